This is an optimization exercise on Yosys and OpenROAD, whose aim is small area, a short achievable clock period and few clock cycles, not a production implementation. Where RTL was checked, it was by simulation tests only, not by an equivalence proof against the original. Order is by start time. A run may have started before the one above it ended, and the first run may already hold edits. Not every run is shown, and edits may drop behaviour that the tests do not exercise. The RTL of run 6 was laid out without a check of its function.

==> design.v <==
module dlog_search #(
  parameter int unsigned len = 16
) (
  input  logic           clk,
  input  logic           rst,
  input  logic           start,
  input  logic [len-1:0] g_in,
  input  logic [len-1:0] y_in,
  input  logic [len-1:0] r,
  input  logic [len-1:0] max_exp,
  output logic [len-1:0] x_out,
  output logic           found,
  output logic           done,
  output logic           busy
);
  typedef enum logic [2:0] {
    StIdle,
    StInit,
    StCompare,
    StMul,
    StMulWait,
    StDone
  } state_e;
  state_e state_q, state_d;
  logic [len-1:0] acc_q, acc_d;
  logic [len-1:0] x_q, x_d;
  logic [len-1:0] g_q, g_d;
  logic [len-1:0] y_q, y_d;
  logic [len-1:0] lim_q, lim_d;
  logic [len-1:0] mul_a_q, mul_a_d;
  logic [len-1:0] mul_b_q, mul_b_d;
  logic [len-1:0] x_out_q, x_out_d;
  logic           found_q, found_d;
  logic           done_q, done_d;
  logic [2*len-1:0] prod;
  logic [2*len-1:0] r_ext;
  logic [len-1:0]   mul_c;
  always_comb begin
    prod  = mul_a_q * mul_b_q;
    r_ext = {{len{1'b0}}, r};
    mul_c = '0;
    if (r != '0) begin
      mul_c = len'(prod % r_ext);
    end
  end
  always_comb begin
    state_d = state_q;
    acc_d   = acc_q;
    x_d     = x_q;
    g_d     = g_q;
    y_d     = y_q;
    lim_d   = lim_q;
    mul_a_d = mul_a_q;
    mul_b_d = mul_b_q;
    x_out_d = x_out_q;
    found_d = found_q;
    done_d  = 1'b0;
    unique case (state_q)
      StIdle: begin
        if (start) begin
          state_d = StInit;
        end
      end
      StInit: begin
        g_d     = g_in;
        y_d     = y_in;
        lim_d   = max_exp;
        acc_d   = len'(1);
        x_d     = '0;
        found_d = 1'b0;
        x_out_d = '0;
        if (r < len'(2)) begin
          state_d = StDone;
        end else begin
          state_d = StCompare;
        end
      end
      StCompare: begin
        if (acc_q == y_q) begin
          found_d = 1'b1;
          x_out_d = x_q;
          state_d = StDone;
        end else if (x_q == lim_q) begin
          x_out_d = x_q;
          state_d = StDone;
        end else begin
          state_d = StMul;
        end
      end
      StMul: begin
        mul_a_d = acc_q;
        mul_b_d = g_q;
        state_d = StMulWait;
      end
      StMulWait: begin
        acc_d   = mul_c;
        x_d     = x_q + len'(1);
        state_d = StCompare;
      end
      StDone: begin
        done_d  = 1'b1;
        state_d = StIdle;
      end
      default: begin
        state_d = StIdle;
      end
    endcase
  end
  always_ff @(posedge clk or negedge rst) begin
    if (!rst) begin
      state_q <= StIdle;
      acc_q   <= '0;
      x_q     <= '0;
      g_q     <= '0;
      y_q     <= '0;
      lim_q   <= '0;
      mul_a_q <= '0;
      mul_b_q <= '0;
      x_out_q <= '0;
      found_q <= 1'b0;
      done_q  <= 1'b0;
    end else begin
      state_q <= state_d;
      acc_q   <= acc_d;
      x_q     <= x_d;
      g_q     <= g_d;
      y_q     <= y_d;
      lim_q   <= lim_d;
      mul_a_q <= mul_a_d;
      mul_b_q <= mul_b_d;
      x_out_q <= x_out_d;
      found_q <= found_d;
      done_q  <= done_d;
    end
  end
  assign x_out = x_out_q;
  assign found = found_q;
  assign done  = done_q;
  assign busy  = (state_q != StIdle);
endmodule
==> run.sh <==
#!/bin/bash
# synth_recipe.tcl (not shown) runs the flow's synth.tcl, then flattens the netlist and writes it again
# the make line also repeats each setting of config.mk as NAME=value (left out here)
make -C /OpenROAD-flow-scripts/flow DESIGN_CONFIG=/design/flow/config.mk WORK_HOME=/design/flow/orfs CLKGATE_MAP_FILE= SYNTH_SCRIPT=/design/flow/synth_recipe.tcl finish
==> config.mk <==
export PLATFORM = sky130hd
export DESIGN_NAME = dlog_search
export DESIGN_NICKNAME = dlog_search
export VERILOG_FILES = /design/flow/design.v
export SDC_FILE = /design/flow/constraint.sdc
export NUM_CORES = 4
export LEC_CHECK = 0
export CAP_MARGIN = 20
export CORE_MARGIN = 2
export CORE_UTILIZATION = 40
export SLEW_MARGIN = 20
==> constraint.sdc <==
create_clock -name core_clock -period 125.0 [get_ports {clk}]
set_input_delay 25.0000 -clock core_clock [delete_from_list [all_inputs] [get_ports {clk}]]
set_output_delay 25.0000 -clock core_clock [all_outputs]
set_load 0.01 [all_outputs]
==> run_results.csv, run 1 <==
group,metric,value,unit
cts,clock_sinks,133,
timing,tightestPinTransition,974.8,ps
die,core,91390,um^2
min_path,hold_start,"g_q[12]",
synth,synth_enable_flop_cells,0,
synth,synth_area,36790,um^2
die,io_pins,86,
synth,postSynth.asyncResetShare,100.0,%
placed_design,gp_congestion,0.9392,
run_status,status,"no timing/DRC/antenna violations",
critical_path,reg2reg_from,"mul_a_q[6]",
synth,synth_comb_area_leader,"adder cells",
timing,slew_viol_final,0,
drt,met1_length,49720,um
die,die_h,307.3,um
placed_design,dp_hpwl,86460,um
timing,fmax,8.510,MHz
synth,ys.flop_type,"dfrtp_1",
finish,diodes,0,
placed_design,numPortBuffers,85,
cts,htree_levels,4,
drt,first_pass_iters,5,
drt,drt_iter0_markers,2650,
synth,synth_mux_area_share,3.697,%
timing,finalCritPeriodShare,94.01,%
grt,grt_usage,22.77,%
cts,clk_pin_slew,50,ps
synth,synth-adder-area-share,27.58,%
finish,fin_area,40480,um^2
drt,totalWireLength,109800,um
synth,syn_inst,4832,
critical_path,cp_slowest_cell,"or4_4",
synth,synth_xor_area_share,6.115,%
grt,overflow,0,
finish,final_common_cell,"nand2_1",
drt,wl_met2,53460,um
synth,ys_seq_area_share,9.046,%
synth,postSynthAreaPerCell,7.614,um^2
timing,finalClockSkew,8.082,ps
timing,hold_violations,0,
critical_path,startpoint_type,"input port",
critical_path,max_stage_delay,570,ps
critical_path,arrival,117800,ps
synth,synth_compound_area_share,23.53,%
finish,layout_common_cells,"nand2_1 (684), ha_1 (498), nor2_1 (337)",
critical_path,critPathMaxFanout,31,
cts,cts_buffer_depth,2,
timing,hold_slack,475.8,ps
die,dieArea,94420,um^2
grt,grt_max_degree,78,
timing,maxSlewHeadroom,34.77,%
synth,synth_seq_cells,133,
synth,synth_nets,5593,
synth,synth_cell_types,116,
job,drv_cap,0,
finish,fin_nets,5646,
min_path,hp-class,"flip-flop to flip-flop",
cts,cts-root-buf,"clkbuf_16",
timing,setup_viol,0,
synth,yosys.area_share.simple,24.99,%
placed_design,placedInstanceArea,38920,um^2
critical_path,worstSetupPathType,"input port to flip-flop",
drt,wl_per_cell,18.05,um
synth,ys_warn_count,1,
finish,drive_above_1_share,8.534,%
grt,grt_first_pass_wirelength,178600,um
critical_path,cp_common_cell,"o21a_1",
die,std_cell_rows,111,
drt,routed.top_layer,"met4",
critical_path,crit_path_start,"r[13]",
cts,cts-buffers-inserted,17,
die,start_util,40.26,%
drt,drc_errors,0,
cts,cts_tree,"done",
critical_path,end_kind,"flip-flop",
finish,area_growth_syn_to_layout,10.04,%
timing,setup_tns,0,ps
drt,via_per_inst,5.842,
timing,post-route-min-period,117510,ps
die,chipWidth,307.3,um
grt,first_global_vias,34320,
finish,final_util,44.30,%
cts,hold_buffers,0,
finish,fill_cells,9288,
grt,grt_antenna_before_repair,0,
drt,dr_wl_met3,4856,um
drt,dr_total_vias,35540,
critical_path,critical_path_required,125290,ps
cts,clkLatencyLatePin,410,ps
drt,antenna_left,0,
area by class of cell:
| cell class | instances | area [um^2] | area share (%) |
|---|---|---|---|
| Clock buffer | 20 | 456.7 | 1.128 |
| Tap cell | 1186 | 1484 | 3.665 |
| Timing Repair Buffer | 187 | 1669 | 4.123 |
| Clock inverter | 12 | 224.0 | 0.5532 |
| Multi-Input combinational cell | 4230 | 32140 | 79.38 |
| Inverter | 316 | 1186 | 2.930 |
| Sequential cell | 133 | 3328 | 8.221 |
cell families (layout without fill, tap and decap cells):
family,after synthesis,in the layout
multiplexers,124,124
AO/OA/AOI/OAI,1249,1249
AND/OR/NAND/NOR,1907,1907
buffers and inverters,469,535
flip-flops,133,133
XOR/XNOR,256,256
adder cells (fa/ha/maj),694,694
stage by stage:
step,cells,setup slack (ps)
floorplan,4832,4967
global route,6084,-243.0
finish,6084,7493
CTS,6041,158.1
global placement,6009,1932
detailed placement,6009,156.6
sequential cells by signal (all words and copies together), names as in the netlist:
signal   count
mul_a_q     16
mul_b_q     16
acc_q       16
lim_q       16
state_q      3
x_q         16
done_q       1
y_q         16
x_out_q     16
g_q         16
found_q      1
cells in the mapped netlist, types with 9 or more instances:
library cell | count | area (um^2)
a211oi_1 | 36 | 270.3
a21o_1 | 106 | 795.8
a21oi_1 | 238 | 1191
a221o_1 | 9 | 90.09
a31o_2 | 10 | 87.58
a31oi_1 | 36 | 225.2
and2_1 | 162 | 1013
and3_1 | 31 | 193.9
and4_1 | 9 | 78.83
buf_2 | 15 | 75.07
clkbuf_1 | 120 | 450.4
dfrtp_1 | 133 | 3328
fa_1 | 195 | 3904
ha_1 | 499 | 6243
inv_1 | 316 | 1186
mux2_2 | 92 | 1036
mux2i_1 | 31 | 310.3
nand2_1 | 688 | 2582
nand2b_1 | 54 | 337.8
nand3_1 | 112 | 560.5
nand4_1 | 67 | 419.2
nor2_1 | 340 | 1276
nor2b_1 | 37 | 231.5
nor3_1 | 219 | 1096
nor3b_1 | 9 | 67.56
nor4_1 | 29 | 181.4
o211ai_1 | 52 | 390.4
o21a_1 | 200 | 1501
o21ai_0 | 203 | 1016
o21ai_1 | 13 | 65.06
o21bai_1 | 17 | 127.6
o22ai_1 | 13 | 81.33
o31a_1 | 13 | 113.9
o31ai_1 | 128 | 960.9
or2_2 | 38 | 237.7
or3_1 | 52 | 325.3
or4_1 | 9 | 67.56
xnor2_1 | 168 | 1471
xor2_1 | 87 | 762.0
critical path: cells and delay by family:
family / cells / cell delay, ps
buffers and inverters: 24 / 4520
AO/OA/AOI/OAI: 279 / 55970
adder cells (fa/ha/maj): 31 / 9540
multiplexers: 6 / 1620
AND/OR/NAND/NOR: 116 / 20930
per-layer routing:
metal | GRT usage [%] | vias up
met5 | 0 | -
met4 | 4.039 | 0
met1 | 30.77 | 17040
li1 | - | 17520
met2 | 40.07 | 859
met3 | 1.617 | 120
path summary, 6_finish.rpt:
check                         endpoint  slack, ps  depth (start not counted)
setup / recovery              acc_q[1]       7490                        456
hold / removal                 g_q[12]        480                          2
setup reg to reg              acc_q[1]      26590                        473
hold reg to reg                g_q[12]        480                          2
max in group asynchronous    acc_q[10]      99090                          2
min in group asynchronous  x_out_q[11]      24570                          1
timing repair:
action / CTS / global route
endpoints found under the setup margin: 0 / 16
resized for setup: 0 / 122
hold endpoints to repair: 0 / 0
setup buffers: 0 / 43
Testbench counts, summed over its fixed seeds: cycles 215,611.
Power of run 1 is not shown: default switching activity piles up to over one toggle a cycle in this logic, so the estimate is an artifact.
==> run 2, diff against run 1 <==
==> design.v (replaced) <==
module dlog_search #(
  parameter int unsigned len = 16
) (
  input  logic           clk,
  input  logic           rst,
  input  logic           start,
  input  logic [len-1:0] g_in,
  input  logic [len-1:0] y_in,
  input  logic [len-1:0] r,
  input  logic [len-1:0] max_exp,
  output logic [len-1:0] x_out,
  output logic           found,
  output logic           done,
  output logic           busy
);
  localparam logic [2:0] StIdle = 3'd0;
  localparam logic [2:0] StFin  = 3'd1;
  localparam logic [2:0] StNorm = 3'd2;
  localparam logic [2:0] StDiv  = 3'd3;
  localparam logic [2:0] StIter = 3'd4;
  logic [2:0]  state_q, state_d;
  logic [15:0] x_q, x_d;
  logic        found_q, found_d;
  logic        done_d, done_q;
  logic [15:0] n_q, n_d;       
  logic [15:0] g_q, g_d;       
  logic [15:0] w_q, w_d;       
  logic [15:0] b_q, b_d;       
  logic [16:0] bn_q, bn_d;     
  logic [15:0] acc_q, acc_d;   
  logic [15:0] accv_q, accv_d; 
  logic [3:0]  s_q, s_d;       
  logic [3:0]  cnt_q, cnt_d;
  logic        first_q, first_d;
  logic        ylt_q, ylt_d;
  logic        ph_q, ph_d;
  logic        even, vmode;
  logic [15:0] abits, bop, dbits, mont;
  logic [15:0] sv [0:16];
  logic [16:0] cv [0:16];
  assign even  = (s_q != 4'd0);
  assign vmode = even & ~ph_q;
  always_comb begin
    for (int i = 0; i < 16; i++) abits[i] = vmode ? accv_q[15-i] : acc_q[i];
    bop = vmode ? g_q : b_q;
  end
  always_comb begin
    logic        a, q;
    logic [16:0] xs, ss, cc, sx;
    sv[0] = '0;
    cv[0] = '0;
    for (int i = 0; i < 16; i++) begin
      a  = abits[i];
      q  = ~vmode & (sv[i][0] ^ cv[i][0] ^ (a & bop[0]));
      xs = q ? (a ? bn_q : {1'b0, n_q}) : (a ? {1'b0, bop} : 17'd0);
      sx = {1'b0, sv[i]};
      ss = sx ^ cv[i] ^ xs;
      cc = (sx & cv[i]) | (sx & xs) | (cv[i] & xs);
      dbits[i] = ss[0];
      sv[i+1]  = ss[16:1];
      cv[i+1]  = cc;
    end
  end
  logic [17:0] tsum, tdif;
  always_comb begin
    tsum = {2'b0, sv[16]} + {1'b0, cv[16]};
    tdif = tsum - {2'b0, n_q};
    mont = tdif[17] ? tsum[15:0] : tdif[15:0];
  end
  logic [15:0] nh, wred;
  logic [16:0] wdif;
  logic [15:0] tm_next, revy;
  logic [3:0]  s_inc;
  always_comb begin
    nh    = n_q >> 1;
    wdif  = {1'b0, w_q} - {1'b0, nh};
    wred  = wdif[16] ? w_q : wdif[15:0];
    s_inc = s_q + 4'd1;
    for (int k = 0; k < 16; k++) begin
      tm_next[k] = (5'(k) + 5'(s_inc) >= 5'd16);
      revy[k]    = y_in[15-k];
    end
  end
  logic        bit1, bit2;
  logic [16:0] t1, t2, d1, d2;
  logic [15:0] b1, b2;
  always_comb begin
    bit1 = ~cnt_q[3] & g_q[15];
    bit2 = ~cnt_q[3] & g_q[14];
    t1   = {b_q, bit1};
    d1   = t1 - {1'b0, n_q};
    b1   = d1[16] ? t1[15:0] : d1[15:0];
    t2   = {b1, bit2};
    d2   = t2 - {1'b0, n_q};
    b2   = d2[16] ? t2[15:0] : d2[15:0];
  end
  logic [15:0] tm, cmpv;
  logic        match;
  always_comb begin
    for (int k = 0; k < 16; k++) tm[k] = (5'(k) + 5'(s_q) >= 5'd16);
    cmpv  = acc_q | (accv_q & tm);
    match = ylt_q & (cmpv == w_q);
  end
  always_comb begin
    state_d = state_q;
    x_d     = x_q;
    found_d = found_q;
    done_d  = 1'b0;
    n_d     = n_q;
    g_d     = g_q;
    w_d     = w_q;
    b_d     = b_q;
    bn_d    = bn_q;
    acc_d   = acc_q;
    accv_d  = accv_q;
    s_d     = s_q;
    cnt_d   = cnt_q;
    first_d = 1'b0;
    ylt_d   = first_q ? (w_q < n_q) : ylt_q;
    ph_d    = ph_q;
    case (state_q)
      StIdle: begin
        if (start) begin
          n_d     = r;
          g_d     = g_in;
          w_d     = y_in;
          b_d     = '0;
          s_d     = '0;
          cnt_d   = '0;
          ph_d    = 1'b0;
          first_d = 1'b1;
          x_d     = '0;
          found_d = (r[15:1] != '0) && (y_in == 16'd1);
          if ((r[15:1] == '0) || (y_in == 16'd1) || (max_exp == '0)) begin
            state_d = StFin;
          end else if (!r[0]) begin
            state_d = StNorm;
          end else begin
            state_d = StDiv;
          end
        end
      end
      StFin: begin
        done_d  = 1'b1;
        state_d = StIdle;
      end
      StNorm: begin
        n_d = nh;
        s_d = s_inc;
        if (n_q[1]) begin
          w_d     = wred | (revy & tm_next);
          state_d = StDiv;
        end else begin
          w_d = wred;
        end
      end
      StDiv: begin
        b_d   = b2;
        bn_d  = {1'b0, b2} + {1'b0, n_q};
        cnt_d = cnt_q + 4'd1;
        if (!cnt_q[3]) g_d = {g_q[13:0], g_q[15:14]};
        if (cnt_q == 4'd7) acc_d = b2;            
        if (cnt_q == 4'd15) begin
          for (int i = 0; i < 16; i++) accv_d[15-i] = g_q[i];   
          x_d     = 16'd1;
          ph_d    = 1'b0;
          state_d = StIter;
        end
      end
      StIter: begin
        if (vmode || !even) begin
          if (match) begin
            found_d = 1'b1;
            done_d  = 1'b1;
            state_d = StIdle;
          end else if (x_q == max_exp) begin
            found_d = 1'b0;
            done_d  = 1'b1;
            state_d = StIdle;
          end else if (even) begin
            for (int i = 0; i < 16; i++) accv_d[15-i] = dbits[i];
            ph_d = 1'b1;
          end else begin
            acc_d = mont;
            x_d   = x_q + 16'd1;
          end
        end else begin
          acc_d = mont;
          x_d   = x_q + 16'd1;
          ph_d  = 1'b0;
        end
      end
      default: state_d = StIdle;
    endcase
  end
  always_ff @(posedge clk or negedge rst) begin
    if (!rst) begin
      state_q <= StIdle;
      x_q     <= '0;
      found_q <= 1'b0;
      done_q  <= 1'b0;
    end else begin
      state_q <= state_d;
      x_q     <= x_d;
      found_q <= found_d;
      done_q  <= done_d;
    end
  end
  always_ff @(posedge clk) begin
    n_q     <= n_d;
    g_q     <= g_d;
    w_q     <= w_d;
    b_q     <= b_d;
    bn_q    <= bn_d;
    acc_q   <= acc_d;
    accv_q  <= accv_d;
    s_q     <= s_d;
    cnt_q   <= cnt_d;
    first_q <= first_d;
    ylt_q   <= ylt_d;
    ph_q    <= ph_d;
  end
  assign x_out = x_q;
  assign found = found_q;
  assign done  = done_q;
  assign busy  = (state_q != StIdle);
endmodule
==> run 2 against run 1 <==
Still clean on timing, DRC and antenna. Via count decreased by 36%. Count of clock-buffer cells in the layout decreased by 2. Global-route usage increased by 7.7 points. Register-to-register slack improved by 52000 ps. Flip-flop and latch count increased by 12. Area after synthesis decreased by 36%. First-iteration DRC count increased by 10%. Non-clock buffer count decreased by 33. Worst hold slack got worse by 6.1 ps. Critical path depth decreased by 327. Die area decreased by 35%. Critical path type is now flip-flop to flip-flop.
==> run_results.csv, run 2 <==
group,metric,value,unit
timing,rsz0062_at_grt,"no",
drt,via_per_inst,6.301,
placed_design,gp_congestion,1.013,
timing,fmax,21.73,MHz
drt,drt_iter0_markers,2920,
grt,grt_usage,30.48,%
timing,post-route-min-period,46020,ps
finish,layout_common_cells,"nor2_1 (342), a21oi_1 (326), nand2_1 (278)",
critical_path,critical_path_required,125180,ps
synth,ys_top_cells_by_area,"fa_1 (19%), edfxtp_1 (16%), ha_1 (7.7%)",
drt,antenna_left,0,
synth,postSynth.asyncResetShare,14.48,%
synth,synth_common_cells,"nor2_1 (343), a21oi_1 (326), nand2_1 (278)",
critical_path,worstSetupPathType,"flip-flop to flip-flop",
die,die_h,247.1,um
critical_path,reg2reg_from,"s_q[1]",
synth,synth_enable_flop_cells,123,
min_path,hp-class,"flip-flop to flip-flop",
critical_path,reg2regPathDepth,129,
die,start_util,40.27,%
die,chipWidth,247.1,um
drt,routed.top_layer,"met5",
finish,regMostFlops,"bn_q",
cts,cts-buffers-inserted,17,
critical_path,r2r_end,"acc_q[7]",
cts,cts_tree,"done",
timing,slew_viol_final,0,
timing,tightestPinTransition,1114,ps
critical_path,max_stage_delay,890,ps
synth,ys_seq_area_share,17.94,%
finish,fin_nets,3259,
critical_path,critPathMaxFanout,32,
grt,first_global_vias,22010,
finish,final_common_cell,"nor2_1",
synth,ys.flop_type,"edfxtp_1",
job,drv_cap,0,
drt,first_pass_iters,7,
finish,fill_cells,5701,
drt,met1_length,36520,um
synth,synth_cell_types,83,
die,std_cell_rows,89,
cts,clock_sinks,145,
critical_path,cp_slowest_cell,"nor2_1",
timing,finalClockSkew,16.91,ps
drt,wl_met2,39590,um
min_path,worstHoldEndpoint,"ylt_q",
synth,synth_nets,3319,
min_path,hold_start,"first_q",
placed_design,numPortBuffers,85,
synth,synth_seq_cells,145,
timing,maxSlewHeadroom,25.69,%
die,core,58690,um^2
timing,setup_tns,0,ps
drt,drc_errors,0,
die,io_pins,86,
finish,area_growth_syn_to_layout,8.445,%
synth,syn_inst,2877,
drt,totalWireLength,92750,um
die,dieArea,61040,um^2
cts,cts_buffer_depth,2,
critical_path,arrival,46200,ps
cts,postCtsSetupRepairBufs,0,
timing,finalCritPeriodShare,36.81,%
cts,hold_buffers,0,
synth,ys_warn_count,3,
finish,diodes,0,
cts,clkLatencyLatePin,440,ps
drt,dr_total_vias,22700,
grt,grt_antenna_before_repair,1,
placed_design,dp_hpwl,68590,um
critical_path,startpoint_type,"flip-flop",
cts,htree_levels,4,
synth,yosys.cell_count.top_type,"nor2_1",
synth,synth_area,23630,um^2
drt,dr_wl_met3,10820,um
drt,wl_per_cell,25.74,um
timing,hold_violations,0,
run_status,status,"no timing/DRC/antenna violations",
grt,overflow,0,
finish,drive_above_1_share,6.184,%
grt,grt_max_degree,53,
synth,postSynthAreaPerCell,8.213,um^2
critical_path,rrSetupSlack,78980,ps
grt,grt_first_pass_wirelength,139200,um
critical_path,cp_common_cell,"ha_1",
finish,largest_reg_flops,17,
cts,cts.repair.resized,0,
synth,synth_top_cell_area_share,19.49,%
cts,clk_pin_slew,70,ps
min_path,holdPathStages,0,
critical_path,end_kind,"flip-flop",
synth,synth_top_area_cell,"fa_1",
timing,setup_viol,0,
cts,cts-root-buf,"clkbuf_16",
-- run 2: kinds of logic after synthesis --
group | synth area share (%)
AOI/OAI and AO/OA | 23.89
and+or+nand+nor | 16.35
buffers and inverters | 6.846
adders and majority gates | 27.16
DFF | 17.94
xor gates and xnor gates | 4.850
muxes | 2.960
-- run 2: how the worst max path moves through the flow --
stage	start	endpoint	slack (ps)	cells past startpoint
after floorplan	s_q[1]	acc_q[4]	88480	156
after global placement	s_q[1]	acc_q[6]	81220	129
after detailed placement	s_q[1]	acc_q[7]	79720	129
after CTS	s_q[1]	acc_q[7]	79650	129
after global routing	s_q[1]	acc_q[7]	75810	129
final	s_q[1]	acc_q[7]	78980	129
-- run 2: cell type report --
class,count,area (um^2),area share (%)
multi-input cells,2318,17800,69.45
flip-flops and latches,145,4239,16.54
repair buffers,154,1369,5.342
well taps,773,967.2,3.774
inverters,181,679.4,2.651
clock buffers,18,429.2,1.675
clock inverters,14,145.1,0.5664
-- run 2: critical path: cells and delay by family, from the launching register on --
family | cells | cell delay, ps
simple gates | 35 | 20040
fa+ha+maj | 33 | 14240
compound gates | 25 | 5400
xor+xnor | 16 | 2720
buf+inv | 18 | 2190
mux | 2 | 520
flops | 1 | 510
-- run 2: through the flow --
| step | util [%] | cell area [um^2] | worst slack [ps] | instances | hold WS (ps) |
|---|---|---|---|---|---|
| finish | 43.67 | 25630 | 78980 | 3603 | 469.7 |
| global route | 43.67 | 25630 | 75810 | 3603 | 467.8 |
| CTS | 43.67 | 25630 | 79650 | 3603 | 454.7 |
| detailed placement | 42.69 | 25050 | 79720 | 3571 | 439.4 |
| global placement | 42.69 | 25050 | 81220 | 3571 | 428.0 |
| floorplan | - | 23630 | 88480 | 2877 | 412.8 |
-- run 2: per-layer routing --
| metal | vias to the layer above | global-route usage [%] |
|---|---|---|
| met5 | - | 0 |
| met4 | 2 | 15.91 |
| met3 | 325 | 7.478 |
| met2 | 1461 | 46.19 |
| met1 | 10900 | 40.10 |
| li1 | 10010 | - |
Testbench counts for the RTL of run 2, summed over its fixed seeds: cycles 77,616.
Power of run 2 is left out for the same reason.
==> run 3, diff against run 2 <==
--- a/design.v
+++ b/design.v
@@ -34,24 +34,30 @@
   logic        first_q, first_d;
   logic        ylt_q, ylt_d;
-  logic        ph_q, ph_d;
-  logic        even, vmode;
+  logic        ph_q, ph_d;     
+  logic        vm_q, vm_d;     
+  logic [15:0] lim_q, lim_d;   
+  logic        even;
   logic [15:0] abits, bop, dbits, mont;
   logic [15:0] sv [0:16];
   logic [16:0] cv [0:16];
-  assign even  = (s_q != 4'd0);
-  assign vmode = even & ~ph_q;
-  always_comb begin
-    for (int i = 0; i < 16; i++) abits[i] = vmode ? accv_q[15-i] : acc_q[i];
-    bop = vmode ? g_q : b_q;
+  logic [16:0] qv;
+  assign even = (s_q != 4'd0);
+  always_comb begin
+    for (int i = 0; i < 16; i++) abits[i] = vm_q ? accv_q[15-i] : acc_q[i];
+    bop = vm_q ? g_q : b_q;
   end
   always_comb begin
     logic        a, q;
-    logic [16:0] xs, ss, cc, sx;
+    logic [16:0] xs, ys, zs, ss, cc, sx;
+    logic        ss1_1, ss1_0, cc0_1, cc0_0, f1, f0, abn;
     sv[0] = '0;
     cv[0] = '0;
+    qv[0] = ~vm_q & abits[0] & bop[0];
     for (int i = 0; i < 16; i++) begin
       a  = abits[i];
-      q  = ~vmode & (sv[i][0] ^ cv[i][0] ^ (a & bop[0]));
-      xs = q ? (a ? bn_q : {1'b0, n_q}) : (a ? {1'b0, bop} : 17'd0);
+      q  = qv[i];
+      ys = a ? bn_q : {1'b0, n_q};
+      zs = a ? {1'b0, bop} : 17'd0;
+      xs = q ? ys : zs;
       sx = {1'b0, sv[i]};
       ss = sx ^ cv[i] ^ xs;
@@ -60,4 +66,12 @@
       sv[i+1]  = ss[16:1];
       cv[i+1]  = cc;
+      abn   = (i < 15) ? (abits[(i+1)%16] & bop[0]) : 1'b0;
+      ss1_1 = sx[1] ^ cv[i][1] ^ ys[1];
+      ss1_0 = sx[1] ^ cv[i][1] ^ zs[1];
+      cc0_1 = (sx[0] & cv[i][0]) | (sx[0] & ys[0]) | (cv[i][0] & ys[0]);
+      cc0_0 = (sx[0] & cv[i][0]) | (sx[0] & zs[0]) | (cv[i][0] & zs[0]);
+      f1 = ss1_1 ^ cc0_1 ^ abn;
+      f0 = ss1_0 ^ cc0_0 ^ abn;
+      qv[i+1] = ~vm_q & (q ? f1 : f0);
     end
   end
@@ -101,4 +115,11 @@
     cmpv  = acc_q | (accv_q & tm);
     match = ylt_q & (cmpv == w_q);
+  end
+  logic fin_now, gskip;
+  logic [15:0] xn;
+  always_comb begin
+    fin_now = (n_q[15:1] == '0) || (w_q == 16'd1) || (lim_q == '0);
+    gskip   = (g_q < n_q);
+    xn      = (state_q == StDiv) ? 16'd1 : x_q + 16'd1;
   end
   always_comb begin
@@ -119,24 +140,20 @@
     ylt_d   = first_q ? (w_q < n_q) : ylt_q;
     ph_d    = ph_q;
+    vm_d    = vm_q;
+    lim_d   = lim_q;
     case (state_q)
       StIdle: begin
+        n_d     = r;
+        g_d     = g_in;
+        w_d     = y_in;
+        lim_d   = max_exp;
+        b_d     = '0;
+        s_d     = '0;
+        cnt_d   = '0;
+        ph_d    = 1'b0;
+        vm_d    = 1'b0;
+        first_d = 1'b1;
         if (start) begin
-          n_d     = r;
-          g_d     = g_in;
-          w_d     = y_in;
-          b_d     = '0;
-          s_d     = '0;
-          cnt_d   = '0;
-          ph_d    = 1'b0;
-          first_d = 1'b1;
-          x_d     = '0;
-          found_d = (r[15:1] != '0) && (y_in == 16'd1);
-          if ((r[15:1] == '0) || (y_in == 16'd1) || (max_exp == '0)) begin
-            state_d = StFin;
-          end else if (!r[0]) begin
-            state_d = StNorm;
-          end else begin
-            state_d = StDiv;
-          end
+          state_d = r[0] ? StDiv : StNorm;
         end
       end
@@ -156,23 +173,30 @@
       end
       StDiv: begin
-        b_d   = b2;
-        bn_d  = {1'b0, b2} + {1'b0, n_q};
         cnt_d = cnt_q + 4'd1;
-        if (!cnt_q[3]) g_d = {g_q[13:0], g_q[15:14]};
-        if (cnt_q == 4'd7) acc_d = b2;            
+        if ((cnt_q == 4'd0) && gskip) begin
+          b_d   = g_q;
+          acc_d = g_q;
+          cnt_d = 4'd8;
+        end else begin
+          b_d  = b2;
+          if (!cnt_q[3]) g_d = {g_q[13:0], g_q[15:14]};
+          if (cnt_q == 4'd7) acc_d = b2;            
+        end
+        bn_d = {1'b0, b2} + {1'b0, n_q};
         if (cnt_q == 4'd15) begin
           for (int i = 0; i < 16; i++) accv_d[15-i] = g_q[i];   
           x_d     = 16'd1;
           ph_d    = 1'b0;
+          vm_d    = even;
           state_d = StIter;
         end
       end
       StIter: begin
-        if (vmode || !even) begin
+        if (vm_q || !even) begin
           if (match) begin
             found_d = 1'b1;
             done_d  = 1'b1;
             state_d = StIdle;
-          end else if (x_q == max_exp) begin
+          end else if (x_q == lim_q) begin
             found_d = 1'b0;
             done_d  = 1'b1;
@@ -181,16 +205,23 @@
             for (int i = 0; i < 16; i++) accv_d[15-i] = dbits[i];
             ph_d = 1'b1;
+            vm_d = 1'b0;
           end else begin
-            acc_d = mont;
-            x_d   = x_q + 16'd1;
+            acc_d  = mont;
+            x_d    = xn;
           end
         end else begin
-          acc_d = mont;
-          x_d   = x_q + 16'd1;
-          ph_d  = 1'b0;
+          acc_d  = mont;
+          x_d    = xn;
+          ph_d   = 1'b0;
+          vm_d   = 1'b1;
         end
       end
       default: state_d = StIdle;
     endcase
+    if (first_q && (state_q != StIdle) && fin_now) begin
+      found_d = (n_q[15:1] != '0) && (w_q == 16'd1);
+      x_d     = '0;
+      state_d = StFin;
+    end
   end
   always_ff @(posedge clk or negedge rst) begin
@@ -220,4 +251,6 @@
     ylt_q   <= ylt_d;
     ph_q    <= ph_d;
+    vm_q    <= vm_d;
+    lim_q   <= lim_d;
   end
   assign x_out = x_q;
--- a/config.mk
+++ b/config.mk
@@ -6,4 +6,5 @@
 export NUM_CORES = 4
 export LEC_CHECK = 0
+export ABC_AREA = 1
 export CAP_MARGIN = 20
 export CORE_MARGIN = 2
==> run 3 against run 2 <==
Still clean on timing, DRC and antenna. Sequential share of layout area rose by 0.77 points. Critical path depth decreased by 123. Maximum frequency up 69%. Final area up 6.4%. Flip-flop and latch count increased by 16. Count of clock-buffer cells in the layout shrank 1. Worst hold slack better by 55 ps. First-iteration DRC count is 20% lower. Global-route usage fell by 3.9 points. Routed wire length fell by 9.1%. Synthesized cell count grew 14%. Critical path type is now flip-flop to output pin. Critical endpoint is now busy. Highest routed layer is now met4.
==> run_results.csv, run 3 <==
group,metric,value,unit
timing,post-route-min-period,27210,ps
drt,antenna_left,0,
critical_path,reg2regPathDepth,114,
placed_design,numPortBuffers,85,
drt,drc_errors,0,
drt,routed.top_layer,"met4",
critical_path,startpoint_type,"flip-flop",
critical_path,rrSetupSlack,98800,ps
finish,area_growth_syn_to_layout,8.637,%
drt,wl_per_cell,20.58,um
drt,dr_total_vias,23020,
drt,first_pass_iters,6,
die,dieArea,64740,um^2
cts,clock_sinks,161,
die,chipWidth,254.4,um
finish,fin_nets,3718,
critical_path,critical_path_required,100000,ps
timing,hold_slack,524.5,ps
grt,grt_antenna_before_repair,3,
synth,ys_top_cells_by_area,"fa_1 (18%), edfxtp_1 (17%), ha_1 (8.7%)",
cts,cts_tree,"done",
die,start_util,40.58,%
finish,largest_reg_flops,17,
finish,diodes,0,
die,io_pins,86,
finish,final_common_cell,"nand2_1",
timing,maxSlewHeadroom,33.11,%
placed_design,gp_congestion,0.8946,
cts,hold_buffers,0,
timing,finalClockSkew,24.79,ps
critical_path,end_kind,"output pin",
synth,synth_cell_types,54,
die,core,61830,um^2
synth,synth_nets,3758,
grt,grt_max_degree,56,
drt,totalWireLength,84330,um
synth,synth_seq_cells,161,
die,std_cell_rows,91,
critical_path,arrival,2210,ps
synth,postSynth.asyncResetShare,13.04,%
synth,ys.flop_type,"edfxtp_1",
timing,fmax,36.75,MHz
drt,via_per_inst,5.617,
finish,fin_area,27260,um^2
cts,cts-root-buf,"clkbuf_16",
critical_path,reg2reg_from,"vm_q",
synth,synth_enable_flop_cells,139,
cts,postCtsSetupRepairBufs,0,
grt,grt_first_pass_wirelength,132100,um
job,drv_cap,0,
grt,first_global_vias,22170,
critical_path,crit_path_start,"state_q[2]",
synth,ys_seq_area_share,18.81,%
cts,cts-buffers-inserted,17,
synth,synth_common_cells,"nand2_1 (474), inv_1 (443), o21ai_0 (304)",
grt,overflow,0,
timing,setup_viol,0,
drt,dr_wl_met3,6043,um
timing,slew_viol_final,0,
cts,cts.repair.resized,0,
critical_path,endpoint,"busy",
timing,tightestPinTransition,1001,ps
timing,rsz0062_at_grt,"no",
cts,clk_pin_slew,80,ps
drt,wl_met2,37720,um
placed_design,placedInstanceArea,26630,um^2
finish,drive_above_1_share,4.569,%
timing,hold_violations,0,
cts,htree_levels,4,
synth,synth_area,25090,um^2
grt,grt_usage,26.62,%
synth,postSynthAreaPerCell,7.630,um^2
placed_design,dp_hpwl,65050,um
cts,cts_buffer_depth,2,
critical_path,r2r_end,"acc_q[11]",
timing,setup_tns,0,ps
drt,met1_length,38120,um
finish,layout_common_cells,"nand2_1 (474), inv_1 (443), o21ai_0 (303)",
drt,drt_iter0_markers,2334,
run_status,status,"no timing/DRC/antenna violations",
cts,clkLatencyLatePin,450,ps
critical_path,worstSetupPathType,"flip-flop to output pin",
synth,yosys.cell_count.top_type,"nand2_1",
synth,synth_top_area_cell,"fa_1",
finish,regMostFlops,"bn_q",
synth,syn_inst,3288,
min_path,hp-class,"flip-flop to flip-flop",
die,die_h,254.4,um
synth,synth_top_cell_area_share,18.27,%
synth,ys_warn_count,3,
critical_path,critPathMaxFanout,19,
timing,finalCritPeriodShare,21.77,%
==> run 3: cell count changes in the layout (fill, tap and decap cells not counted), moves of 48 or more <==
cell / before / now
xnor2_1: 82 / 31
inv_1: 181 / 443
a31oi_1: 29 / 178
nand3_1: 53 / 114
xor2_1: 42 / 126
a211oi_1: 26 / 170
nand2_1: 278 / 474
a22oi_1: 191 / 1
nor2_1: 342 / 294
a21oi_1: 326 / 132
mux2i_1: 52 / 0
o21ai_0: 94 / 303
==> run 3: critical path: stages (launching register included) <==
cell,delay (ps)
dfrtp_1,460
nor2_4,130
inv_1,80
nor2_1,90
buf_4,260
inv_1,210
clkdlybuf4s50_1,530
==> run 3: how the worst min path moves through the flow <==
stage	cells past startpoint	endpoint	start	slack [ps]
2_1_floorplan	0	ylt_q	first_q	430
5_1_grt	0	ylt_q	first_q	530
3_3_place_gp	0	ylt_q	first_q	470
4_1_cts	0	ylt_q	first_q	510
3_5_place_dp	0	ylt_q	first_q	480
6_report	0	ylt_q	first_q	520
==> run 3: final cells by class <==
type / count / area, um^2
fillers: 6284 / 34570
multi-input cells: 2472 / 17890
flip-flops and latches: 161 / 4720
inverters: 456 / 1712
repair buffers: 140 / 1259
well taps: 837 / 1047
clock buffers: 17 / 425.4
clock inverters: 15 / 202.7
==> run 3: layer usage <==
layer	up-vias	global-route usage, %
li1	11090	-
met1	10920	38.32
met2	916	42.16
met3	93	2.745
met4	0	8.000
met5	-	0
==> run 3: kinds of logic after synthesis <==
family	share of synthesized area [%]
simple gates	17.09
buf+inv	10.00
compound gates	21.66
flops	18.81
xor+xnor	5.481
fa+ha+maj	26.95
==> run 3: per-stage QoR <==
stage / util, % / setup WS (ps) / std cells
3_5_place_dp: 43.08 / 98270 / 4066
5_1_grt: 44.09 / 96830 / 4098
2_1_floorplan: - / 96630 / 3288
4_1_cts: 44.09 / 97770 / 4098
6_report: 44.09 / 97790 / 4098
3_3_place_gp: 43.08 / 98270 / 4066
Testbench counts for the RTL of run 3, summed over its fixed seeds: cycles 75,910.
Power of run 3 is left out for the same reason.
==> run 4, diff against run 3 <==
--- a/config.mk
+++ b/config.mk
@@ -9,4 +9,4 @@
 export CAP_MARGIN = 20
 export CORE_MARGIN = 2
-export CORE_UTILIZATION = 40
+export CORE_UTILIZATION = 65
 export SLEW_MARGIN = 20
==> run 4 against run 3 <==
Still clean on timing, DRC and antenna. Global-route usage is 15 points higher. Via count rose by 5.8%. Flip-flop and latch count stayed put. Largest cell class unchanged. Highest routed layer is now met5.
==> run_results.csv, run 4 <==
group,metric,value,unit
placed_design,dp_hpwl,63690,um
finish,fin_nets,3713,
synth,yosys.cell_count.top_type,"nand2_1",
timing,setup_tns,0,ps
synth,synth_seq_cells,161,
critical_path,critPathMaxFanout,19,
synth,postSynth.asyncResetShare,13.04,%
cts,postCtsSetupRepairBufs,0,
grt,overflow,0,
synth,synth_area,25090,um^2
timing,finalCritPeriodShare,22.22,%
timing,finalClockSkew,17.22,ps
synth,ys_seq_area_share,18.81,%
synth,synth_nets,3758,
finish,fin_area,26840,um^2
min_path,hp-class,"flip-flop to flip-flop",
cts,clk_pin_slew,70,ps
timing,maxSlewHeadroom,33.53,%
finish,final_common_cell,"nand2_1",
grt,grt_first_pass_wirelength,131000,um
synth,postSynthAreaPerCell,7.630,um^2
synth,synth_common_cells,"nand2_1 (474), inv_1 (443), o21ai_0 (304)",
job,drv_cap,0,
synth,ys.flop_type,"edfxtp_1",
timing,rsz0062_at_grt,"no",
drt,totalWireLength,83050,um
critical_path,critical_path_required,100000,ps
grt,first_global_vias,23380,
placed_design,placedInstanceArea,26180,um^2
critical_path,end_kind,"output pin",
drt,wl_per_cell,22.04,um
die,std_cell_rows,71,
synth,syn_inst,3288,
cts,cts-root-buf,"clkbuf_16",
timing,setup_viol,0,
finish,area_growth_syn_to_layout,6.977,%
timing,slew_viol_final,0,
die,start_util,66.30,%
synth,synth_enable_flop_cells,139,
finish,largest_reg_flops,17,
die,chipWidth,200.5,um
drt,first_pass_iters,8,
timing,hold_violations,0,
critical_path,startpoint_type,"flip-flop",
synth,ys_warn_count,3,
grt,grt_max_degree,56,
placed_design,numPortBuffers,85,
critical_path,arrival,2780,ps
die,io_pins,86,
finish,final_util,70.92,%
drt,drc_errors,0,
synth,synth_cell_types,54,
die,core,37840,um^2
cts,cts_tree,"done",
grt,grt_antenna_before_repair,1,
grt,grt_usage,41.68,%
drt,via_per_inst,6.464,
synth,synth_top_area_cell,"fa_1",
timing,tightestPinTransition,994.6,ps
drt,dr_total_vias,24360,
synth,synth_top_cell_area_share,18.27,%
critical_path,worstSetupPathType,"flip-flop to output pin",
finish,layout_common_cells,"nand2_1 (474), inv_1 (443), o21ai_0 (303)",
timing,fmax,36.00,MHz
placed_design,gp_congestion,0.9880,
cts,hold_buffers,0,
cts,htree_levels,4,
die,die_h,200.5,um
run_status,status,"no timing/DRC/antenna violations",
cts,cts-buffers-inserted,17,
cts,clkLatencyLatePin,460,ps
finish,drive_above_1_share,4.423,%
cts,cts_buffer_depth,2,
die,dieArea,40190,um^2
finish,regMostFlops,"bn_q",
timing,post-route-min-period,27780,ps
synth,ys_top_cells_by_area,"fa_1 (18%), edfxtp_1 (17%), ha_1 (8.7%)",
cts,cts.repair.resized,0,
drt,drt_iter0_markers,3053,
cts,clock_sinks,161,
drt,antenna_left,0,
-- run 4: changes by cell type in the layout (fill, tap and decap cells not counted), sizes merged --
| cell | before | now |
|---|---|---|
| diode | 0 | 1 |
| clkinv | 11 | 10 |
| buf | 56 | 51 |
| clkbuf | 17 | 18 |
-- run 4: layer usage --
metal | track usage, % | up-vias | wire (um) | share of wire (%)
li1 | - | 11080 | - | -
met3 | 8.912 | 261 | 11020 | 13
met1 | 57.81 | 11330 | 31950 | 38
met5 | 0 | - | 12 | 0.014
met4 | 21.32 | 2 | 4862 | 5.9
met2 | 61.82 | 1685 | 35210 | 42
-- run 4: path summary, 6_finish.rpt --
check                            from   endpoint  slack (ps)  depth (start not counted)
setup / recovery           state_q[2]       busy       97220                          6
hold / removal                first_q      ylt_q         520                          0
setup reg to reg                 vm_q  acc_q[11]       98080                        113
hold reg to reg               first_q      ylt_q         520                          0
max in group asynchronous         rst     done_q      100150                          1
min in group asynchronous         rst     x_q[2]       24500                          1
-- run 4: area by class of cell --
type	count	area [um^2]
clock buffers	18	450.4
fillers	3145	11000
diodes	1	2.502
clock inverters	14	183.9
well taps	511	639.4
flip-flops and latches	161	4720
repair buffers	135	1241
multi-input cells	2472	17890
inverters	456	1712
-- run 4: per-stage QoR --
| stage | setup slack (ps) | instances | hold WS [ps] |
|---|---|---|---|
| after CTS | 96690 | 3766 | 522.1 |
| final | 97220 | 3768 | 524.7 |
| after global routing | 96500 | 3767 | 535.0 |
| after global placement | 97270 | 3734 | 502.6 |
| after detailed placement | 97210 | 3734 | 502.0 |
| after floorplan | 96630 | 3288 | 434.2 |
-- run 4: kinds of logic after synthesis --
| family | synth area share, % |
|---|---|
| AND/OR/NAND/NOR | 17.09 |
| AO/OA/AOI/OAI | 21.66 |
| flip-flops | 18.81 |
| adder cells (fa/ha/maj) | 26.95 |
| buffers and inverters | 10.00 |
| XOR/XNOR | 5.481 |
-- run 4: critical path: stages (launching register included) --
cell and delay, ps:
dfrtp_1 470, nor2_4 500, inv_1 190, nor2_1 130, buf_4 270, inv_1 220
clkdlybuf4s50_1 530
Power of run 4 is left out for the same reason.
==> run 5, diff against run 4 <==
==> design.v (replaced) <==
module dlog_mont (
  input  logic [15:0] abits,
  input  logic [15:0] bop,
  input  logic [15:0] n_q,
  input  logic [16:0] bn_q,    
  input  logic        vm,
  output logic [15:0] mont,
  output logic [15:0] dbits
);
  logic [15:0] sv [0:16];
  logic [16:0] cv [0:16];
  logic [16:0] qv;
  always_comb begin
    logic        a, q;
    logic [16:0] xs, ys, zs, ss, cc, sx;
    logic        ss1_1, ss1_0, cc0_1, cc0_0, f1, f0, abn;
    sv[0] = '0;
    cv[0] = '0;
    qv[0] = ~vm & abits[0] & bop[0];
    for (int i = 0; i < 16; i++) begin
      a  = abits[i];
      q  = qv[i];
      ys = a ? bn_q : {1'b0, n_q};
      zs = a ? {1'b0, bop} : 17'd0;
      xs = q ? ys : zs;
      sx = {1'b0, sv[i]};
      ss = sx ^ cv[i] ^ xs;
      cc = (sx & cv[i]) | (sx & xs) | (cv[i] & xs);
      dbits[i] = ss[0];
      sv[i+1]  = ss[16:1];
      cv[i+1]  = cc;
      abn   = (i < 15) ? (abits[(i+1)%16] & bop[0]) : 1'b0;
      ss1_1 = sx[1] ^ cv[i][1] ^ ys[1];
      ss1_0 = sx[1] ^ cv[i][1] ^ zs[1];
      cc0_1 = (sx[0] & cv[i][0]) | (sx[0] & ys[0]) | (cv[i][0] & ys[0]);
      cc0_0 = (sx[0] & cv[i][0]) | (sx[0] & zs[0]) | (cv[i][0] & zs[0]);
      f1 = ss1_1 ^ cc0_1 ^ abn;
      f0 = ss1_0 ^ cc0_0 ^ abn;
      qv[i+1] = ~vm & (q ? f1 : f0);
    end
  end
  logic [17:0] tsum, tdif;
  always_comb begin
    tsum = {2'b0, sv[16]} + {1'b0, cv[16]};
    tdif = tsum - {2'b0, n_q};
    mont = tdif[17] ? tsum[15:0] : tdif[15:0];
  end
endmodule
module dlog_search #(
  parameter int unsigned len = 16
) (
  input  logic           clk,
  input  logic           rst,
  input  logic           start,
  input  logic [len-1:0] g_in,
  input  logic [len-1:0] y_in,
  input  logic [len-1:0] r,
  input  logic [len-1:0] max_exp,
  output logic [len-1:0] x_out,
  output logic           found,
  output logic           done,
  output logic           busy
);
  localparam logic [2:0] StIdle = 3'd0;
  localparam logic [2:0] StFin  = 3'd1;
  localparam logic [2:0] StNorm = 3'd2;
  localparam logic [2:0] StDiv  = 3'd3;
  localparam logic [2:0] StSq   = 3'd4;
  localparam logic [2:0] StSq2  = 3'd5;
  localparam logic [2:0] StIter = 3'd6;
  logic [2:0]  state_q, state_d;
  logic [15:0] x_q, x_d;
  logic        found_q, found_d;
  logic        done_d, done_q;
  logic [15:0] n_q, n_d;         
  logic [15:0] g_q, g_d;         
  logic [15:0] w_q, w_d;         
  logic [15:0] b_q, b_d;         
  logic [16:0] bn_q, bn_d;       
  logic [15:0] acc0_q, acc0_d;   
  logic [15:0] acc1_q, acc1_d;   
  logic [15:0] accv0_q, accv0_d; 
  logic [15:0] accv1_q, accv1_d; 
  logic [15:0] lim_q, lim_d;     
  logic [3:0]  s_q, s_d;         
  logic [3:0]  cnt_q, cnt_d;
  logic        first_q, first_d;
  logic        ylt_q, ylt_d;
  logic        ph_q, ph_d;       
  logic        vm_q, vm_d;       
  logic        even;
  assign even = (s_q != 4'd0);
  logic [15:0] abits0, abits1, bop, mont0, mont1, dbits0, dbits1;
  always_comb begin
    for (int i = 0; i < 16; i++) begin
      abits0[i] = vm_q ? accv0_q[15-i] : acc0_q[i];
      abits1[i] = vm_q ? accv1_q[15-i] : acc1_q[i];
    end
    bop = vm_q ? g_q : b_q;
  end
  dlog_mont u_lane0 (.abits(abits0), .bop(bop), .n_q(n_q), .bn_q(bn_q), .vm(vm_q),
                     .mont(mont0), .dbits(dbits0));
  dlog_mont u_lane1 (.abits(abits1), .bop(bop), .n_q(n_q), .bn_q(bn_q), .vm(vm_q),
                     .mont(mont1), .dbits(dbits1));
  logic [15:0] nh, wred;
  logic [16:0] wdif;
  logic [15:0] tm_next, revy;
  logic [3:0]  s_inc;
  always_comb begin
    nh    = n_q >> 1;
    wdif  = {1'b0, w_q} - {1'b0, nh};
    wred  = wdif[16] ? w_q : wdif[15:0];
    s_inc = s_q + 4'd1;
    for (int k = 0; k < 16; k++) begin
      tm_next[k] = (5'(k) + 5'(s_inc) >= 5'd16);
      revy[k]    = y_in[15-k];
    end
  end
  logic        bit1, bit2;
  logic [16:0] t1, t2, d1, d2;
  logic [15:0] b1, b2, bsum_in;
  always_comb begin
    bit1 = ~cnt_q[3] & g_q[15];
    bit2 = ~cnt_q[3] & g_q[14];
    t1   = {b_q, bit1};
    d1   = t1 - {1'b0, n_q};
    b1   = d1[16] ? t1[15:0] : d1[15:0];
    t2   = {b1, bit2};
    d2   = t2 - {1'b0, n_q};
    b2   = d2[16] ? t2[15:0] : d2[15:0];
    bsum_in = (state_q == StDiv) ? b2 : b_q;
  end
  logic [15:0] tm, cmpv0, cmpv1, xp1;
  logic        match0, match1, lim0, lim1;
  always_comb begin
    for (int k = 0; k < 16; k++) tm[k] = (5'(k) + 5'(s_q) >= 5'd16);
    cmpv0  = acc0_q | (accv0_q & tm);
    cmpv1  = acc1_q | (accv1_q & tm);
    match0 = ylt_q & (cmpv0 == w_q);
    match1 = ylt_q & (cmpv1 == w_q);
    xp1    = x_q + 16'd1;
    lim0   = (x_q == lim_q);
    lim1   = (xp1 == lim_q);
  end
  logic fin_now, gskip;
  always_comb begin
    fin_now = (n_q[15:1] == '0) || (w_q == 16'd1) || (lim_q == '0);
    gskip   = (g_q < n_q);
  end
  always_comb begin
    state_d = state_q;
    x_d     = x_q;
    found_d = found_q;
    done_d  = 1'b0;
    n_d     = n_q;
    g_d     = g_q;
    w_d     = w_q;
    b_d     = b_q;
    bn_d    = {1'b0, bsum_in} + {1'b0, n_q};
    acc0_d  = acc0_q;
    acc1_d  = acc1_q;
    accv0_d = accv0_q;
    accv1_d = accv1_q;
    lim_d   = lim_q;
    s_d     = s_q;
    cnt_d   = cnt_q;
    first_d = 1'b0;
    ylt_d   = first_q ? (w_q < n_q) : ylt_q;
    ph_d    = ph_q;
    vm_d    = vm_q;
    case (state_q)
      StIdle: begin
        n_d     = r;
        g_d     = g_in;
        w_d     = y_in;
        lim_d   = max_exp;
        b_d     = '0;
        s_d     = '0;
        cnt_d   = '0;
        ph_d    = 1'b0;
        vm_d    = 1'b0;
        first_d = 1'b1;
        if (start) begin
          state_d = r[0] ? StDiv : StNorm;
        end
      end
      StFin: begin
        done_d  = 1'b1;
        state_d = StIdle;
      end
      StNorm: begin
        n_d = nh;
        s_d = s_inc;
        if (n_q[1]) begin
          w_d     = wred | (revy & tm_next);
          state_d = StDiv;
        end else begin
          w_d = wred;
        end
      end
      StDiv: begin
        cnt_d = cnt_q + 4'd1;
        if ((cnt_q == 4'd0) && gskip) begin
          b_d    = g_q;
          acc0_d = g_q;
          cnt_d  = 4'd8;
        end else begin
          b_d  = b2;
          if (!cnt_q[3]) g_d = {g_q[13:0], g_q[15:14]};
          if (cnt_q == 4'd7) acc0_d = b2;           
        end
        if (cnt_q == 4'd15) begin
          acc1_d = b2;                              
          for (int i = 0; i < 16; i++) begin
            accv0_d[15-i] = g_q[i];                 
            accv1_d[15-i] = g_q[i];
          end
          state_d = StSq;
        end
      end
      StSq: begin
        acc1_d  = mont0;
        b_d     = mont1;
        vm_d    = even;
        state_d = StSq2;
      end
      StSq2: begin
        if (vm_q) begin
          for (int i = 0; i < 16; i++) accv1_d[15-i] = dbits1[i];
          g_d     = dbits0;
        end
        x_d     = 16'd1;
        ph_d    = 1'b0;
        vm_d    = even;
        state_d = StIter;
      end
      StIter: begin
        if (vm_q || !even) begin
          if (match0) begin
            found_d = 1'b1;
            done_d  = 1'b1;
            state_d = StIdle;
          end else if (lim0) begin
            found_d = 1'b0;
            done_d  = 1'b1;
            state_d = StIdle;
          end else if (match1) begin
            found_d = 1'b1;
            x_d     = xp1;
            done_d  = 1'b1;
            state_d = StIdle;
          end else if (lim1) begin
            found_d = 1'b0;
            x_d     = xp1;
            done_d  = 1'b1;
            state_d = StIdle;
          end else if (even) begin
            for (int i = 0; i < 16; i++) begin
              accv0_d[15-i] = dbits0[i];
              accv1_d[15-i] = dbits1[i];
            end
            ph_d    = 1'b1;
            vm_d    = 1'b0;
          end else begin
            acc0_d = mont0;
            acc1_d = mont1;
            x_d    = x_q + 16'd2;
          end
        end else begin
          acc0_d = mont0;
          acc1_d = mont1;
          x_d    = x_q + 16'd2;
          ph_d   = 1'b0;
          vm_d   = 1'b1;
        end
      end
      default: state_d = StIdle;
    endcase
    if (first_q && (state_q != StIdle) && fin_now) begin
      found_d = (n_q[15:1] != '0) && (w_q == 16'd1);
      x_d     = '0;
      state_d = StFin;
    end
  end
  always_ff @(posedge clk or negedge rst) begin
    if (!rst) begin
      state_q <= StIdle;
      x_q     <= '0;
      found_q <= 1'b0;
      done_q  <= 1'b0;
    end else begin
      state_q <= state_d;
      x_q     <= x_d;
      found_q <= found_d;
      done_q  <= done_d;
    end
  end
  always_ff @(posedge clk) begin
    n_q     <= n_d;
    g_q     <= g_d;
    w_q     <= w_d;
    b_q     <= b_d;
    bn_q    <= bn_d;
    acc0_q  <= acc0_d;
    acc1_q  <= acc1_d;
    accv0_q <= accv0_d;
    accv1_q <= accv1_d;
    lim_q   <= lim_d;
    s_q     <= s_d;
    cnt_q   <= cnt_d;
    first_q <= first_d;
    ylt_q   <= ylt_d;
    ph_q    <= ph_d;
    vm_q    <= vm_d;
  end
  assign x_out = x_q;
  assign found = found_q;
  assign done  = done_q;
  assign busy  = (state_q != StIdle);
endmodule
--- a/config.mk
+++ b/config.mk
@@ -9,4 +9,4 @@
 export CAP_MARGIN = 20
 export CORE_MARGIN = 2
-export CORE_UTILIZATION = 65
+export CORE_UTILIZATION = 40
 export SLEW_MARGIN = 20
==> run 5 against run 4 <==
Routed wire length increased by 120%. Flip-flop and latch count increased by 32. Still clean on timing, DRC and antenna. Final cell count grew 88%. Largest cell class unchanged. Die area rose to 2.7 times the previous value. Count of clock-buffer cells in the layout rose by 1. Worst hold slack lost 60 ps. Via count up 78%. Maximum frequency is 2.6% higher. Core utilization fell by 28 points. Area after synthesis is 69% higher. Clock skew fell by 1.4 ps.
==> run_results.csv, run 5 <==
group,metric,value,unit
run_status,status,"no timing/DRC/antenna violations",
critical_path,end_kind,"flip-flop",
die,die_h,330.0,um
timing,tightestPinTransition,1154,ps
synth,postSynthAreaPerCell,7.235,um^2
cts,clk_pin_slew,80,ps
grt,grt_max_degree,102,
cts,clock_sinks,193,
timing,maxSlewHeadroom,22.99,%
grt,overflow,0,
finish,layout_common_cells,"nand2_1 (939), inv_1 (790), nor2_1 (530)",
synth,ys_warn_count,4,
timing,setup_tns,0,ps
critical_path,arrival,27240,ps
critical_path,rrSetupSlack,97920,ps
timing,finalCritPeriodShare,21.66,%
synth,postSynth.asyncResetShare,10.88,%
timing,slew_viol_final,0,
min_path,holdPathStages,0,
synth,synth_enable_flop_cells,154,
critical_path,cp_common_cell,"inv_1",
critical_path,critical_path_required,125160,ps
critical_path,reg2regPathDepth,114,
timing,rsz0062_at_grt,"no",
synth,synth_top_area_cell,"fa_1",
cts,cts.repair.resized,0,
drt,via_per_inst,6.109,
critical_path,startpoint_type,"flip-flop",
cts,htree_levels,4,
die,dieArea,108900,um^2
die,chipWidth,330.0,um
placed_design,gp_congestion,1.006,
job,drv_cap,0,
critical_path,r2r_end,"acc1_q[10]",
critical_path,critPathMaxFanout,101,
cts,cts_buffer_depth,2,
min_path,worstHoldEndpoint,"ylt_q",
die,core,105300,um^2
synth,ys.flop_type,"edfxtp_1",
synth,synth_top_cell_area_share,21.38,%
finish,regMostFlops,"bn_q",
die,io_pins,86,
synth,ys_top_cells_by_area,"fa_1 (21%), edfxtp_1 (11%), nand2_1 (8.3%)",
timing,finalClockSkew,15.81,ps
cts,cts-buffers-inserted,17,
finish,fin_nets,6448,
finish,largest_reg_flops,17,
synth,synth_common_cells,"nand2_1 (939), inv_1 (794), nor2_1 (534)",
drt,first_pass_iters,10,
timing,fmax,36.93,MHz
timing,hold_violations,0,
die,std_cell_rows,119,
cts,postCtsSetupRepairBufs,0,
synth,synth_seq_cells,193,
cts,hold_buffers,0,
drt,wl_per_cell,25.82,um
grt,grt_antenna_before_repair,6,
synth,ys_seq_area_share,12.96,%
synth,synth_area,42500,um^2
timing,setup_viol,0,
critical_path,max_stage_delay,1020,ps
finish,drive_above_1_share,4.852,%
critical_path,cp_slowest_cell,"o21ai_0",
synth,synth_nets,6646,
grt,grt_usage,33.18,%
critical_path,cp_top_family,"adder cells",
grt,first_global_vias,40360,
drt,drt_iter0_markers,5985,
cts,clkLatencyLatePin,470,ps
placed_design,placedInstanceArea,44410,um^2
cts,cts_tree,"done",
die,start_util,40.38,%
synth,syn_inst,5875,
finish,area_growth_syn_to_layout,5.958,%
critical_path,reg2reg_from,"vm_q",
finish,final_common_cell,"nand2_1",
finish,fin_area,45040,um^2
synth,yosys.cell_count.top_type,"nand2_1",
drt,totalWireLength,182900,um
drt,dr_total_vias,43280,
timing,post-route-min-period,27080,ps
min_path,hp-class,"flip-flop to flip-flop",
placed_design,dp_hpwl,134800,um
drt,antenna_left,0,
cts,cts-root-buf,"clkbuf_16",
placed_design,numPortBuffers,85,
synth,synth_cell_types,62,
grt,grt_first_pass_wirelength,267700,um
critical_path,crit_buf_inv,20,
min_path,hold_start,"first_q",
drt,drc_errors,0,
critical_path,worstSetupPathType,"flip-flop to flip-flop",
==> run 5: cell count changes in the layout (fill, tap and decap cells not counted), sizes merged, moves of 34 or more <==
cell and change:
nand2 +471, inv +357, nor2 +240, fa +225
o21ai +217, a211oi +171, a31oi +168, ha +76
buf +74, nand3 +72, xor2 +72, a21oi +69
nand4 +46, xnor2 +34
==> run 5: worst max path at each step <==
stage            endpoint  depth (start not counted)       start
3_5_place_dp         busy                          3  state_q[2]
3_3_place_gp         busy                          3  state_q[2]
6_report       acc1_q[10]                        114        vm_q
4_1_cts              busy                          3  state_q[2]
5_1_grt         acc1_q[3]                        118        vm_q
2_1_floorplan        busy                          3  state_q[0]
==> run 5: kinds of logic after synthesis <==
group | after synthesis | synth area share [%]
DFF | 193 | 12.96
and+or+nand+nor | 1875 | 18.73
buffers and inverters | 1245 | 11.27
xor gates and xnor gates | 263 | 5.437
adders and majority gates | 704 | 28.74
muxes | 4 | 0.09714
AOI/OAI and AO/OA | 1591 | 22.76
==> run 5: cell type report <==
class                           instances  area [um^2]
Clock buffer                           19        432.9
Timing Repair Buffer                  210         1809
Tap cell                             1391         1740
Clock inverter                         11        157.7
Fill cell                           10770        60230
Inverter                              818         3073
Sequential cell                       193         5510
Antenna cell                            6        15.01
Multi-Input combinational cell       4437        32300
==> run 5: worst reg2reg max path, delay by kind of cell (launching register included) <==
kind | cells | cell delay [ps]
adders and majority gates | 19 | 7590
and+or+nand+nor | 32 | 7510
AOI/OAI and AO/OA | 28 | 6020
xor gates and xnor gates | 15 | 2780
buffers and inverters | 20 | 2530
DFF | 1 | 390
==> run 5: per-stage QoR <==
stage | setup slack (ps) | std cells | hold WS [ps] | utilization [%]
after global placement | 98580 | 7048 | 458.0 | 42.19
final | 97920 | 7085 | 464.3 | 42.78
after floorplan | 99240 | 5875 | 434.2 | -
after global routing | 95980 | 7079 | 488.6 | 42.77
after detailed placement | 98550 | 7048 | 454.8 | 42.19
after CTS | 98060 | 7078 | 467.8 | 42.75
==> run 5: routing by layer <==
metal | routed length [um] | share of wire [%] | GRT usage [%]
met5 | 28 | 0.015 | 0
met4 | 11440 | 6.3 | 16.68
met3 | 22350 | 12 | 8.221
met2 | 77050 | 42 | 49.38
met1 | 72070 | 39 | 44.74
Testbench counts for the RTL of run 5, summed over its fixed seeds: cycles 39,841.
Power of run 5 is left out for the same reason.
==> run 6, diff against run 5 <==
--- a/design.v
+++ b/design.v
@@ -14,5 +14,5 @@
     logic        a, q;
     logic [16:0] xs, ys, zs, ss, cc, sx;
-    logic        ss1_1, ss1_0, cc0_1, cc0_0, f1, f0, abn;
+    logic        sa, sq, sb, ss1_1, ss1_0, cc0_1, cc0_0, f1, f0, abn;
     sv[0] = '0;
     cv[0] = '0;
@@ -23,5 +23,8 @@
       ys = a ? bn_q : {1'b0, n_q};
       zs = a ? {1'b0, bop} : 17'd0;
-      xs = q ? ys : zs;
+      sa = a & ~q;
+      sq = ~a & q;
+      sb = a & q;
+      xs = ({17{sa}} & {1'b0, bop}) | ({17{sq}} & {1'b0, n_q}) | ({17{sb}} & bn_q);
       sx = {1'b0, sv[i]};
       ss = sx ^ cv[i] ^ xs;
==> flow/run.sh (new file) <==
#!/bin/bash
# The standard layout (standard synthesis, floorplan, placement, CTS, routing),
# with ORFS's timing repair asked to keep 98 ns of setup slack at the design's
# 125 ns clock, so that it works on the register-to-register paths.
bash standard.sh SETUP_SLACK_MARGIN=98 finish > standard.log 2>&1
==> standard.sh (new file) <==
#!/bin/bash
# synth_recipe.tcl (not shown) runs the flow's synth.tcl, then flattens the netlist and writes it again
# the make line also repeats each setting of config.mk as NAME=value (left out here)
make -C /OpenROAD-flow-scripts/flow DESIGN_CONFIG=/design/flow/config.mk WORK_HOME=/design/flow/orfs CLKGATE_MAP_FILE= SYNTH_SCRIPT=/design/flow/synth_recipe.tcl "${@:-finish}"
removed: run.sh
==> run 6 against run 5 <==
Non-clock buffer count is 32 higher. Die area is 5.1% lower. Register-to-register slack better by 1700 ps. Critical path type is now flip-flop to output pin. Core utilization is 0.50 points higher. Via count is 7.3% lower. Flip-flop and latch count stayed put. Largest cell class unchanged. Final cell count is 8.8% lower.
==> run_results.csv, run 6 <==
group,metric,value,unit
run_status,status,"no timing/DRC/antenna violations",
synth,synth_enable_flop_cells,154,
drt,via_per_inst,6.210,
finish,final_common_cell,"nand2_1",
synth,synth_common_cells,"nand2_1 (708), inv_1 (687), a21oi_1 (516)",
die,core,100000,um^2
finish,fin_nets,5917,
die,die_h,321.5,um
drt,totalWireLength,175600,um
cts,clk_pin_slew,90,ps
synth,synth_cell_types,70,
timing,hold_slack,473.9,ps
critical_path,worstSetupPathType,"flip-flop to output pin",
finish,regMostFlops,"bn_q",
timing,rsz0062_at_grt,"no",
placed_design,placedInstanceArea,42220,um^2
grt,first_global_vias,38860,
cts,cts-root-buf,"clkbuf_16",
cts,cts_buffer_depth,2,
drt,drc_errors,0,
finish,largest_reg_flops,17,
critical_path,critPathMaxFanout,4,
timing,slew_viol_final,0,
timing,setup_tns,0,ps
drt,drt_iter0_markers,4851,
cts,cts_tree,"done",
synth,synth_top_area_cell,"fa_1",
synth,postSynthAreaPerCell,7.743,um^2
min_path,hp-class,"flip-flop to flip-flop",
timing,maxSlewHeadroom,18.68,%
cts,clkLatencyLatePin,510,ps
synth,synth_nets,5978,
cts,htree_levels,4,
synth,yosys.cell_count.top_type,"nand2_1",
critical_path,end_kind,"output pin",
die,dieArea,103300,um^2
drt,dr_total_vias,40110,
finish,seqCellArea,5510,um^2
synth,postSynth.asyncResetShare,10.88,%
placed_design,numPortBuffers,85,
synth,synth_seq_cells,193,
timing,hold_violations,0,
synth,ys_top_cells_by_area,"fa_1 (23%), edfxtp_1 (11%), ha_1 (7.8%)",
finish,area_growth_syn_to_layout,7.364,%
grt,grt_antenna_before_repair,3,
placed_design,gp_congestion,1.023,
timing,setup_viol,0,
job,drv_cap,0,
grt,grt_usage,33.30,%
synth,ys_warn_count,4,
finish,multiInputGateArea,30820,um^2
grt,grt_first_pass_wirelength,254700,um
finish,layout_common_cells,"nand2_1 (688), inv_1 (673), a21oi_1 (516)",
placed_design,dp_hpwl,133100,um
timing,finalCritPeriodShare,21.53,%
timing,fmax,37.16,MHz
timing,post-route-min-period,26910,ps
synth,ys.flop_type,"edfxtp_1",
drt,first_pass_iters,6,
drt,wl_per_cell,27.19,um
die,std_cell_rows,116,
synth,synth_top_cell_area_share,22.54,%
timing,tightestPinTransition,1207,ps
grt,grt_max_degree,57,
die,chipWidth,321.5,um
drt,antenna_left,0,
timing,finalClockSkew,14.80,ps
synth,syn_inst,5207,
synth,synth_area,40320,um^2
cts,cts-buffers-inserted,17,
finish,fin_area,43290,um^2
die,io_pins,86,
critical_path,arrival,1910,ps
finish,fill_cells,10100,
finish,drive_above_1_share,9.963,%
grt,overflow,0,
die,start_util,40.32,%
critical_path,startpoint_type,"flip-flop",
synth,ys_seq_area_share,13.67,%
cts,clock_sinks,193,
critical_path,critical_path_required,100000,ps
==> run 6: changes by cell type after synthesis, moves of 47 or more <==
cell      change
a21oi_1     +315
nand2_2      +47
o21ai_0     -155
o22ai_1     +391
inv_1       -107
a211oi_1    -339
nand2_1     -231
nor2_1      -260
clkbuf_1     -88
a31oi_1     -332
==> run 6: logic make-up (layout without fill, tap and decap cells) <==
kind of cell,after synthesis,after routing,share of synthesized area (%)
XOR/XNOR,248,248,5.387
other,0,1,0
AND/OR/NAND/NOR,1490,1491,18.01
AO/OA/AOI/OAI,1541,1541,22.01
multiplexers,3,3,0.07758
adder cells (fa/ha/maj),704,704,30.30
buffers and inverters,1028,979,10.54
flip-flops,193,193,13.67
==> run 6: final timing paths <==
path,end,slack (ps),from,cells past startpoint
worst max register to register,acc1_q[10],99590,vm_q,121
worst min register to register,ylt_q,470,first_q,0
worst max-delay path,busy,98090,state_q[0],5
max in group asynchronous,state_q[1],99720,rst,2
worst min-delay path,ylt_q,470,first_q,0
min in group asynchronous,x_q[4],24800,rst,1
==> run 6: final cells by class <==
type,instances,area share [%]
antenna,1,0.005781
clock buffer,18,0.9914
clock inverter,14,0.3758
inverter,704,6.171
multi-input combinational,3987,71.21
sequential,193,12.73
tap,1298,3.752
timing repair buffer,242,4.749
timing repair inverter,1,0.01734
==> run 6: metal layers <==
| metal | GRT usage, % | part of all wire [%] | vias up |
|---|---|---|---|
| met5 | 0 | 0.0085 | - |
| met4 | 19.82 | 7.2 | 4 |
| met3 | 6.388 | 10 | 616 |
| met2 | 52.50 | 44 | 2493 |
| met1 | 42.38 | 38 | 19330 |
| li1 | - | - | 17670 |
==> run 6: repair_timing <==
action                                  in CTS  in global routing
hold buffers                                 0                  0
setup buffers                                3                 24
pin swaps                                    3                  9
gates cloned                                 1                  1
gates resized for setup                     21                 77
endpoints found under the setup margin      49                 49
==> run 6: critical path, stage by stage, from the launching register on <==
cell and delay [ps]:
dfrtp_1 460, nor2_2 170, inv_2 90, nor2_4 150
clkinvlp_4 190, dlygate4sd2_1 320
==> run 6: metrics by stage <==
step	instances	worst slack, ps	util (%)
finish	6458	98090	43.29
CTS	6432	98000	42.90
global route	6457	98020	43.28
floorplan	5207	98320	-
global placement	6394	96060	42.19
detailed placement	6396	96250	42.22
Power of run 6 is left out for the same reason.
==> run 7, diff against run 6 <==
--- a/design.v
+++ b/design.v
@@ -83,6 +83,4 @@
   logic [15:0] acc0_q, acc0_d;   
   logic [15:0] acc1_q, acc1_d;   
-  logic [15:0] accv0_q, accv0_d; 
-  logic [15:0] accv1_q, accv1_d; 
   logic [15:0] lim_q, lim_d;     
   logic [3:0]  s_q, s_d;         
@@ -90,19 +88,10 @@
   logic        first_q, first_d;
   logic        ylt_q, ylt_d;
-  logic        ph_q, ph_d;       
-  logic        vm_q, vm_d;       
-  logic        even;
-  assign even = (s_q != 4'd0);
-  logic [15:0] abits0, abits1, bop, mont0, mont1, dbits0, dbits1;
-  always_comb begin
-    for (int i = 0; i < 16; i++) begin
-      abits0[i] = vm_q ? accv0_q[15-i] : acc0_q[i];
-      abits1[i] = vm_q ? accv1_q[15-i] : acc1_q[i];
-    end
-    bop = vm_q ? g_q : b_q;
-  end
-  dlog_mont u_lane0 (.abits(abits0), .bop(bop), .n_q(n_q), .bn_q(bn_q), .vm(vm_q),
+  logic        ev_q, ev_d;       
+  logic [15:0] bop1, mont0, mont1, dbits0, dbits1;
+  assign bop1 = ev_q ? g_q : b_q;
+  dlog_mont u_lane0 (.abits(acc0_q), .bop(b_q), .n_q(n_q), .bn_q(bn_q), .vm(1'b0),
                      .mont(mont0), .dbits(dbits0));
-  dlog_mont u_lane1 (.abits(abits1), .bop(bop), .n_q(n_q), .bn_q(bn_q), .vm(vm_q),
+  dlog_mont u_lane1 (.abits(acc1_q), .bop(bop1), .n_q(n_q), .bn_q(bn_q), .vm(ev_q),
                      .mont(mont1), .dbits(dbits1));
   logic [15:0] nh, wred;
@@ -134,15 +123,18 @@
     bsum_in = (state_q == StDiv) ? b2 : b_q;
   end
-  logic [15:0] tm, cmpv0, cmpv1, xp1;
+  logic [15:0] tm, cmpv0, cmpv1, rev1, xp1;
   logic        match0, match1, lim0, lim1;
   always_comb begin
-    for (int k = 0; k < 16; k++) tm[k] = (5'(k) + 5'(s_q) >= 5'd16);
-    cmpv0  = acc0_q | (accv0_q & tm);
-    cmpv1  = acc1_q | (accv1_q & tm);
+    for (int k = 0; k < 16; k++) begin
+      tm[k]   = (5'(k) + 5'(s_q) >= 5'd16);
+      rev1[k] = acc1_q[15-k];
+    end
+    cmpv0  = acc0_q | (rev1 & tm);
+    cmpv1  = acc1_q;
     match0 = ylt_q & (cmpv0 == w_q);
-    match1 = ylt_q & (cmpv1 == w_q);
+    match1 = ylt_q & ~ev_q & (cmpv1 == w_q);
     xp1    = x_q + 16'd1;
     lim0   = (x_q == lim_q);
-    lim1   = (xp1 == lim_q);
+    lim1   = ~ev_q & (xp1 == lim_q);
   end
   logic fin_now, gskip;
@@ -163,6 +155,4 @@
     acc0_d  = acc0_q;
     acc1_d  = acc1_q;
-    accv0_d = accv0_q;
-    accv1_d = accv1_q;
     lim_d   = lim_q;
     s_d     = s_q;
@@ -170,6 +160,5 @@
     first_d = 1'b0;
     ylt_d   = first_q ? (w_q < n_q) : ylt_q;
-    ph_d    = ph_q;
-    vm_d    = vm_q;
+    ev_d    = ev_q;
     case (state_q)
       StIdle: begin
@@ -178,9 +167,8 @@
         w_d     = y_in;
         lim_d   = max_exp;
+        ev_d    = ~r[0];
         b_d     = '0;
         s_d     = '0;
         cnt_d   = '0;
-        ph_d    = 1'b0;
-        vm_d    = 1'b0;
         first_d = 1'b1;
         if (start) begin
@@ -214,10 +202,12 @@
         end
         if (cnt_q == 4'd15) begin
-          acc1_d = b2;                              
-          for (int i = 0; i < 16; i++) begin
-            accv0_d[15-i] = g_q[i];                 
-            accv1_d[15-i] = g_q[i];
+          if (ev_q) begin
+            acc1_d  = g_q;                          
+            x_d     = 16'd1;
+            state_d = StIter;
+          end else begin
+            acc1_d  = b2;                           
+            state_d = StSq;
           end
-          state_d = StSq;
         end
       end
@@ -225,55 +215,33 @@
         acc1_d  = mont0;
         b_d     = mont1;
-        vm_d    = even;
         state_d = StSq2;
       end
       StSq2: begin
-        if (vm_q) begin
-          for (int i = 0; i < 16; i++) accv1_d[15-i] = dbits1[i];
-          g_d     = dbits0;
-        end
         x_d     = 16'd1;
-        ph_d    = 1'b0;
-        vm_d    = even;
         state_d = StIter;
       end
       StIter: begin
-        if (vm_q || !even) begin
-          if (match0) begin
-            found_d = 1'b1;
-            done_d  = 1'b1;
-            state_d = StIdle;
-          end else if (lim0) begin
-            found_d = 1'b0;
-            done_d  = 1'b1;
-            state_d = StIdle;
-          end else if (match1) begin
-            found_d = 1'b1;
-            x_d     = xp1;
-            done_d  = 1'b1;
-            state_d = StIdle;
-          end else if (lim1) begin
-            found_d = 1'b0;
-            x_d     = xp1;
-            done_d  = 1'b1;
-            state_d = StIdle;
-          end else if (even) begin
-            for (int i = 0; i < 16; i++) begin
-              accv0_d[15-i] = dbits0[i];
-              accv1_d[15-i] = dbits1[i];
-            end
-            ph_d    = 1'b1;
-            vm_d    = 1'b0;
-          end else begin
-            acc0_d = mont0;
-            acc1_d = mont1;
-            x_d    = x_q + 16'd2;
-          end
+        if (match0) begin
+          found_d = 1'b1;
+          done_d  = 1'b1;
+          state_d = StIdle;
+        end else if (lim0) begin
+          found_d = 1'b0;
+          done_d  = 1'b1;
+          state_d = StIdle;
+        end else if (match1) begin
+          found_d = 1'b1;
+          x_d     = xp1;
+          done_d  = 1'b1;
+          state_d = StIdle;
+        end else if (lim1) begin
+          found_d = 1'b0;
+          x_d     = xp1;
+          done_d  = 1'b1;
+          state_d = StIdle;
         end else begin
           acc0_d = mont0;
-          acc1_d = mont1;
-          x_d    = x_q + 16'd2;
-          ph_d   = 1'b0;
-          vm_d   = 1'b1;
+          acc1_d = ev_q ? dbits1 : mont1;
+          x_d    = ev_q ? xp1 : x_q + 16'd2;
         end
       end
@@ -307,6 +275,4 @@
     acc0_q  <= acc0_d;
     acc1_q  <= acc1_d;
-    accv0_q <= accv0_d;
-    accv1_q <= accv1_d;
     lim_q   <= lim_d;
     s_q     <= s_d;
@@ -314,6 +280,5 @@
     first_q <= first_d;
     ylt_q   <= ylt_d;
-    ph_q    <= ph_d;
-    vm_q    <= vm_d;
+    ev_q    <= ev_d;
   end
   assign x_out = x_q;
==> run.sh (new file) <==
#!/bin/bash
# synth_recipe.tcl (not shown) runs the flow's synth.tcl, then flattens the netlist and writes it again
# the make line also repeats each setting of config.mk as NAME=value (left out here)
make -C /OpenROAD-flow-scripts/flow DESIGN_CONFIG=/design/flow/config.mk WORK_HOME=/design/flow/orfs CLKGATE_MAP_FILE= SYNTH_SCRIPT=/design/flow/synth_recipe.tcl finish
removed: flow/run.sh
removed: standard.sh
==> run 7 against run 6 <==
Worst hold slack improved by 5.6 ps. Sequential share of layout area shrank 1.7 points. First-iteration DRC count up 19%. Count of clock-buffer cells in the layout unchanged. Die area fell by 4.3%. Critical path type is now flip-flop to flip-flop.
==> run_results.csv, run 7 <==
group,metric,value,unit
synth,yosys.cell_count.top_type,"nand2_1",
critical_path,critical_path_required,125230,ps
min_path,hp-class,"flip-flop to flip-flop",
drt,wl_per_cell,27.78,um
finish,fill_cells,9769,
drt,first_pass_iters,8,
critical_path,reg2regPathDepth,124,
finish,largest_reg_flops,17,
cts,cts_buffer_depth,2,
run_status,status,"no timing/DRC/antenna violations",
critical_path,crit_buf_inv,20,
timing,hold_slack,479.5,ps
cts,clkLatencyLatePin,500,ps
critical_path,cp_top_family,"simple AND/OR/NAND/NOR gates",
critical_path,arrival,28450,ps
synth,synth_top_cell_area_share,22.88,%
finish,final_common_cell,"nand2_1",
synth,ys.flop_type,"edfxtp_1",
cts,cts-root-buf,"clkbuf_16",
drt,dr_total_vias,40010,
die,io_pins,86,
grt,grt_first_pass_wirelength,259100,um
critical_path,end_kind,"flip-flop",
synth,synth_area,38580,um^2
drt,drc_errors,0,
timing,finalClockSkew,14.00,ps
drt,totalWireLength,176900,um
finish,multiInputGateArea,29910,um^2
die,dieArea,98950,um^2
timing,hold_violations,0,
timing,finalCritPeriodShare,22.58,%
grt,first_global_vias,38550,
min_path,worstHoldEndpoint,"ylt_q",
drt,drt_iter0_markers,5770,
grt,grt_usage,35.43,%
synth,ys_warn_count,4,
synth,postSynth.asyncResetShare,13.04,%
grt,grt_antenna_before_repair,7,
synth,synth_cell_types,67,
synth,synth_comb_area_leader,"adder cells",
synth,synth_common_cells,"nand2_1 (827), inv_1 (667), a21oi_1 (457)",
synth,yosys.area_share.simple,20.44,%
job,drv_cap,0,
cts,cts-buffers-inserted,17,
synth,synth_compound_area_share,21.19,%
synth,synth_enable_flop_cells,122,
critical_path,crit_path_start,"ev_q",
timing,tightestPinTransition,1234,ps
synth,synth_xor_area_share,4.949,%
finish,layout_common_cells,"nand2_1 (827), inv_1 (665), a21oi_1 (457)",
critical_path,r2r_end,"acc1_q[1]",
finish,regMostFlops,"bn_q",
min_path,hold_start,"first_q",
cts,cts.repair.resized,0,
critical_path,max_stage_delay,910,ps
critical_path,worstSetupPathType,"flip-flop to flip-flop",
grt,grt_max_degree,55,
synth,synth_top_area_cell,"fa_1",
synth,synth_nets,5890,
critical_path,cp_slowest_cell,"edfxtp_1",
placed_design,gp_congestion,1.045,
synth,syn_inst,5145,
min_path,holdPathStages,0,
synth,synth-adder-area-share,30.57,%
drt,via_per_inst,6.282,
timing,maxSlewHeadroom,17.44,%
timing,rsz0062_at_grt,"no",
critical_path,startpoint_type,"flip-flop",
critical_path,rrSetupSlack,96780,ps
timing,setup_viol,0,
synth,ys_top_cells_by_area,"fa_1 (23%), edfxtp_1 (9.5%), nand2_1 (8.0%)",
cts,htree_levels,4,
drt,antenna_left,0,
cts,postCtsSetupRepairBufs,0,
finish,area_growth_syn_to_layout,7.268,%
die,chipWidth,314.6,um
synth,synth_seq_cells,161,
grt,overflow,0,
timing,fmax,35.43,MHz
timing,post-route-min-period,28220,ps
die,std_cell_rows,113,
synth,synth_mux_area_share,0.2076,%
cts,clock_sinks,161,
die,core,95290,um^2
finish,drive_above_1_share,8.750,%
critical_path,critPathMaxFanout,33,
die,die_h,314.6,um
cts,hold_buffers,0,
placed_design,numPortBuffers,85,
finish,seqCellArea,4551,um^2
placed_design,dp_hpwl,132000,um
finish,final_util,43.43,%
cts,cts_tree,"done",
synth,ys_seq_area_share,11.79,%
finish,fin_nets,5829,
timing,setup_tns,0,ps
critical_path,reg2reg_from,"ev_q",
cts,clk_pin_slew,70,ps
die,start_util,40.48,%
timing,slew_viol_final,0,
synth,postSynthAreaPerCell,7.498,um^2
==> run 7: cell count changes in the layout (fill, tap and decap cells not counted), sizes merged, moves of 13 or more <==
cell / change
a21oi: -61
or2: -31
nand3: +68
ha: -13
o22ai: -92
a221oi: +54
edfxtp: -32
xnor2: -20
nand2: +125
o21ai: -70
fa: -13
clkinv: +22
==> run 7: per-stage QoR <==
step	setup WS, ps	std cells	cell area [um^2]
detailed placement	96960	6330	40720
global route	94910	6362	41370
floorplan	98260	5145	38580
global placement	96560	6328	40710
CTS	96890	6362	41360
finish	96780	6369	41380
==> run 7: cell families after synthesis <==
logic type | after synthesis
and+or+nand+nor | 1662
DFF | 161
AOI/OAI and AO/OA | 1381
buffers and inverters | 1037
xor gates and xnor gates | 218
adders and majority gates | 678
muxes | 8
==> run 7: worst max path at each step <==
stage          slack, ps  cells past startpoint   endpoint
2_1_floorplan      98260                      3       busy
3_3_place_gp       96560                    118  acc1_q[1]
3_5_place_dp       96960                    120  acc1_q[1]
4_1_cts            96890                    120  acc1_q[1]
5_1_grt            94910                    120  acc1_q[1]
6_report           96780                    124  acc1_q[1]
==> run 7: layer usage <==
layer  share of wire, %  global-route usage (%)
met2                 40                   49.99
met4                7.0                   20.19
met3                 15                   12.96
met5              0.037                       0
met1                 38                   46.43
==> run 7: layout make-up <==
type	instances	share of cell area, %
sequential	161	11.00
antenna	7	0.04233
multi-input combinational	3947	72.28
clock inverter	14	0.4475
tap	1265	3.825
clock buffer	18	1.088
timing repair buffer	234	4.741
inverter	723	6.582
Testbench counts for the RTL of run 7, summed over its fixed seeds: cycles 39,820.
Power of run 7 is left out for the same reason.
==> run 8, diff against run 7 <==
--- a/design.v
+++ b/design.v
@@ -14,5 +14,5 @@
     logic        a, q;
     logic [16:0] xs, ys, zs, ss, cc, sx;
-    logic        sa, sq, sb, ss1_1, ss1_0, cc0_1, cc0_0, f1, f0, abn;
+    logic        sa, sq, sb, cc0, e, f1, f0, abn;
     sv[0] = '0;
     cv[0] = '0;
@@ -33,11 +33,10 @@
       sv[i+1]  = ss[16:1];
       cv[i+1]  = cc;
-      abn   = (i < 15) ? (abits[(i+1)%16] & bop[0]) : 1'b0;
-      ss1_1 = sx[1] ^ cv[i][1] ^ ys[1];
-      ss1_0 = sx[1] ^ cv[i][1] ^ zs[1];
-      cc0_1 = (sx[0] & cv[i][0]) | (sx[0] & ys[0]) | (cv[i][0] & ys[0]);
-      cc0_0 = (sx[0] & cv[i][0]) | (sx[0] & zs[0]) | (cv[i][0] & zs[0]);
-      f1 = ss1_1 ^ cc0_1 ^ abn;
-      f0 = ss1_0 ^ cc0_0 ^ abn;
+      abn = (i < 15) ? (abits[(i+1)%16] & bop[0]) : 1'b0;
+      cc0 = vm ? ((sx[0] & cv[i][0]) | (sx[0] & zs[0]) | (cv[i][0] & zs[0]))
+               : (sx[0] | cv[i][0]);
+      e   = sx[1] ^ cv[i][1] ^ cc0 ^ abn;
+      f1  = e ^ ys[1];
+      f0  = e ^ zs[1];
       qv[i+1] = ~vm & (q ? f1 : f0);
     end
==> flow/run.sh (new file) <==
#!/bin/bash
# The standard layout (standard synthesis, floorplan, placement, CTS, routing),
# with ORFS's timing repair asked to keep 99 ns of setup slack at the design's
# 125 ns clock, so that it works on the register-to-register paths.
bash standard.sh SETUP_SLACK_MARGIN=99 finish > standard.log 2>&1
==> standard.sh (new file) <==
#!/bin/bash
# synth_recipe.tcl (not shown) runs the flow's synth.tcl, then flattens the netlist and writes it again
# the make line also repeats each setting of config.mk as NAME=value (left out here)
make -C /OpenROAD-flow-scripts/flow DESIGN_CONFIG=/design/flow/config.mk WORK_HOME=/design/flow/orfs CLKGATE_MAP_FILE= SYNTH_SCRIPT=/design/flow/synth_recipe.tcl "${@:-finish}"
removed: run.sh
==> run 8 against run 7 <==
Still clean. Non-clock buffer count grew 18. Final area shrank 3.0%. Worst setup slack better by 1800 ps. Global-route usage rose by 0.49 points. Via count fell by 4.4%. Die area is 3.6% lower. Final cell count decreased by 4.0%. Critical path type is now flip-flop to output pin. Highest routed layer unchanged.
==> run_results.csv, run 8 <==
group,metric,value,unit
run_status,status,"no timing/DRC/antenna violations",
critical_path,crit_path_start,"state_q[1]",
min_path,hold_start,"first_q",
placed_design,numPortBuffers,85,
timing,rsz0062_at_grt,"yes",
finish,regMostFlops,"bn_q",
synth,synth_top_cell_area_share,23.80,%
critical_path,max_stage_delay,420,ps
placed_design,dpl.cell_count,6041,
grt,grt_usage,35.92,%
timing,hold_violations,0,
timing,finalClockSkew,14.25,ps
cts,cts_buffer_depth,2,
synth,ys_seq_area_share,12.24,%
placed_design,gp_congestion,1.074,
finish,final_common_cell,"nand2_1",
die,chipWidth,308.9,um
synth,yosys.cell_count.top_type,"nand2_1",
finish,final_util,43.64,%
timing,fmax,37.90,MHz
critical_path,critPathMaxFanout,2,
finish,layout_common_cells,"nand2_1 (726), inv_1 (654), a21oi_1 (514)",
synth,ys_top_cells_by_area,"fa_1 (24%), edfxtp_1 (9.9%), ha_1 (8.4%)",
timing,setup_tns,0,ps
cts,cts-root-buf,"clkbuf_16",
synth,synth_seq_cells,161,
cts,clock_sinks,161,
cts,htree_levels,4,
synth,synth_common_cells,"nand2_1 (732), inv_1 (665), a21oi_1 (515)",
finish,fin_nets,5611,
critical_path,critical_path_required,100000,ps
drt,wl_per_cell,28.26,um
critical_path,cp_cell_sequence,"nor2_4, inv_2, nor2_4, inv_4, buf_6",
grt,grt_first_pass_wirelength,249400,um
timing,setup_viol,0,
finish,drive_above_1_share,9.947,%
job,drv_cap,0,
die,die_h,308.9,um
finish,fin_cells,6112,
critical_path,startpoint_type,"flip-flop",
grt,grt_antenna_before_repair,9,
drt,first_pass_iters,7,
timing,finalCritPeriodShare,21.11,%
synth,synth_top_area_cell,"fa_1",
synth,ys.flop_type,"edfxtp_1",
timing,tightestPinTransition,1147,ps
die,std_cell_rows,111,
synth,ys_warn_count,4,
cts,hold_buffers,0,
critical_path,arrival,1390,ps
die,dieArea,95400,um^2
timing,hold_slack,490.0,ps
finish,area_growth_syn_to_layout,7.929,%
synth,postSynth.asyncResetShare,13.04,%
timing,slew_viol_final,0,
critical_path,cp_slowest_cell,"dfrtp_1",
drt,antenna_left,0,
die,core,91940,um^2
drt,totalWireLength,172700,um
synth,synth_nets,5649,
critical_path,worstSetupPathType,"flip-flop to output pin",
cts,clkLatencyLatePin,460,ps
synth,postSynthAreaPerCell,7.602,um^2
die,io_pins,86,
die,start_util,40.44,%
grt,grt_max_degree,66,
drt,via_per_inst,6.257,
timing,maxSlewHeadroom,23.29,%
cts,clk_pin_slew,80,ps
grt,overflow,0,
drt,drt_iter0_markers,5632,
cts,cts_tree,"done",
critical_path,end_kind,"output pin",
timing,post-route-min-period,26390,ps
synth,synth_cell_types,74,
cts,cts-buffers-inserted,17,
synth,synth_area,37180,um^2
min_path,hp-class,"flip-flop to flip-flop",
synth,syn_inst,4891,
critical_path,cp_common_cell,"nor2_4",
finish,largest_reg_flops,17,
critical_path,reg2reg_from,"b_q[0]",
placed_design,dp_hpwl,129600,um
drt,dr_total_vias,38240,
synth,synth_enable_flop_cells,122,
drt,drc_errors,0,
grt,first_global_vias,36550,
run 8: changes by cell type in the layout (fill, tap and decap cells not counted), moves of 16 or more:
cell and delta:
a21oi_1 +57, a221oi_1 -55, buf_4 +16, buf_6 +16, clkdlybuf4s50_1 -19, nand2_1 -101, nand3_1 -20, nand3_2 -37
nor2_1 -56, o21ai_0 -64, o22ai_1 +56, xor2_1 -29
run 8: worst max-delay path: cells and delay by family, from the launching register on:
| family | cells | cell delay (ps) |
|---|---|---|
| DFF | 1 | 420 |
| and+or+nand+nor | 2 | 300 |
| buffers and inverters | 3 | 220 |
run 8: cell families (layout without fill, tap and decap cells):
logic type | Yosys count | after routing | synth area share (%)
compound gates | 1397 | 1397 | 21.98
xor+xnor | 187 | 187 | 4.405
fa+ha+maj | 691 | 691 | 32.18
buf+inv | 1006 | 979 | 11.30
flops | 161 | 161 | 12.24
mux | 7 | 7 | 0.1885
other cells | 0 | 3 | 0
simple gates | 1442 | 1444 | 17.72
run 8: what timing repair did:
action | 4_1_cts | 5_1_grt
gates cloned | 1 | 1
pin swaps | 2 | 3
resized for setup | 113 | 65
endpoints found under the hold margin | 0 | 0
setup buffers | 22 | 12
endpoints found under the setup margin | 51 | 67
run 8: metrics by stage:
stage	setup WS [ps]	instance area, um^2
6_report	98610	40130
5_1_grt	98600	40120
4_1_cts	98630	39840
3_5_place_dp	97960	39050
3_3_place_gp	98050	39050
2_1_floorplan	98940	37190
run 8: path summary, 6_finish.rpt:
check | slack, ps | end | depth (start not counted)
max | 98610 | busy | 5
min | 490 | ylt_q | 0
max reg2reg | 100500 | acc1_q[9] | 130
min reg2reg | 490 | ylt_q | 0
max in group asynchronous | 100090 | x_q[12] | 1
min in group asynchronous | 24520 | x_q[11] | 1
run 8: per-layer routing:
layer	vias up	track usage, %	share of wire (%)
li1	16530	-	-
met1	18400	46.73	38
met2	2684	51.16	40
met3	628	12.24	14
met4	6	21.96	7.8
met5	-	0	0.021
run 8: layout make-up:
cell class	instances	area (um^2)
Clock inverter	14	152.6
Multi-Input combinational cell	3726	28660
Tap cell	1243	1555
Fill cell	9448	51810
Clock buffer	18	429.2
Timing Repair Buffer	252	2122
Antenna cell	3	7.507
Inverter	695	2630
Sequential cell	161	4568
Testbench counts for the RTL of run 8, summed over its fixed seeds: cycles 39,820.
Power of run 8 is left out for the same reason.
==> run 9, diff against run 8 <==
--- a/design.v
+++ b/design.v
@@ -4,5 +4,4 @@
   input  logic [15:0] n_q,
   input  logic [16:0] bn_q,    
-  input  logic        vm,
   output logic [15:0] mont,
   output logic [15:0] dbits
@@ -17,5 +16,5 @@
     sv[0] = '0;
     cv[0] = '0;
-    qv[0] = ~vm & abits[0] & bop[0];
+    qv[0] = abits[0] & bop[0];
     for (int i = 0; i < 16; i++) begin
       a  = abits[i];
@@ -34,10 +33,9 @@
       cv[i+1]  = cc;
       abn = (i < 15) ? (abits[(i+1)%16] & bop[0]) : 1'b0;
-      cc0 = vm ? ((sx[0] & cv[i][0]) | (sx[0] & zs[0]) | (cv[i][0] & zs[0]))
-               : (sx[0] | cv[i][0]);
+      cc0 = sx[0] | cv[i][0];
       e   = sx[1] ^ cv[i][1] ^ cc0 ^ abn;
       f1  = e ^ ys[1];
       f0  = e ^ zs[1];
-      qv[i+1] = ~vm & (q ? f1 : f0);
+      qv[i+1] = q ? f1 : f0;
     end
   end
@@ -86,20 +84,21 @@
   logic [3:0]  cnt_q, cnt_d;
   logic        first_q, first_d;
+  logic        dchk_q, dchk_d;   
   logic        ylt_q, ylt_d;
   logic        ev_q, ev_d;       
-  logic [15:0] bop1, mont0, mont1, dbits0, dbits1;
+  logic [15:0] bop1, n1, mont0, mont1, dbits0, dbits1;
+  logic [16:0] bn1;
   assign bop1 = ev_q ? g_q : b_q;
-  dlog_mont u_lane0 (.abits(acc0_q), .bop(b_q), .n_q(n_q), .bn_q(bn_q), .vm(1'b0),
+  assign n1   = ev_q ? 16'd0 : n_q;
+  assign bn1  = ev_q ? {1'b0, g_q} : bn_q;
+  dlog_mont u_lane0 (.abits(acc0_q), .bop(b_q), .n_q(n_q), .bn_q(bn_q),
                      .mont(mont0), .dbits(dbits0));
-  dlog_mont u_lane1 (.abits(acc1_q), .bop(bop1), .n_q(n_q), .bn_q(bn_q), .vm(ev_q),
+  dlog_mont u_lane1 (.abits(acc1_q), .bop(bop1), .n_q(n1), .bn_q(bn1),
                      .mont(mont1), .dbits(dbits1));
-  logic [15:0] nh, wred;
-  logic [16:0] wdif;
+  logic [15:0] nh;
   logic [15:0] tm_next, revy;
   logic [3:0]  s_inc;
   always_comb begin
     nh    = n_q >> 1;
-    wdif  = {1'b0, w_q} - {1'b0, nh};
-    wred  = wdif[16] ? w_q : wdif[15:0];
     s_inc = s_q + 4'd1;
     for (int k = 0; k < 16; k++) begin
@@ -108,12 +107,15 @@
     end
   end
-  logic        bit1, bit2;
+  logic        bit1, bit2, gskip;
   logic [16:0] t1, t2, d1, d2;
-  logic [15:0] b1, b2, bsum_in;
-  always_comb begin
-    bit1 = ~cnt_q[3] & g_q[15];
+  logic [15:0] b1, b2, bsum_in, wred;
+  always_comb begin
     bit2 = ~cnt_q[3] & g_q[14];
-    t1   = {b_q, bit1};
+    if (state_q == StNorm)  t1 = {w_q, 1'b0};
+    else if (dchk_q)        t1 = {1'b0, g_q};
+    else                    t1 = {b_q, ~cnt_q[3] & g_q[15]};
     d1   = t1 - {1'b0, n_q};
+    wred  = d1[16] ? w_q : d1[16:1];
+    gskip = d1[16];
     b1   = d1[16] ? t1[15:0] : d1[15:0];
     t2   = {b1, bit2};
@@ -137,8 +139,7 @@
     lim1   = ~ev_q & (xp1 == lim_q);
   end
-  logic fin_now, gskip;
+  logic fin_now;
   always_comb begin
     fin_now = (n_q[15:1] == '0) || (w_q == 16'd1) || (lim_q == '0);
-    gskip   = (g_q < n_q);
   end
   always_comb begin
@@ -158,4 +159,5 @@
     cnt_d   = cnt_q;
     first_d = 1'b0;
+    dchk_d  = dchk_q;
     ylt_d   = first_q ? (w_q < n_q) : ylt_q;
     ev_d    = ev_q;
@@ -171,4 +173,5 @@
         cnt_d   = '0;
         first_d = 1'b1;
+        dchk_d  = 1'b1;
         if (start) begin
           state_d = r[0] ? StDiv : StNorm;
@@ -191,8 +194,12 @@
       StDiv: begin
         cnt_d = cnt_q + 4'd1;
-        if ((cnt_q == 4'd0) && gskip) begin
-          b_d    = g_q;
-          acc0_d = g_q;
-          cnt_d  = 4'd8;
+        if (dchk_q) begin
+          dchk_d = 1'b0;
+          cnt_d  = 4'd0;
+          if (gskip) begin
+            b_d    = g_q;
+            acc0_d = g_q;
+            cnt_d  = 4'd8;
+          end
         end else begin
           b_d  = b2;
@@ -200,5 +207,5 @@
           if (cnt_q == 4'd7) acc0_d = b2;           
         end
-        if (cnt_q == 4'd15) begin
+        if ((cnt_q == 4'd15) && !dchk_q) begin
           if (ev_q) begin
             acc1_d  = g_q;                          
@@ -278,4 +285,5 @@
     cnt_q   <= cnt_d;
     first_q <= first_d;
+    dchk_q  <= dchk_d;
     ylt_q   <= ylt_d;
     ev_q    <= ev_d;
==> run 9 against run 8 <==
Register-to-register slack better by 40 ps. Via count decreased by 2.3%. Flip-flop and latch count rose by 1. Core utilization increased by 0.47 points. Non-clock buffer count is 6 lower. First-iteration DRC count down 18%. Die area shrank 1.8%. Area after synthesis down 1.8%. Clock skew rose by 1.5 ps.
==> run_results.csv, run 9 <==
group,metric,value,unit
finish,fin_area,39830,um^2
grt,grt_max_degree,62,
timing,setup_tns,0,ps
placed_design,numPortBuffers,85,
critical_path,cp_slowest_cell,"dfrtp_1",
cts,clkLatencyLatePin,470,ps
critical_path,startpoint_type,"flip-flop",
finish,regMostFlops,"bn_q",
grt,first_global_vias,36450,
timing,rsz0062_at_grt,"yes",
grt,overflow,0,
synth,synth_area,36500,um^2
finish,final_common_cell,"inv_1",
drt,first_pass_iters,8,
critical_path,critPathMaxFanout,2,
critical_path,reg2regPathDepth,121,
min_path,hp-class,"flip-flop to flip-flop",
critical_path,critical_path_required,100000,ps
timing,fmax,37.89,MHz
cts,hold_buffers,0,
cts,clk_pin_slew,70,ps
die,die_h,306.1,um
placed_design,dp_hpwl,124800,um
finish,fin_nets,5654,
drt,via_per_inst,6.084,
cts,clock_sinks,162,
synth,synth_cell_types,65,
drt,totalWireLength,157600,um
cts,cts-root-buf,"clkbuf_16",
grt,grtUsageMet1,42.60,%
die,chipWidth,306.1,um
critical_path,crit_cells,5,
critical_path,cp_cell_sequence,"nor2_1, inv_2, nor2_4, clkinv_4, buf_6",
timing,finalClockSkew,15.72,ps
timing,tightestPinTransition,1185,ps
drt,drc_errors,0,
job,drv_cap,0,
finish,multiInputGateArea,28010,um^2
finish,fill_cells,9349,
critical_path,max_stage_delay,390,ps
timing,slew_viol_final,0,
synth,ys.flop_type,"edfxtp_1",
synth,synth_enable_flop_cells,123,
finish,final_util,44.12,%
timing,post-route-min-period,26390,ps
critical_path,cp_top_family,"flip-flops",
synth,synth_common_cells,"inv_1 (747), nand2_1 (701), a21oi_1 (525)",
die,dieArea,93680,um^2
die,start_util,40.43,%
grt,grt-busiest-layer,"met2",
drt,dr_total_vias,37350,
synth,ys_warn_count,4,
placed_design,placedInstanceArea,38710,um^2
cts,cts-buffers-inserted,17,
die,std_cell_rows,110,
synth,synth_top_cell_area_share,23.86,%
synth,ys_seq_area_share,12.55,%
synth,postSynthAreaPerCell,7.386,um^2
drt,antenna_left,0,
drt,drt_iter0_markers,4628,
synth,synth_nets,5649,
synth,postSynth.asyncResetShare,12.96,%
timing,finalCritPeriodShare,21.11,%
die,io_pins,86,
timing,hold_violations,0,
critical_path,worstSetupPathType,"flip-flop to output pin",
placed_design,gp_congestion,1.012,
cts,cts_tree,"done",
critical_path,crit_buf_inv,3,
synth,synth_top_area_cell,"fa_1",
timing,setup_viol,0,
synth,syn_inst,4942,
synth,ys_top_cells_by_area,"fa_1 (24%), edfxtp_1 (10%), inv_1 (7.7%)",
grt,met2_usage,52.79,%
grt,use_met3,6.498,%
timing,maxSlewHeadroom,20.13,%
run_status,status,"no timing/DRC/antenna violations",
synth,yosys.cell_count.top_type,"inv_1",
synth,synth_seq_cells,162,
finish,seqCellArea,4594,um^2
finish,layout_common_cells,"inv_1 (733), nand2_1 (696), a21oi_1 (520)",
finish,drive_above_1_share,9.899,%
grt,grt_usage,33.14,%
die,core,90290,um^2
critical_path,end_kind,"output pin",
finish,area_growth_syn_to_layout,9.132,%
min_path,holdPathStages,0,
cts,cts_buffer_depth,2,
finish,largest_reg_flops,17,
grt,grt_antenna_before_repair,7,
grt,grt_first_pass_wirelength,233700,um
critical_path,arrival,1390,ps
cts,htree_levels,4,
drt,wl_per_cell,25.68,um
[run 9: cell count changes in the layout (fill, tap and decap cells not counted), sizes merged, moves of 11 or more]
cell	delta
o211ai	+12
o22ai	-11
nand3	+48
inv	+86
a21oi	+13
ha	-44
o21ai	+14
nor2	+39
clkinv	+19
xor2	-17
o221ai	-12
a22o	-11
nand2	-37
[run 9: final cells by class]
cell class	instances	share of cell area (%)
sequential	162	11.53
multi-input combinational	3716	70.33
tap	1176	3.694
timing repair buffer	246	5.189
clock buffer	18	1.077
clock inverter	14	0.4774
antenna	3	0.01885
inverter	804	7.683
[run 9: cell families (layout without fill, tap and decap cells)]
group,after synthesis,count (layout),share of synthesized area (%)
other,0,3,0
flip-flops,162,162,12.55
AND/OR/NAND/NOR,1501,1502,18.91
adder cells (fa/ha/maj),640,640,30.89
multiplexers,2,2,0.05485
buffers and inverters,1065,1082,11.26
AO/OA/AOI/OAI,1396,1396,22.12
XOR/XNOR,176,176,4.223
[run 9: metrics by stage]
| step | setup slack (ps) | hold WS [ps] | instances |
|---|---|---|---|
| 5_1_grt | 98580 | 483.9 | 6136 |
| 3_5_place_dp | 98080 | 458.7 | 6064 |
| 6_report | 98610 | 470.4 | 6139 |
| 2_1_floorplan | 98900 | 434.2 | 4942 |
| 4_1_cts | 98620 | 475.7 | 6116 |
| 3_3_place_gp | 98100 | 441.3 | 6064 |
[run 9: repair_timing]
item / in CTS / in global routing
gates resized for setup: 110 / 66
cloned: 1 / 0
setup buffers: 19 / 20
setup endpoints to repair: 55 / 65
pin swaps: 2 / 4
[run 9: final timing paths]
path                                 start  slack, ps         to
worst max-delay path            state_q[0]      98610       busy
min in group asynchronous              rst      24510     x_q[1]
worst min-delay path               first_q        470      ylt_q
worst min register to register     first_q        470      ylt_q
worst max register to register        ev_q     100540  acc1_q[1]
max in group asynchronous              rst     100080    x_q[11]
[run 9: per-layer routing]
metal | up-vias | share of wire [%] | wire length, um
li1 | 16690 | - | -
met1 | 17810 | 38 | 60420
met2 | 2333 | 45 | 70470
met3 | 517 | 11 | 17050
met4 | 6 | 6.1 | 9649
met5 | - | 0.022 | 34
Testbench counts for the RTL of run 9, summed over its fixed seeds: cycles 39,830.
Power of run 9 is not shown: the default activity estimate is doubtful for this run.
==> run 10, diff against run 9 <==
--- a/config.mk
+++ b/config.mk
@@ -9,4 +9,4 @@
 export CAP_MARGIN = 20
 export CORE_MARGIN = 2
-export CORE_UTILIZATION = 40
+export CORE_UTILIZATION = 30
 export SLEW_MARGIN = 20
==> run 10 against run 9 <==
Still clean. Via count up 2.2%. Clock skew grew 3.3 ps. Non-clock buffer count is 8 higher. Flip-flop and latch count unchanged. Synthesized cell count unchanged. Final area up 1.6%. Maximum frequency grew 0.11%. Core utilization down 10 points. Sequential share of layout area fell by 0.18 points. Routed wire length is 6.3% higher. Critical path depth stayed put. Area after synthesis unchanged. Critical endpoint unchanged.
==> run_results.csv, run 10 <==
group,metric,value,unit
run_status,status,"no timing/DRC/antenna violations",
grt,first_global_vias,36870,
critical_path,end_kind,"output pin",
job,drv_cap,0,
finish,multiInputGateArea,28050,um^2
placed_design,placedInstanceArea,39280,um^2
finish,fill_cells,12940,
critical_path,worstSetupPathType,"flip-flop to output pin",
synth,ys_seq_area_share,12.55,%
cts,clk_pin_slew,80,ps
timing,post-route-min-period,26360,ps
die,chipWidth,352.8,um
synth,synth_enable_flop_cells,123,
synth,synth_cell_types,65,
timing,setup_tns,0,ps
timing,hold_slack,476.4,ps
grt,grt_usage,26.17,%
cts,htree_levels,4,
finish,fin_area,40460,um^2
drt,via_per_inst,5.800,
timing,maxSlewHeadroom,23.93,%
timing,finalCritPeriodShare,21.09,%
synth,ys.flop_type,"edfxtp_1",
critical_path,rrSetupSlack,100410,ps
drt,drc_errors,0,
die,core,120300,um^2
die,dieArea,124500,um^2
drt,totalWireLength,167500,um
timing,fmax,37.93,MHz
drt,first_pass_iters,7,
die,std_cell_rows,127,
grt,grt_first_pass_wirelength,244300,um
synth,synth_top_cell_area_share,23.86,%
critical_path,critPathMaxFanout,2,
cts,clock_sinks,162,
placed_design,dp_hpwl,129700,um
synth,yosys.cell_count.top_type,"inv_1",
placed_design,numPortBuffers,85,
synth,synth_seq_cells,162,
finish,drive_above_1_share,10.04,%
cts,clkLatencyLatePin,500,ps
min_path,hp-class,"flip-flop to flip-flop",
cts,cts_buffer_depth,2,
synth,synth_nets,5649,
cts,cts-buffers-inserted,17,
timing,rsz0062_at_grt,"yes",
synth,ys_warn_count,4,
finish,seqCellArea,4596,um^2
critical_path,startpoint_type,"flip-flop",
grt,grt_antenna_before_repair,5,
finish,layout_common_cells,"inv_1 (733), nand2_1 (692), a21oi_1 (521)",
die,die_h,352.8,um
synth,postSynthAreaPerCell,7.386,um^2
finish,largest_reg_flops,17,
synth,syn_inst,4942,
timing,setup_viol,0,
synth,synth_top_area_cell,"fa_1",
grt,grt_max_degree,74,
timing,hold_violations,0,
finish,final_util,33.63,%
drt,dr_total_vias,38180,
finish,area_growth_syn_to_layout,10.85,%
drt,antenna_left,0,
critical_path,critical_path_required,100000,ps
cts,cts_tree,"done",
die,start_util,30.34,%
synth,ys_top_cells_by_area,"fa_1 (24%), edfxtp_1 (10%), inv_1 (7.7%)",
synth,postSynth.asyncResetShare,12.96,%
grt,overflow,0,
drt,wl_per_cell,25.45,um
placed_design,gp_congestion,1.005,
critical_path,arrival,1360,ps
synth,synth_area,36500,um^2
finish,regMostFlops,"bn_q",
timing,tightestPinTransition,1137,ps
finish,fin_nets,5662,
timing,slew_viol_final,0,
synth,synth_common_cells,"inv_1 (747), nand2_1 (701), a21oi_1 (525)",
timing,finalClockSkew,19.06,ps
die,io_pins,86,
drt,drt_iter0_markers,4513,
cts,cts-root-buf,"clkbuf_16",
finish,final_common_cell,"inv_1",
==> run 10: cell counts after synthesis <==
Identical to the previous run, type by type.
==> run 10: path summary, 6_finish.rpt <==
path,start,to,cells past startpoint
min in group asynchronous,rst,x_q[5],1
worst max register to register,ev_q,acc1_q[5],126
worst min-delay path,first_q,ylt_q,0
max in group asynchronous,rst,x_q[11],1
worst min register to register,first_q,ylt_q,0
worst max-delay path,state_q[1],busy,5
==> run 10: timing repair <==
| item | in CTS | in global routing |
|---|---|---|
| hold buffers | 0 | 0 |
| gates resized for setup | 116 | 76 |
| pin swaps | 2 | 3 |
| gates cloned | 1 | 0 |
| setup buffers | 21 | 21 |
| endpoints found under the setup margin | 51 | 67 |
==> run 10: cell type report <==
| class | count | area share (%) |
|---|---|---|
| multi-input cells | 3716 | 69.34 |
| clock buffers | 19 | 1.175 |
| diodes | 3 | 0.01856 |
| clock inverters | 13 | 0.2690 |
| repair buffers | 254 | 5.263 |
| well taps | 1612 | 4.985 |
| flip-flops and latches | 162 | 11.36 |
| inverters | 804 | 7.589 |
==> run 10: worst max-delay path, cell delays in order, from the launching register on <==
cell and delay, ps:
dfrtp_1 400, nor2_2 120, inv_2 60, nor2_4 120, clkinv_4 70, buf_6 110
==> run 10: per-stage QoR <==
stage,std cells,setup slack [ps]
floorplan,4942,98900
global placement,6504,98160
detailed placement,6505,98050
CTS,6559,98600
global route,6580,98590
finish,6583,98640
==> run 10: logic make-up (layout without fill, tap and decap cells) <==
| family | after synthesis | in the layout | share of synthesized area (%) |
|---|---|---|---|
| AOI/OAI and AO/OA | 1396 | 1396 | 22.12 |
| xor gates and xnor gates | 176 | 176 | 4.223 |
| adders and majority gates | 640 | 640 | 30.89 |
| buffers and inverters | 1065 | 1090 | 11.26 |
| DFF | 162 | 162 | 12.55 |
| muxes | 2 | 2 | 0.05485 |
| other | 0 | 3 | 0 |
| and+or+nand+nor | 1501 | 1502 | 18.91 |
==> run 10: metal layers <==
layer	GRT usage, %	vias to the layer above	wire length (um)
met1	34.58	18480	66580
met5	0	-	9
met4	12.91	2	9696
met3	5.845	511	18340
li1	-	16700	-
met2	40.21	2483	72900
Power of run 10 is not shown: the default activity estimate is doubtful for this run.
==> run 11, diff against run 10 <==
--- a/design.v
+++ b/design.v
@@ -73,4 +73,5 @@
   logic        found_q, found_d;
   logic        done_d, done_q;
+  logic        busy_q;
   logic [15:0] n_q, n_d;         
   logic [15:0] g_q, g_d;         
@@ -263,4 +264,5 @@
     if (!rst) begin
       state_q <= StIdle;
+      busy_q  <= 1'b0;
       x_q     <= '0;
       found_q <= 1'b0;
@@ -268,4 +270,5 @@
     end else begin
       state_q <= state_d;
+      busy_q  <= (state_d != StIdle);
       x_q     <= x_d;
       found_q <= found_d;
@@ -292,4 +295,4 @@
   assign found = found_q;
   assign done  = done_q;
-  assign busy  = (state_q != StIdle);
+  assign busy  = busy_q;   
 endmodule
==> flow/run.sh (replaced) <==
#!/bin/bash
# The standard layout (standard synthesis, floorplan, placement, CTS, routing),
# with ORFS's timing repair asked to keep 99.4 ns of setup slack at the design's
# 125 ns clock, so that it works on the register-to-register paths.
bash standard.sh SETUP_SLACK_MARGIN=99.4 finish > standard.log 2>&1
--- a/config.mk
+++ b/config.mk
@@ -9,4 +9,4 @@
 export CAP_MARGIN = 20
 export CORE_MARGIN = 2
-export CORE_UTILIZATION = 30
+export CORE_UTILIZATION = 40
 export SLEW_MARGIN = 20
==> run 11 against run 10 <==
Core utilization increased by 10 points. Global-route usage rose by 7.2 points. Critical path depth decreased by 4. Die area is 24% lower. Clock skew rose by 2.6 ps. Worst setup slack improved by 310 ps. Routed wire length fell by 5.5%. Maximum frequency increased by 1.2%. Critical endpoint is now x_out[0]. Count of clock-buffer cells in the layout down 1.
==> run_results.csv, run 11 <==
group,metric,value,unit
run_status,status,"no timing/DRC/antenna violations",
grt,grt_first_pass_wirelength,235800,um
min_path,worstHoldEndpoint,"ylt_q",
die,chipWidth,306.8,um
cts,cts-root-buf,"clkbuf_16",
critical_path,max_stage_delay,440,ps
timing,finalClockSkew,21.62,ps
finish,largest_reg_flops,17,
cts,htree_levels,4,
critical_path,startpoint_type,"flip-flop",
die,start_util,40.19,%
synth,ys.flop_type,"edfxtp_1",
drt,drt_iter0_markers,4587,
critical_path,worstSetupPathType,"flip-flop to output pin",
timing,setup_ws,98950,ps
timing,setup_tns,0,ps
critical_path,critical_path_required,100000,ps
synth,ys_warn_count,4,
synth,synth_seq_cells,163,
timing,hold_violations,0,
synth,synth_cell_types,70,
drt,wl_per_cell,25.66,um
drt,dr_total_vias,37700,
timing,post-route-min-period,26050,ps
critical_path,arrival,1050,ps
synth,syn_inst,4941,
finish,drive_above_1_share,10.30,%
synth,postSynthAreaPerCell,7.422,um^2
placed_design,dp_hpwl,125500,um
synth,postSynth.asyncResetShare,13.50,%
grt,grt_max_degree,74,
finish,regMostFlops,"bn_q",
min_path,hold_start,"first_q",
critical_path,reg2regPathDepth,124,
cts,cts_buffer_depth,2,
synth,ys_seq_area_share,12.56,%
timing,maxSlewHeadroom,27.20,%
die,io_pins,86,
synth,yosys.cell_count.top_type,"nand2_1",
cts,hold_buffers,0,
timing,slew_viol_final,0,
drt,drc_errors,0,
cts,clk_pin_slew,70,ps
drt,via_per_inst,6.108,
grt,overflow,0,
finish,final_common_cell,"nand2_1",
finish,fin_nets,5676,
placed_design,numPortBuffers,85,
critical_path,cp_slowest_cell,"dfrtp_2",
timing,finalCritPeriodShare,20.84,%
critical_path,rrSetupSlack,100920,ps
synth,synth_enable_flop_cells,123,
min_path,holdPathStages,0,
timing,fmax,38.38,MHz
finish,final_util,43.83,%
cts,cts-buffers-inserted,17,
die,std_cell_rows,111,
die,dieArea,94120,um^2
synth,synth_area,36670,um^2
grt,grt_antenna_before_repair,3,
die,die_h,306.8,um
cts,clock_sinks,163,
grt,grt_usage,33.32,%
synth,synth_common_cells,"nand2_1 (757), inv_1 (724), a21oi_1 (524)",
drt,totalWireLength,158400,um
grt,first_global_vias,36630,
placed_design,dp_slack,98640,ps
finish,layout_common_cells,"nand2_1 (744), inv_1 (706), a21oi_1 (519)",
drt,first_pass_iters,7,
critical_path,crit_buf_inv,1,
job,drv_cap,0,
synth,synth_nets,5647,
critical_path,cp_top_family,"flip-flops",
cts,clkLatencyLatePin,490,ps
finish,area_growth_syn_to_layout,9.045,%
drt,antenna_left,0,
critical_path,critPathMaxFanout,2,
critical_path,r2r_end,"acc1_q[1]",
synth,synth_top_area_cell,"fa_1",
synth,ys_top_cells_by_area,"fa_1 (24%), edfxtp_1 (10%), nand2_1 (7.7%)",
synth,synth_top_cell_area_share,23.75,%
min_path,hp-class,"flip-flop to flip-flop",
timing,rsz0062_at_grt,"yes",
critical_path,end_kind,"output pin",
cts,cts_tree,"done",
timing,setup_viol,0,
timing,tightestPinTransition,1081,ps
die,core,91250,um^2
critical_path,reg2reg_from,"b_q[0]",
placed_design,gp_congestion,1.015,
critical_path,cp_cell_sequence,"buf_6",
run 11: cell count changes in the layout (fill, tap and decap cells not counted), sizes merged, moves of 12 or more:
cell   previous run  this run
inv             775       748
nand2           786       840
xor2            125       111
nand3           296       260
o21ai           298       312
xnor2            51        63
run 11: how the worst max path moves through the flow:
stage                 from  depth (start not counted)         end
floorplan            start                          4      busy_q
global placement      ev_q                        121  acc1_q[15]
detailed placement    ev_q                        121  acc1_q[15]
CTS                 x_q[4]                          1    x_out[4]
global route        x_q[0]                          1    x_out[0]
finish              x_q[0]                          1    x_out[0]
run 11: logic make-up after synthesis:
kind of cell / count (synthesis) / synth area share (%)
compound gates: 1393 / 21.81
flops: 163 / 12.56
mux: 2 / 0.05459
fa+ha+maj: 639 / 30.71
buf+inv: 1037 / 11.86
xor+xnor: 174 / 4.155
simple gates: 1533 / 18.86
run 11: routing by layer:
layer  up-vias  wire length, um  GRT usage, %
met2      2365            71000         53.35
met1     18080            60450         42.45
li1      16700                -             -
met5         -                8             0
met4         2             9799         16.91
met3       562            17110         7.099
run 11: final cells by class:
class	count	area, um^2
Clock buffer	18	429.2
Fill cell	9358	51260
Inverter	782	3002
Sequential cell	163	4621
Antenna cell	3	7.507
Multi-Input combinational cell	3741	28050
Clock inverter	14	168.9
Tap cell	1186	1484
Timing Repair Buffer	265	2230
run 11: repair_timing:
| action | in CTS | in global routing |
|---|---|---|
| gates resized for setup | 113 | 92 |
| setup buffers | 17 | 25 |
| setup endpoints to repair | 56 | 75 |
| pin swaps | 3 | 9 |
run 11: metrics by stage:
step | instances | instance area (um^2) | hold WS [ps]
global route | 6169 | 39980 | 491.9
global placement | 6095 | 38740 | 460.6
finish | 6172 | 39990 | 482.1
detailed placement | 6095 | 38740 | 464.3
floorplan | 4941 | 36710 | 434.2
CTS | 6144 | 39510 | 482.8
Testbench counts for the RTL of run 11, summed over its fixed seeds: cycles 39,830.
Power of run 11 is left out: the tool's default activity adds up to more than one toggle a clock period on the data nets, which glitch-free logic cannot reach.

re-timing with driven ports:
No port has a modelled driver above. Below, the same layouts with a new extraction and two added sets of constraints.
Step 1 assumes that a clkbuf_16 drives the clock port and a buf_2 every other input.
Step 2 moves the port delays by t, midway between the first and last clock arrival at a register: inputs arrive t later, outputs are due t later. That takes back most of the time a late clock gives input paths.
a / b / c = ideal / step 1 / step 2; a / b = the first two.
run	shift t [ns]	setup slack, ns	worst setup path at the end	worst slew at a driven data input, ns
run 1	0.447	7.493 / 7.496 / 7.050	input to register	0.08
run 2	0.485	78.983 / 78.983 / 78.983	register to register	0.05
run 3	0.494	97.789 / 97.736 / 98.230	register to output	0.04
run 4	0.511	97.223 / 97.166 / 97.677	register to output	0.05
run 5	0.518	97.925 / 97.925 / 97.925	register to register	0.11
run 6	0.571	98.087 / 98.020 / 98.590	register to output	0.04
run 7	0.550	96.777 / 96.777 / 96.777	register to register	0.05
run 8	0.508	98.615 / 98.563 / 98.776	input to register	0.08
run 9	0.534	98.610 / 98.536 / 98.730	input to register	0.04
run 10	0.567	98.639 / 98.562 / 98.707	input to register	0.05
run 11	0.549	98.948 / 98.878 / 98.940	input to register	0.05
After both steps setup and hold are still met in every run listed. For run 1, which loses most, drivers alone change the setup slack by +0.003 ns; drivers and shift together by -0.443 ns.
